Source: an optimization exercise on an open RTL-to-GDS flow (aim: small area, a short achievable clock period and few clock cycles per item). Production flows keep margins and buffers that such runs may drop. Only simulation tests tie the RTL to the original design; equivalence was not proved. Runs are listed by start time; runs that overlapped did not see each other's results, and the first one shown may already differ from the original design. The series may have gaps, and a smaller design here may also do less where the tests do not look. Power and IR drop assume default switching activity.

--- flow/run.sh ---
#!/bin/bash
# synth_recipe.tcl (not shown) runs the flow's synth.tcl, then flattens the netlist and writes it again
# the make line also repeats each setting of config.mk as NAME=value (left out here)
make -C /OpenROAD-flow-scripts/flow DESIGN_CONFIG=/design/flow/config.mk WORK_HOME=/design/flow/orfs CLKGATE_MAP_FILE= SYNTH_SCRIPT=/design/flow/synth_recipe.tcl finish
--- flow/config.mk ---
export PLATFORM = sky130hd
export DESIGN_NAME = kmeans_top
export DESIGN_NICKNAME = kmeans_top
export VERILOG_FILES = /design/flow/design.v
export SDC_FILE = /design/flow/constraint.sdc
export NUM_CORES = 4
export LEC_CHECK = 0
export CAP_MARGIN = 20
export CORE_MARGIN = 2
export CORE_UTILIZATION = 40
export SLEW_MARGIN = 20
--- flow/constraint.sdc ---
create_clock -name core_clock -period 25.0 [get_ports {clk}]
set_input_delay 5.0000 -clock core_clock [delete_from_list [all_inputs] [get_ports {clk}]]
set_output_delay 5.0000 -clock core_clock [all_outputs]
set_load 0.01 [all_outputs]
--- flow/design.v ---
package kmeans_pkg;
  localparam int NUM_CLUSTERS = 4;
  localparam int NUM_POINTS   = 64;
  localparam int COORD_W = 8;
  localparam int POINT_W = 2 * COORD_W;
  localparam int DIST_W  = COORD_W + 1;
  localparam int IDX_W   = $clog2(NUM_CLUSTERS);
  localparam int ADDR_W  = $clog2(NUM_POINTS);
  localparam int SUM_W   = COORD_W + ADDR_W;
  localparam int COUNT_W = ADDR_W + 1;
  typedef logic [COORD_W-1:0] coord_t;
  typedef logic [POINT_W-1:0] point_t;
  typedef logic [DIST_W-1:0]  dist_t;
  typedef logic [IDX_W-1:0]   cluster_idx_t;
  typedef logic [ADDR_W-1:0]  addr_t;
  typedef logic [SUM_W-1:0]   sum_t;
  typedef logic [COUNT_W-1:0] count_t;
  typedef enum logic [2:0] {
    st_idle,
    st_load_init,
    st_load_data,
    st_assign,
    st_update,
    st_check,
    st_output
  } kmeans_state_t;
endpackage
`timescale 1ns/1ps
module point_mem (
  input  logic   clk,
  input  kmeans_pkg::addr_t  addr,
  input  logic   we,
  input  kmeans_pkg::point_t wdata,
  output kmeans_pkg::point_t rdata
);
  localparam int NUM_POINTS = kmeans_pkg::NUM_POINTS;
  typedef kmeans_pkg::point_t point_t;
  point_t mem [NUM_POINTS];
  always_ff @(posedge clk) begin
    if (we) begin
      mem[addr] <= wdata;
    end
    rdata <= mem[addr];
  end
endmodule
`timescale 1ns/1ps
module centroid_bank (
  input  logic         clk,
  input  logic         rst_n,
  input  logic         load_en,
  input  kmeans_pkg::cluster_idx_t load_idx,
  input  kmeans_pkg::point_t       load_data,
  input  logic         snapshot_en,
  input  logic         update_en,
  input  kmeans_pkg::sum_t         sum_x0,
  input  kmeans_pkg::sum_t         sum_x1,
  input  kmeans_pkg::sum_t         sum_x2,
  input  kmeans_pkg::sum_t         sum_x3,
  input  kmeans_pkg::sum_t         sum_y0,
  input  kmeans_pkg::sum_t         sum_y1,
  input  kmeans_pkg::sum_t         sum_y2,
  input  kmeans_pkg::sum_t         sum_y3,
  input  kmeans_pkg::count_t       count0,
  input  kmeans_pkg::count_t       count1,
  input  kmeans_pkg::count_t       count2,
  input  kmeans_pkg::count_t       count3,
  output kmeans_pkg::point_t       centroid0,
  output kmeans_pkg::point_t       centroid1,
  output kmeans_pkg::point_t       centroid2,
  output kmeans_pkg::point_t       centroid3,
  output logic         converged,
  input  kmeans_pkg::cluster_idx_t out_sel,
  output kmeans_pkg::point_t       out_data
);
  localparam int COORD_W = kmeans_pkg::COORD_W;
  localparam int NUM_CLUSTERS = kmeans_pkg::NUM_CLUSTERS;
  typedef kmeans_pkg::coord_t coord_t;
  typedef kmeans_pkg::point_t point_t;
  typedef kmeans_pkg::sum_t sum_t;
  typedef kmeans_pkg::count_t count_t;
  point_t cur  [NUM_CLUSTERS];
  point_t prev [NUM_CLUSTERS];
  sum_t   sx   [NUM_CLUSTERS];
  sum_t   sy   [NUM_CLUSTERS];
  count_t cnt  [NUM_CLUSTERS];
  assign sx[0]  = sum_x0;
  assign sx[1]  = sum_x1;
  assign sx[2]  = sum_x2;
  assign sx[3]  = sum_x3;
  assign sy[0]  = sum_y0;
  assign sy[1]  = sum_y1;
  assign sy[2]  = sum_y2;
  assign sy[3]  = sum_y3;
  assign cnt[0] = count0;
  assign cnt[1] = count1;
  assign cnt[2] = count2;
  assign cnt[3] = count3;
  always_ff @(posedge clk) begin
    if (!rst_n) begin
      for (int i = 0; i < NUM_CLUSTERS; i++) begin
        cur[i] <= '0;
      end
    end else if (load_en) begin
      cur[load_idx] <= load_data;
    end else if (update_en) begin
      for (int i = 0; i < NUM_CLUSTERS; i++) begin
        if (cnt[i] != '0) begin
          cur[i] <= {COORD_W'(sx[i] / cnt[i]), COORD_W'(sy[i] / cnt[i])};
        end
      end
    end
  end
  always_ff @(posedge clk) begin
    if (snapshot_en) begin
      for (int i = 0; i < NUM_CLUSTERS; i++) begin
        prev[i] <= cur[i];
      end
    end
  end
  always_comb begin
    converged = 1'b1;
    for (int i = 0; i < NUM_CLUSTERS; i++) begin
      if (cur[i] != prev[i]) begin
        converged = 1'b0;
      end
    end
  end
  always_ff @(posedge clk) begin
    if (!rst_n) begin
      out_data <= '0;
    end else begin
      out_data <= cur[out_sel];
    end
  end
  assign centroid0 = cur[0];
  assign centroid1 = cur[1];
  assign centroid2 = cur[2];
  assign centroid3 = cur[3];
endmodule
`timescale 1ns/1ps
module nearest_centroid (
  input  logic         clk,
  input  logic         rst_n,
  input  logic         point_valid,
  input  kmeans_pkg::point_t       point,
  input  kmeans_pkg::point_t       centroid0,
  input  kmeans_pkg::point_t       centroid1,
  input  kmeans_pkg::point_t       centroid2,
  input  kmeans_pkg::point_t       centroid3,
  output logic         assign_valid,
  output kmeans_pkg::cluster_idx_t assign_idx,
  output kmeans_pkg::point_t       assign_point
);
  localparam int IDX_W = kmeans_pkg::IDX_W;
  localparam int DIST_W = kmeans_pkg::DIST_W;
  localparam int NUM_CLUSTERS = kmeans_pkg::NUM_CLUSTERS;
  typedef kmeans_pkg::coord_t coord_t;
  typedef kmeans_pkg::point_t point_t;
  typedef kmeans_pkg::dist_t dist_t;
  typedef kmeans_pkg::cluster_idx_t cluster_idx_t;
  point_t       cent [NUM_CLUSTERS];
  point_t       pt_q;
  logic         busy;
  cluster_idx_t scan_idx;
  cluster_idx_t cand_idx;
  point_t       cand_point;
  dist_t        cand_dist;
  dist_t        min_dist;
  cluster_idx_t min_idx;
  logic         better;
  function automatic dist_t manhattan(point_t a, point_t b);
    coord_t dx;
    coord_t dy;
    dx = (a[15:8] > b[15:8]) ? a[15:8] - b[15:8] : b[15:8] - a[15:8];
    dy = (a[7:0] > b[7:0]) ? a[7:0] - b[7:0] : b[7:0] - a[7:0];
    manhattan = DIST_W'(dx) + DIST_W'(dy);
  endfunction
  assign cent[0] = centroid0;
  assign cent[1] = centroid1;
  assign cent[2] = centroid2;
  assign cent[3] = centroid3;
  assign cand_idx   = point_valid ? IDX_W'(0) : scan_idx;
  assign cand_point = point_valid ? point : pt_q;
  assign cand_dist  = manhattan(cand_point, cent[cand_idx]);
  assign better     = cand_dist < min_dist;
  always_ff @(posedge clk) begin
    if (!rst_n) begin
      busy         <= 1'b0;
      scan_idx     <= '0;
      assign_valid <= 1'b0;
    end else begin
      assign_valid <= busy && (scan_idx == IDX_W'(NUM_CLUSTERS - 1));
      if (point_valid) begin
        busy     <= 1'b1;
        scan_idx <= IDX_W'(1);
      end else if (busy) begin
        scan_idx <= scan_idx + 1'b1;
        if (scan_idx == IDX_W'(NUM_CLUSTERS - 1)) begin
          busy <= 1'b0;
        end
      end
    end
  end
  always_ff @(posedge clk) begin
    if (point_valid) begin
      pt_q     <= point;
      min_dist <= cand_dist;
      min_idx  <= '0;
    end else if (busy && better) begin
      min_dist <= cand_dist;
      min_idx  <= scan_idx;
    end
    if (busy && (scan_idx == IDX_W'(NUM_CLUSTERS - 1))) begin
      assign_idx   <= better ? scan_idx : min_idx;
      assign_point <= pt_q;
    end
  end
endmodule
`timescale 1ns/1ps
module cluster_accum (
  input  logic         clk,
  input  logic         rst_n,
  input  logic         acc_clear,
  input  logic         assign_valid,
  input  kmeans_pkg::cluster_idx_t assign_idx,
  input  kmeans_pkg::point_t       assign_point,
  output kmeans_pkg::sum_t         sum_x0,
  output kmeans_pkg::sum_t         sum_x1,
  output kmeans_pkg::sum_t         sum_x2,
  output kmeans_pkg::sum_t         sum_x3,
  output kmeans_pkg::sum_t         sum_y0,
  output kmeans_pkg::sum_t         sum_y1,
  output kmeans_pkg::sum_t         sum_y2,
  output kmeans_pkg::sum_t         sum_y3,
  output kmeans_pkg::count_t       count0,
  output kmeans_pkg::count_t       count1,
  output kmeans_pkg::count_t       count2,
  output kmeans_pkg::count_t       count3
);
  localparam int SUM_W = kmeans_pkg::SUM_W;
  localparam int NUM_CLUSTERS = kmeans_pkg::NUM_CLUSTERS;
  localparam int NUM_POINTS = kmeans_pkg::NUM_POINTS;
  typedef kmeans_pkg::sum_t sum_t;
  typedef kmeans_pkg::count_t count_t;
  sum_t   sx  [NUM_CLUSTERS];
  sum_t   sy  [NUM_CLUSTERS];
  count_t cnt [NUM_CLUSTERS];
  always_ff @(posedge clk) begin
    if (!rst_n || acc_clear) begin
      for (int i = 0; i < NUM_CLUSTERS; i++) begin
        sx[i]  <= '0;
        sy[i]  <= '0;
        cnt[i] <= '0;
      end
    end else if (assign_valid) begin
      sx[assign_idx]  <= sx[assign_idx] + SUM_W'(assign_point[15:8]);
      sy[assign_idx]  <= sy[assign_idx] + SUM_W'(assign_point[7:0]);
      cnt[assign_idx] <= cnt[assign_idx] + 1'b1;
    end
  end
  assign sum_x0 = sx[0];
  assign sum_x1 = sx[1];
  assign sum_x2 = sx[2];
  assign sum_x3 = sx[3];
  assign sum_y0 = sy[0];
  assign sum_y1 = sy[1];
  assign sum_y2 = sy[2];
  assign sum_y3 = sy[3];
  assign count0 = cnt[0];
  assign count1 = cnt[1];
  assign count2 = cnt[2];
  assign count3 = cnt[3];
endmodule
`timescale 1ns/1ps
module kmeans_ctrl (
  input  logic         clk,
  input  logic         rst_n,
  input  logic         in_valid,
  input  kmeans_pkg::point_t       in_data,
  output kmeans_pkg::addr_t        mem_addr,
  output logic         mem_we,
  output kmeans_pkg::point_t       mem_wdata,
  output logic         load_en,
  output kmeans_pkg::cluster_idx_t load_idx,
  output logic         snapshot_en,
  output logic         update_en,
  output logic         acc_clear,
  output logic         point_valid,
  input  logic         assign_valid,
  input  logic         converged,
  output kmeans_pkg::cluster_idx_t out_sel,
  output logic         out_valid
);
  localparam int IDX_W = kmeans_pkg::IDX_W;
  localparam int COUNT_W = kmeans_pkg::COUNT_W;
  localparam int ADDR_W = kmeans_pkg::ADDR_W;
  localparam int NUM_CLUSTERS = kmeans_pkg::NUM_CLUSTERS;
  localparam int NUM_POINTS = kmeans_pkg::NUM_POINTS;
  typedef kmeans_pkg::cluster_idx_t cluster_idx_t;
  typedef kmeans_pkg::addr_t addr_t;
  typedef kmeans_pkg::count_t count_t;
  typedef kmeans_pkg::kmeans_state_t kmeans_state_t;
  kmeans_state_t state;
  kmeans_state_t next_state;
  cluster_idx_t  init_cnt;
  addr_t         wr_addr;
  count_t        rd_cnt;
  count_t        done_cnt;
  logic [2:0]    phase;
  cluster_idx_t  out_cnt;
  logic          read_issue;
  logic          pass_done;
  assign read_issue = (state == kmeans_pkg::st_assign) && (phase == 3'd0) &&
                      (rd_cnt != COUNT_W'(NUM_POINTS));
  assign pass_done  = (state == kmeans_pkg::st_assign) && assign_valid &&
                      (done_cnt == COUNT_W'(NUM_POINTS - 1));
  always_comb begin
    next_state = state;
    case (state)
      kmeans_pkg::st_idle: begin
        if (in_valid) begin
          next_state = kmeans_pkg::st_load_init;
        end
      end
      kmeans_pkg::st_load_init: begin
        if (init_cnt == IDX_W'(NUM_CLUSTERS - 1)) begin
          next_state = kmeans_pkg::st_load_data;
        end
      end
      kmeans_pkg::st_load_data: begin
        if (!in_valid) begin
          next_state = kmeans_pkg::st_assign;
        end
      end
      kmeans_pkg::st_assign: begin
        if (pass_done) begin
          next_state = kmeans_pkg::st_update;
        end
      end
      kmeans_pkg::st_update: next_state = kmeans_pkg::st_check;
      kmeans_pkg::st_check:  next_state = converged ? kmeans_pkg::st_output : kmeans_pkg::st_assign;
      kmeans_pkg::st_output: begin
        if (out_cnt == IDX_W'(NUM_CLUSTERS - 1)) begin
          next_state = kmeans_pkg::st_idle;
        end
      end
      default:   next_state = kmeans_pkg::st_idle;
    endcase
  end
  always_ff @(posedge clk) begin
    if (!rst_n) begin
      state       <= kmeans_pkg::st_idle;
      init_cnt    <= '0;
      wr_addr     <= '0;
      rd_cnt      <= '0;
      done_cnt    <= '0;
      phase       <= '0;
      out_cnt     <= '0;
      point_valid <= 1'b0;
      out_valid   <= 1'b0;
    end else begin
      state       <= next_state;
      init_cnt    <= load_en ? init_cnt + 1'b1 : '0;
      wr_addr     <= mem_we ? wr_addr + 1'b1 : (state == kmeans_pkg::st_load_data ? wr_addr : '0);
      rd_cnt      <= (state != kmeans_pkg::st_assign) ? '0 : rd_cnt + COUNT_W'(read_issue);
      done_cnt    <= (state != kmeans_pkg::st_assign) ? '0 : done_cnt + COUNT_W'(assign_valid);
      phase       <= (state != kmeans_pkg::st_assign || phase == 3'd4) ? '0 : phase + 1'b1;
      out_cnt     <= (state == kmeans_pkg::st_output) ? out_cnt + 1'b1 : '0;
      point_valid <= read_issue;
      out_valid   <= (state == kmeans_pkg::st_output);
    end
  end
  assign mem_addr    = (state == kmeans_pkg::st_load_data) ? wr_addr : ADDR_W'(rd_cnt);
  assign mem_we      = (state == kmeans_pkg::st_load_data) && in_valid;
  assign mem_wdata   = in_data;
  assign load_en     = ((state == kmeans_pkg::st_idle) && in_valid) || (state == kmeans_pkg::st_load_init);
  assign load_idx    = init_cnt;
  assign snapshot_en = (state == kmeans_pkg::st_update);
  assign update_en   = (state == kmeans_pkg::st_update);
  assign acc_clear   = (next_state == kmeans_pkg::st_assign) && (state != kmeans_pkg::st_assign);
  assign out_sel     = out_cnt;
endmodule
`timescale 1ns/1ps
module kmeans_top (
  input  logic   clk,
  input  logic   rst_n,
  input  logic   in_valid,
  input  kmeans_pkg::point_t in_data,
  output logic   out_valid,
  output kmeans_pkg::point_t out_data
);
  typedef kmeans_pkg::point_t point_t;
  typedef kmeans_pkg::cluster_idx_t cluster_idx_t;
  typedef kmeans_pkg::addr_t addr_t;
  typedef kmeans_pkg::sum_t sum_t;
  typedef kmeans_pkg::count_t count_t;
  addr_t        mem_addr;
  logic         mem_we;
  point_t       mem_wdata;
  point_t       mem_rdata;
  logic         load_en;
  cluster_idx_t load_idx;
  logic         snapshot_en;
  logic         update_en;
  logic         acc_clear;
  logic         point_valid;
  logic         converged;
  cluster_idx_t out_sel;
  point_t       centroid0;
  point_t       centroid1;
  point_t       centroid2;
  point_t       centroid3;
  logic         assign_valid;
  cluster_idx_t assign_idx;
  point_t       assign_point;
  sum_t         sum_x0;
  sum_t         sum_x1;
  sum_t         sum_x2;
  sum_t         sum_x3;
  sum_t         sum_y0;
  sum_t         sum_y1;
  sum_t         sum_y2;
  sum_t         sum_y3;
  count_t       count0;
  count_t       count1;
  count_t       count2;
  count_t       count3;
  kmeans_ctrl u_ctrl (
    .clk          (clk),
    .rst_n        (rst_n),
    .in_valid     (in_valid),
    .in_data      (in_data),
    .mem_addr     (mem_addr),
    .mem_we       (mem_we),
    .mem_wdata    (mem_wdata),
    .load_en      (load_en),
    .load_idx     (load_idx),
    .snapshot_en  (snapshot_en),
    .update_en    (update_en),
    .acc_clear    (acc_clear),
    .point_valid  (point_valid),
    .assign_valid (assign_valid),
    .converged    (converged),
    .out_sel      (out_sel),
    .out_valid    (out_valid)
  );
  point_mem u_mem (
    .clk   (clk),
    .addr  (mem_addr),
    .we    (mem_we),
    .wdata (mem_wdata),
    .rdata (mem_rdata)
  );
  centroid_bank u_bank (
    .clk         (clk),
    .rst_n       (rst_n),
    .load_en     (load_en),
    .load_idx    (load_idx),
    .load_data   (in_data),
    .snapshot_en (snapshot_en),
    .update_en   (update_en),
    .sum_x0      (sum_x0),
    .sum_x1      (sum_x1),
    .sum_x2      (sum_x2),
    .sum_x3      (sum_x3),
    .sum_y0      (sum_y0),
    .sum_y1      (sum_y1),
    .sum_y2      (sum_y2),
    .sum_y3      (sum_y3),
    .count0      (count0),
    .count1      (count1),
    .count2      (count2),
    .count3      (count3),
    .centroid0   (centroid0),
    .centroid1   (centroid1),
    .centroid2   (centroid2),
    .centroid3   (centroid3),
    .converged   (converged),
    .out_sel     (out_sel),
    .out_data    (out_data)
  );
  nearest_centroid u_scan (
    .clk          (clk),
    .rst_n        (rst_n),
    .point_valid  (point_valid),
    .point        (mem_rdata),
    .centroid0    (centroid0),
    .centroid1    (centroid1),
    .centroid2    (centroid2),
    .centroid3    (centroid3),
    .assign_valid (assign_valid),
    .assign_idx   (assign_idx),
    .assign_point (assign_point)
  );
  cluster_accum u_accum (
    .clk          (clk),
    .rst_n        (rst_n),
    .acc_clear    (acc_clear),
    .assign_valid (assign_valid),
    .assign_idx   (assign_idx),
    .assign_point (assign_point),
    .sum_x0       (sum_x0),
    .sum_x1       (sum_x1),
    .sum_x2       (sum_x2),
    .sum_x3       (sum_x3),
    .sum_y0       (sum_y0),
    .sum_y1       (sum_y1),
    .sum_y2       (sum_y2),
    .sum_y3       (sum_y3),
    .count0       (count0),
    .count1       (count1),
    .count2       (count2),
    .count3       (count3)
  );
endmodule
==> results of run 1 <==
==> logic make-up (layout without fill, tap and decap cells) <==
group / after synthesis / after routing / synth area share (%)
mux: 341 / 341 / 4.94
fa+ha+maj: 716 / 716 / 10.4
buf+inv: 578 / 1025 / 2.54
simple gates: 2238 / 2239 / 12.7
compound gates: 2325 / 2325 / 18.8
xor+xnor: 272 / 272 / 2.75
flops: 1407 / 1407 / 47.8
other cells: 0 / 2 / 0
==> final timing paths <==
kind,start,to,slack [ns],cells after the start
setup / recovery,u_accum.cnt[2][3],u_bank.cur[2][0],1.25,118
hold / removal,u_scan.pt_q[7],u_scan.assign_point[7],0.44,0
setup reg to reg,u_accum.cnt[2][3],u_bank.cur[2][0],1.25,118
hold reg to reg,u_scan.pt_q[7],u_scan.assign_point[7],0.44,0
==> per-layer routing <==
metal	vias up	share of wire, %	global-route usage (%)
met5	-	0.025	0
met4	10	4.4	9.73
met3	490	6.6	3.16
met2	2464	47	39.9
met1	33500	42	32.3
li1	31300	-	-
==> final cells by class <==
type                            instances  area, sq um
Tap cell                             2838         3550
Inverter                              226          852
Multi-Input combinational cell       5893        44700
Timing Repair Buffer                  529         4030
Sequential cell                      1407        41400
Antenna cell                            2         5.00
Clock inverter                         86          898
Clock buffer                          184         3880
Fill cell                           19500       116000
==> timing repair <==
action | in CTS | in global routing
hold endpoints to repair | 0 | 0
setup endpoints to repair | 8 | 16
hold buffers | 0 | 0
gates resized for setup | 47 | 365
setup buffers | 11 | 152
cloned | 1 | 1
pin swaps | 7 | 114
==> cells in the final DEF (no fill, tap or decap), types with 65 or more instances in the layout <==
master and count:
mux2_2 166, buf_4 488, nand3_1 77, a22oi_1 328, ha_1 695, nand2b_1 112
inv_1 223, a21oi_1 340, nor2b_1 77, a31oi_1 113, dfxtp_1 86, nor2_1 627
a21o_1 104, edfxtp_1 1319, a22o_1 66, or3_1 65, nor3_1 334, xor2_1 93
o31ai_1 87, clkbuf_16 147, nand2_1 458, o21a_1 333, mux2i_1 104, o21ai_0 256
xnor2_1 179, a221oi_1 92
==> sequential cells by signal, summed over array words and instances (netlist names), 28 cells and up, named ones only <==
signal       flops
u_bank.cur      64
u_accum.cnt     28
u_accum.sx      56
u_bank.prev     64
u_accum.sy      56
u_mem.mem     1024
==> worst max-delay path: cells and delay by family (launching register included) <==
family | cells | cell delay [ns]
AOI/OAI and AO/OA | 63 | 10.57
and+or+nand+nor | 36 | 7.50
adders and majority gates | 13 | 3.59
buffers and inverters | 5 | 0.91
DFF | 1 | 0.44
muxes | 1 | 0.37
==> through the flow <==
step	setup WS (ns)	TNS, ns	instances
after detailed placement	-1.09	-3.58	10700
final	1.25	0	11200
after global routing	-0.158	-0.839	11200
after floorplan	0.433	0	7877
after CTS	-0.0254	-0.0254	11000
after global placement	-0.815	-1.22	10700
==> results.txt, run 1 <==
status no timing/DRC/antenna violations; drt via density around 6; register area share after synthesis between 40% and 50%; layout cell share with drive strength beyond 1 about 16%; CTS sink count about 1400; Crit-path slowest cell or4b_2; Root Driver clkbuf_16; worst hold slack approximately 0.44 ns; Max Fclk ~42 MHz; area share of the leading cell type in the synthesized netlist a little under half; Yosys cell types about 120; core area approximately 210000 sq um; PortBufs 35; worst-path maximum fanout 10; Vias around 68000; Rows 170; overflow left after global routing 0; Rel. slew slack 12.5%; Mapped Cells 7877; TritonRoute pass-1 iters 6; Die X-Extent ~470 microns; CTS tree built; worst slew pin tran 1.30 ns; synthesized area per cell around 11 sq um; Main synth FF type edfxtp_1; type of the worst setup path flip-flop to flip-flop; fin util around 46%; Setup-failing EPs final 0; number of global-route vias before repair between 60000 and 70000; HP Class flip-flop to flip-flop; flops & latches, synth roughly 1400; CTS clk-pin slew, worst paths 0.06 ns; first-pass GRT wire length 406 mm; top cells by area, synth edfxtp_1 (46%), ha_1 (10%), o21a_1 (2.9%), nor2_1 (2.9%), a22oi_1 (2.8%); Final Skew 0.0452 ns; P&R area growth vs syn 14.8%; clock tree buffer depth 3; unrepaired setup endpoints after global routing true; Critical Path RT about 25 ns; cts bufs inserted roughly 150; critical path arrival approximately 24 ns; residual DRC count 0; Synth area leader edfxtp_1; gpl congestion between 0.9 and 1; most frequent CP cell o21a_1; synthesized area 86500 sq um; Die Area approximately 220000 sq um; Area after DPL slightly above 90000 sq um; Worst Setup Start Kind flip-flop; max-slew violation count 0; H-tree levels 4; Final period util between 90% and 100%; Final Net Count ~9000; hpwl dp 188 mm; # IOs 36; minimum clock period ~24 ns; Max Cap Violations 0; WL per Instance ~25 microns; CP peak stage delay 0.71 ns; count leader, synth edfxtp_1; final antenna-violating net count 0; Tot GR Track Use about a quarter; largest net degree at the start of global routing approximately 70; Worst Setup End Kind flip-flop; Post-synth EDFFs ~1300; yosys warns 10; Worst-Skew Late Latency ~0.8 ns; fin area around 99000 sq um; drt total wl ~280 mm; Starting Density roughly two fifths; Die Span Y around 470 microns; top cells by count, synth edfxtp_1 (1319), ha_1 (703), nor2_1 (665); DRT iter0 DRCs roughly 6700; asr flop ratio synth 0%; Final Hold Vio Count 0; initial antenna violation count 11
Testbench counts, summed over its fixed seeds: cycles 242,103, jobs 144.
Power of run 1 is not shown: default switching activity piles up to over one toggle a cycle in this logic, so the estimate is an artifact.
==> inputs of run 2 (changes only) <==
==> flow/design.v (replaced) <==
`timescale 1ns/1ps
module kmeans_top (
  input  logic        clk,
  input  logic        rst_n,
  input  logic        in_valid,
  input  logic [15:0] in_data,
  output logic        out_valid,
  output logic [15:0] out_data
);
  localparam int L  = 4;        
  localparam int T  = 64 / L;       
  localparam int K  = 2;        
  localparam int D  = 8 / K;        
  localparam logic [2:0] S_IDLE   = 3'd0;
  localparam logic [2:0] S_LOAD   = 3'd1;
  localparam logic [2:0] S_WAIT   = 3'd2;
  localparam logic [2:0] S_DIV    = 3'd3;
  localparam logic [2:0] S_STREAM = 3'd4;
  localparam logic [2:0] S_OUT    = 3'd5;
  logic [2:0]  st;
  logic [6:0]  cnt;
  logic        ld_v;
  logic        chg_q;
  logic [15:0] ring [64];
  logic [7:0]  cx [4];
  logic [7:0]  cy [4];
  logic [13:0] sx [4];
  logic [13:0] sy [4];
  logic [6:0]  n  [4];
  logic [1:0]  a_q [L];
  logic [L-1:0] v2;
  logic [L-1:0] v1;
  always_ff @(posedge clk) begin
    ring[0] <= in_valid ? in_data : ring[63];
    for (int i = 1; i < 64; i++) ring[i] <= ring[i-1];
  end
  function automatic logic [8:0] mdist(input logic [15:0] p, input logic [7:0] x, input logic [7:0] y);
    logic [7:0] dx, dy;
    dx = (p[15:8] > x) ? p[15:8] - x : x - p[15:8];
    dy = (p[7:0] > y) ? p[7:0] - y : y - p[7:0];
    mdist = {1'b0, dx} + {1'b0, dy};
  endfunction
  always_comb begin
    v1 = '0;
    if (st == S_STREAM) v1 = '1;
    v1[0] = v1[0] | ld_v;
  end
  for (genvar j = 0; j < L; j++) begin : g_lane
    logic [15:0] p;
    logic [8:0]  d0, d1, d2, d3, m01, m23;
    logic        b01, b23, b;
    assign p   = ring[j*T];
    assign d0  = mdist(p, cx[0], cy[0]);
    assign d1  = mdist(p, cx[1], cy[1]);
    assign d2  = mdist(p, cx[2], cy[2]);
    assign d3  = mdist(p, cx[3], cy[3]);
    assign b01 = d1 < d0;
    assign b23 = d3 < d2;
    assign m01 = b01 ? d1 : d0;
    assign m23 = b23 ? d3 : d2;
    assign b   = m23 < m01;
    always_ff @(posedge clk) begin
      a_q[j] <= b ? {1'b1, b23} : {1'b0, b01};
    end
  end
  always_ff @(posedge clk) begin
    if (!rst_n) v2 <= '0;
    else        v2 <= v1;
  end
  logic [13:0] incx [4];
  logic [13:0] incy [4];
  logic [6:0]  incn [4];
  always_comb begin
    for (int k = 0; k < 4; k++) begin
      incx[k] = '0;
      incy[k] = '0;
      incn[k] = '0;
      for (int j = 0; j < L; j++) begin
        if (v2[j] && a_q[j] == k[1:0]) begin
          incx[k] = incx[k] + {6'd0, ring[(j*T+1) % 64][15:8]};
          incy[k] = incy[k] + {6'd0, ring[(j*T+1) % 64][7:0]};
          incn[k] = incn[k] + 7'd1;
        end
      end
    end
  end
  function automatic logic [13:0] divk(input logic [13:0] z, input logic [6:0] dv);
    logic [13:0] r;
    logic [6:0]  t;
    r = z;
    for (int s = 0; s < K; s++) begin
      t = {r[13:8], r[7]};
      if (t >= dv) begin
        t = t - dv;
        r = {t[5:0], r[6:0], 1'b1};
      end else begin
        r = {t[5:0], r[6:0], 1'b0};
      end
    end
    divk = r;
  endfunction
  logic [13:0] qx [4];
  logic [13:0] qy [4];
  logic        div_last;
  logic        changed;
  always_comb begin
    for (int k = 0; k < 4; k++) begin
      qx[k] = divk(sx[k], n[k]);
      qy[k] = divk(sy[k], n[k]);
    end
  end
  assign div_last = (st == S_DIV) && (cnt == 7'(D - 1));
  always_comb begin
    changed = 1'b0;
    for (int k = 0; k < 4; k++) begin
      if (n[k] != 7'd0 && (qx[k][7:0] != cx[k] || qy[k][7:0] != cy[k])) changed = 1'b1;
    end
  end
  always_ff @(posedge clk) begin
    for (int k = 0; k < 4; k++) begin
      if (st == S_IDLE || div_last) begin
        sx[k] <= '0;
        sy[k] <= '0;
        n[k]  <= '0;
      end else if (st == S_DIV) begin
        sx[k] <= qx[k];
        sy[k] <= qy[k];
      end else begin
        sx[k] <= sx[k] + incx[k];
        sy[k] <= sy[k] + incy[k];
        n[k]  <= n[k] + incn[k];
      end
    end
  end
  always_ff @(posedge clk) begin
    for (int k = 0; k < 4; k++) begin
      if (st == S_LOAD && cnt == 7'd4) begin
        cx[k] <= ring[3-k][15:8];
        cy[k] <= ring[3-k][7:0];
      end else if (div_last && n[k] != 7'd0) begin
        cx[k] <= qx[k][7:0];
        cy[k] <= qy[k][7:0];
      end
    end
  end
  always_ff @(posedge clk) begin
    if (!rst_n) begin
      st        <= S_IDLE;
      cnt       <= '0;
      ld_v      <= 1'b0;
      chg_q     <= 1'b0;
      out_valid <= 1'b0;
    end else begin
      ld_v      <= (st == S_LOAD) && (cnt >= 7'd4);
      out_valid <= 1'b0;
      case (st)
        S_IDLE: begin
          cnt <= 7'd1;
          if (in_valid) st <= S_LOAD;
        end
        S_LOAD: begin
          cnt <= cnt + 7'd1;
          if (cnt == 7'd67) begin
            st  <= S_WAIT;
            cnt <= 7'd0;
          end
        end
        S_WAIT: begin
          cnt <= cnt + 7'd1;
          if (cnt == 7'd1) begin
            st  <= S_DIV;
            cnt <= 7'd0;
          end
        end
        S_DIV: begin
          cnt <= cnt + 7'd1;
          if (div_last) begin
            st    <= S_STREAM;
            cnt   <= 7'd0;
            chg_q <= changed;
          end
        end
        S_STREAM: begin
          cnt <= cnt + 7'd1;
          if (cnt == 7'd0 && !chg_q) begin
            st        <= S_OUT;
            cnt       <= 7'd1;
            out_valid <= 1'b1;
          end else if (cnt == 7'(T - 1)) begin
            st  <= S_WAIT;
            cnt <= 7'd1;
          end
        end
        S_OUT: begin
          cnt       <= cnt + 7'd1;
          out_valid <= 1'b1;
          if (cnt == 7'd3) st <= S_IDLE;
        end
        default: st <= S_IDLE;
      endcase
    end
  end
  always_ff @(posedge clk) begin
    if (!rst_n) out_data <= '0;
    else if (st == S_STREAM) out_data <= {cx[0], cy[0]};
    else out_data <= {cx[cnt[1:0]], cy[cnt[1:0]]};
  end
endmodule
==> run 2 against run 1 <==
Effect of this change: flip-flop and latch count down 140; worst setup slack better by 16 ns; design area down 13%; routed wire length up 3.6%; hold slack worse by 0.15 ns; critical endpoint is now a_q[3][0]; largest cell class unchanged.
==> results.txt, run 2 <==
mux cell area share after synthesis 5.93% (was 4.94%); Final Net Count 9557 (was 8933); Top Registers ring (1024), sx (56), sy (56) (was u_mem.mem (1024), u_bank.cur (64), u_bank.prev (64)); final antenna-violating net count 0 (unchanged); worst hold slack 0.289 ns (was 0.435 ns); Main synth FF type dfxtp_1 (was edfxtp_1); post-route setup slack 16.84 ns (was 1.25 ns); Max IR drop VDD between 0.1 and 0.15 mV; placed cell count 10700 (about the same); Hold Buf Count CTS 0 (unchanged); Max Cap Violations 0 (unchanged); Seq pwr share between 30% and 40%; xor/xnor share of the synthesized area 7.18% (was 2.75%); Register Area 26000 sq um (was 41400 sq um); Area after DPL 81400 sq um (was 91600 sq um); count leader, synth dfxtp_1 (was edfxtp_1); Die Span Y 444 microns (was 469 microns); Vias 62300 (was 67800); Final Skew 0.0504 ns (was 0.0452 ns); worst slack, placed 16.91 ns (was -1.09 ns); delay-heaviest family, CP compound AO/OA/AOI/OAI gates (unchanged); Tot GR Track Use 28.2% (was 24.3%); type of the worst setup path flip-flop to flip-flop (unchanged); Max Fclk 123 MHz (was 42.1 MHz); worst slew pin tran 1.17 ns (was 1.30 ns); # resized after CTS 0 (was 47); cts bufs inserted 134 (was 147); hpwl dp 221 mm (was 188 mm); TritonRoute pass-1 iters 7 (was 6); clock share of power 30.7%; top cells by count, synth dfxtp_1 (1203), ha_1 (1113), a21oi_1 (615) (was edfxtp_1 (1319), ha_1 (703), nor2_1 (665)); # IOs 36 (unchanged); Setup-failing EPs final 0 (unchanged); Pwr Total slightly below 7 mW; gpl congestion 1.04 (was 0.906); Setup Fix Bufs, Post-CTS 0 (was 11); initial antenna violation count 31 (was 11); Die X-Extent 444 microns (was 469 microns); HP Class flip-flop to flip-flop (unchanged); synthesized area 77400 sq um (was 86500 sq um); core area 192000 sq um (was 215000 sq um); CP bufs+invs 1 (was 5); Rel. slew slack 21.7% (was 12.5%); Final period util 32.6% (was 95.0%); Mapped Cells 8149 (was 7877); fin area 86200 sq um (was 99300 sq um); largest family of logic cells by synthesized area adder cells (was compound AO/OA/AOI/OAI gates); register area share after synthesis 33.6% (was 47.8%); WL per Instance 26.1 microns (was 24.7 microns); minimum clock period 8.16 ns (was 23.75 ns); internal power ~4.3 mW; Final Hold Vio Count 0 (unchanged); Die Area 197000 sq um (was 220000 sq um); Compound-Gate Fraction of Synth Area 17.2% (was 18.8%); PortBufs 35 (unchanged); commonest non-fill, non-tap cell in the layout dfxtp_1 (was edfxtp_1); number of flip-flops in the largest register 1024 (unchanged); unrepaired setup endpoints after global routing false (was true); TNS Setup 0 ns (unchanged); fin util 44.8% (was 46.2%); Post-synth EDFFs 64 (was 1319); Lkg Pwr approximately 38 nW; P&R area growth vs syn 11.3% (was 14.8%); pwr dens between 70 and 80 nW/um^2; layout cell share with drive strength beyond 1 8.76% (was 16.2%); Adder-Cell Fraction of Synth Area 21.6% (was 10.4%); Starting Density 40.2% (was 40.3%); drt total wl 286 mm (was 276 mm); top cells by area, synth dfxtp_1 (31%), ha_1 (18%), xnor2_1 (4.7%), a21oi_1 (4.0%), mux2_2 (3.6%) (was edfxtp_1 (46%), ha_1 (10%), o21a_1 (2.9%), nor2_1 (2.9%), a22oi_1 (2.8%)); Largest Register ring (was u_mem.mem); CP peak stage delay 0.80 ns (was 0.71 ns); worst-path maximum fanout 16 (was 10); H-tree levels 4 (unchanged); Worst-Skew Late Latency 0.83 ns (was 0.80 ns); combinational share of power ~36%; Cell Count, Final, Fillers Out 10900 (was 11200); critical path arrival 8.85 ns (was 24.23 ns); clock tree buffer depth 3 (unchanged); overflow left after global routing 0 (unchanged); first-pass GRT wire length 406 mm (about the same); Synth area leader dfxtp_1 (was edfxtp_1); simple-gate share of the synthesized area 10.8% (was 12.7%); Yosys cell types 101 (was 116); most frequent cells in the layout dfxtp_1 (1203), ha_1 (1113), a21oi_1 (614) (was edfxtp_1 (1319), ha_1 (695), nor2_1 (627)); switching fraction of total power between 30% and 40%; DRT iter0 DRCs 5642 (was 6730); Worst Setup End Kind flip-flop (unchanged); asr flop ratio synth 0% (unchanged); Root Driver clkbuf_16 (unchanged); Worst Setup Start Kind flip-flop (unchanged); largest net degree at the start of global routing 73 (was 72); Critical Path RT 25.69 ns (was 25.48 ns); Rows 161 (was 170); synthesized area per cell 9.50 sq um (was 11.0 sq um); switching pwr 2.50 mW; drt via density 5.69 (was 6.07); flops & latches, synth 1267 (was 1407); Crit-path slowest cell edfxtp_1 (was or4b_2); fill count 18400 (was 19500); status no timing/DRC/antenna violations (unchanged); yosys warns 13 (was 10); area share of the leading cell type in the synthesized netlist 31.1% (was 45.8%); residual DRC count 0 (unchanged); max-slew violation count 0 (unchanged); CTS sink count 1267 (was 1407); CTS clk-pin slew, worst paths 0.07 ns (was 0.06 ns); CTS tree built (unchanged); number of global-route vias before repair 59600 (was 64100); footprint of the multi-input gates 48700 sq um (was 44700 sq um)
[run 2: final cells by class]
class / count / area share [%]
Multi-Input combinational cell: 6135 / 56.5
Clock inverter: 71 / 1.03
Antenna cell: 18 / 0.0523
Timing Repair Buffer: 186 / 1.72
Sequential cell: 1267 / 30.2
Clock buffer: 173 / 4.40
Inverter: 569 / 2.48
Tap cell: 2526 / 3.67
[run 2: worst paths after layout]
check / startpoint / end / slack [ns] / cells after the start
setup / recovery: cy[3][1] / a_q[3][0] / 16.84 / 28
hold reg to reg: ring[5][10] / ring[6][10] / 0.29 / 0
hold / removal: ring[5][10] / ring[6][10] / 0.29 / 0
setup reg to reg: cy[3][1] / a_q[3][0] / 16.84 / 28
[run 2: power by group through the flow]
stage | sequential (mW) | combinational [mW] | clock, mW
5_1_grt | 2.27 | 2.73 | 2.22
2_1_floorplan | 2.24 | 1.74 | 0
4_1_cts | 2.26 | 2.44 | 2.15
6_report | 2.27 | 2.48 | 2.10
3_3_place_gp | 2.31 | 2.39 | 0
3_5_place_dp | 2.31 | 2.42 | 0
[run 2: cell families after synthesis]
logic type / Yosys count
other: 1
DFF: 1267
xor gates and xnor gates: 635
buffers and inverters: 750
and+or+nand+nor: 1764
muxes: 426
adders and majority gates: 1260
AOI/OAI and AO/OA: 2046
[run 2: per-layer routing]
metal	up-vias	global-route usage (%)	wire length [microns]
met2	2473	43.8	124000
met5	-	0	69
met4	10	17.4	19300
met1	29900	35.9	120000
li1	29200	-	-
met3	701	5.70	22600
Testbench counts for the RTL of run 2, summed over its fixed seeds: cycles 23,265, jobs 144.
==> inputs of run 3 (changes only) <==
==> flow/design.v (replaced) <==
`timescale 1ns/1ps
module km_mdist (
  input  logic [15:0] a,
  input  logic [15:0] b,
  output logic [8:0]  d
);
  logic [8:0] ex, ey;
  logic [7:0] xx, xy;
  assign ex = {1'b0, a[15:8]} + {1'b0, ~b[15:8]};
  assign ey = {1'b0, a[7:0]} + {1'b0, ~b[7:0]};
  assign xx = ex[7:0] ^ {8{~ex[8]}};
  assign xy = ey[7:0] ^ {8{~ey[8]}};
  assign d  = {1'b0, xx} + {1'b0, xy} + {7'd0, ex[8] & ey[8], ex[8] ^ ey[8]};
endmodule
module km_argmin (
  input  logic [35:0] d,      
  output logic [1:0]  idx
);
  logic [8:0] d0, d1, d2, d3, m01, m23;
  logic       b01, b23, b;
  assign {d3, d2, d1, d0} = d;
  assign b01 = d1 < d0;
  assign b23 = d3 < d2;
  assign m01 = b01 ? d1 : d0;
  assign m23 = b23 ? d3 : d2;
  assign b   = m23 < m01;
  assign idx = b ? {1'b1, b23} : {1'b0, b01};
endmodule
module km_sum #(parameter int L = 1, parameter int K = 2) (
  input  logic           clk,
  input  logic           clr,
  input  logic           div,
  input  logic [L-1:0]   m,
  input  logic [8*L-1:0] v,
  input  logic [6:0]     n,
  output logic [13:0]    q       
);
  logic [13:0] s;
  logic [13:0] inc;
  always_comb begin
    inc = '0;
    for (int j = 0; j < L; j++) begin
      if (m[j]) inc = inc + {6'd0, v[8*j +: 8]};
    end
  end
  always_comb begin
    logic [6:0] t;
    q = s;
    for (int i = 0; i < K; i++) begin
      t = {q[13:8], q[7]};
      if (t >= n) begin
        t = t - n;
        q = {t[5:0], q[6:0], 1'b1};
      end else begin
        q = {t[5:0], q[6:0], 1'b0};
      end
    end
  end
  always_ff @(posedge clk) begin
    if (clr)      s <= '0;
    else if (div) s <= q;
    else          s <= s + inc;
  end
endmodule
module kmeans_top (
  input  logic        clk,
  input  logic        rst_n,
  input  logic        in_valid,
  input  logic [15:0] in_data,
  output logic        out_valid,
  output logic [15:0] out_data
);
  localparam int L  = 2;        
  localparam int T  = 64 / L;       
  localparam int K  = 2;        
  localparam int D  = 8 / K;        
  localparam logic [2:0] S_IDLE   = 3'd0;
  localparam logic [2:0] S_LOAD   = 3'd1;
  localparam logic [2:0] S_WAIT   = 3'd2;
  localparam logic [2:0] S_DIV    = 3'd3;
  localparam logic [2:0] S_STREAM = 3'd4;
  localparam logic [2:0] S_OUT    = 3'd5;
  logic [2:0]  st;
  logic [6:0]  cnt;
  logic        ld_v;
  logic        chg_q;
  logic [15:0] ring [64];
  logic [7:0]  cx [4];
  logic [7:0]  cy [4];
  logic [6:0]  n  [4];
  logic [63:0] cvec;
  logic [1:0]   a_q [L];
  logic [L-1:0] v2;
  logic [L-1:0] v1;
  always_ff @(posedge clk) begin
    ring[0] <= in_valid ? in_data : ring[63];
    for (int i = 1; i < 64; i++) ring[i] <= ring[i-1];
  end
  assign cvec = {cx[3], cy[3], cx[2], cy[2], cx[1], cy[1], cx[0], cy[0]};
  always_comb begin
    v1 = '0;
    if (st == S_STREAM) v1 = '1;
    v1[0] = v1[0] | ld_v;
  end
  logic [L-1:0] vA;
  for (genvar j = 0; j < L; j++) begin : g_lane
    logic [35:0] d, d_q;
    logic [1:0]  idx;
    km_mdist u_d0 (.a(ring[j*T]), .b(cvec[15:0]),  .d(d[8:0]));
    km_mdist u_d1 (.a(ring[j*T]), .b(cvec[31:16]), .d(d[17:9]));
    km_mdist u_d2 (.a(ring[j*T]), .b(cvec[47:32]), .d(d[26:18]));
    km_mdist u_d3 (.a(ring[j*T]), .b(cvec[63:48]), .d(d[35:27]));
    always_ff @(posedge clk) d_q <= d;
    km_argmin u_am (.d(d_q), .idx(idx));
    always_ff @(posedge clk) a_q[j] <= idx;
  end
  always_ff @(posedge clk) begin
    if (!rst_n) begin
      vA <= '0;
      v2 <= '0;
    end else begin
      vA <= v1;
      v2 <= vA;
    end
  end
  logic [8*L-1:0] vx, vy;
  logic [L-1:0]   mk [4];
  logic [13:0]    qx [4];
  logic [13:0]    qy [4];
  logic           clr, dv;
  logic           div_last;
  logic           changed;
  always_comb begin
    for (int j = 0; j < L; j++) begin
      vx[8*j +: 8] = ring[(j*T+2) % 64][15:8];
      vy[8*j +: 8] = ring[(j*T+2) % 64][7:0];
      for (int k = 0; k < 4; k++) mk[k][j] = v2[j] && (a_q[j] == k[1:0]);
    end
  end
  assign div_last = (st == S_DIV) && (cnt == 7'(D - 1));
  assign clr      = (st == S_IDLE) || div_last;
  assign dv       = (st == S_DIV);
  for (genvar k = 0; k < 4; k++) begin : g_clu
    km_sum #(.L(L), .K(K)) u_sx (.clk(clk), .clr(clr), .div(dv), .m(mk[k]), .v(vx), .n(n[k]), .q(qx[k]));
    km_sum #(.L(L), .K(K)) u_sy (.clk(clk), .clr(clr), .div(dv), .m(mk[k]), .v(vy), .n(n[k]), .q(qy[k]));
    logic [6:0] incn;
    always_comb begin
      incn = '0;
      for (int j = 0; j < L; j++) incn = incn + {6'd0, mk[k][j]};
    end
    always_ff @(posedge clk) begin
      if (clr)      n[k] <= '0;
      else if (!dv) n[k] <= n[k] + incn;
    end
  end
  always_comb begin
    changed = 1'b0;
    for (int k = 0; k < 4; k++) begin
      if (n[k] != 7'd0 && (qx[k][7:0] != cx[k] || qy[k][7:0] != cy[k])) changed = 1'b1;
    end
  end
  always_ff @(posedge clk) begin
    for (int k = 0; k < 4; k++) begin
      if (st == S_LOAD && cnt == 7'd4) begin
        cx[k] <= ring[3-k][15:8];
        cy[k] <= ring[3-k][7:0];
      end else if (div_last && n[k] != 7'd0) begin
        cx[k] <= qx[k][7:0];
        cy[k] <= qy[k][7:0];
      end
    end
  end
  always_ff @(posedge clk) begin
    if (!rst_n) begin
      st        <= S_IDLE;
      cnt       <= '0;
      ld_v      <= 1'b0;
      chg_q     <= 1'b0;
      out_valid <= 1'b0;
    end else begin
      ld_v      <= (st == S_LOAD) && (cnt >= 7'd4);
      out_valid <= 1'b0;
      case (st)
        S_IDLE: begin
          cnt <= 7'd1;
          if (in_valid) st <= S_LOAD;
        end
        S_LOAD: begin
          cnt <= cnt + 7'd1;
          if (cnt == 7'd67) begin
            st  <= S_WAIT;
            cnt <= 7'd0;
          end
        end
        S_WAIT: begin
          cnt <= cnt + 7'd1;
          if (cnt == 7'd2) begin
            st  <= S_DIV;
            cnt <= 7'd0;
          end
        end
        S_DIV: begin
          cnt <= cnt + 7'd1;
          if (div_last) begin
            st    <= S_STREAM;
            cnt   <= 7'd0;
            chg_q <= changed;
          end
        end
        S_STREAM: begin
          cnt <= cnt + 7'd1;
          if (cnt == 7'd0 && !chg_q) begin
            st        <= S_OUT;
            cnt       <= 7'd1;
            out_valid <= 1'b1;
          end else if (cnt == 7'(T - 1)) begin
            st  <= S_WAIT;
            cnt <= 7'd1;
          end
        end
        S_OUT: begin
          cnt       <= cnt + 7'd1;
          out_valid <= 1'b1;
          if (cnt == 7'd3) st <= S_IDLE;
        end
        default: st <= S_IDLE;
      endcase
    end
  end
  always_ff @(posedge clk) begin
    if (!rst_n) out_data <= '0;
    else if (st == S_STREAM) out_data <= {cx[0], cy[0]};
    else out_data <= {cx[cnt[1:0]], cy[cnt[1:0]]};
  end
endmodule
==> run 3 against run 2 <==
Effect of this change: register-to-register slack better by 2.9 ns; clock skew shrank 0.013 ns; synthesized area down 29%; via count shrank 42%; routed wire length shrank 52%; design area decreased by 27%; clock power up 3%; combinational power shrank about 50%; worst setup slack improved by 1.5 ns; fmax increased by 23%; critical endpoint is now out_data[7]; first-iteration DRC count decreased by 54%; final cell count decreased by 35%.
==> results.txt, run 3 <==
largest family of logic cells by synthesized area adder cells (unchanged); Largest Register ring (unchanged); initial antenna violation count 7 (was 31); TNS Setup 0 ns (unchanged); Max IR drop VDD 0.0566 mV (was 0.130 mV); delay-heaviest family, CP buffers and inverters (was compound AO/OA/AOI/OAI gates); # resized after CTS 0 (unchanged); fill count 12600 (was 18400); H-tree levels 4 (unchanged); Rows 136 (was 161); hpwl dp 103 mm (was 221 mm); CTS sink count 1337 (was 1267); internal power 4.11 mW (was 4.34 mW); Hold Buf Count CTS 0 (unchanged); CTS clk-pin slew, worst paths 0.06 ns (was 0.07 ns); Final Skew 0.0375 ns (was 0.0504 ns); critical path, cell by cell clkdlybuf4s50_1; GR peak layer met2 (unchanged); P&R area growth vs syn 13.5% (was 11.3%); simple-gate share of the synthesized area 7.75% (was 10.8%); Die Area 141000 sq um (was 197000 sq um); Crit-path slowest cell clkdlybuf4s50_1 (was edfxtp_1); Die Span Y 375 microns (was 444 microns); Lkg Pwr 27.3 nW (was 38.4 nW); Setup-failing EPs final 0 (unchanged); worst slew pin tran 1.09 ns (was 1.17 ns); number of flip-flops in the largest register 1024 (unchanged); core area 137000 sq um (was 192000 sq um); residual DRC count 0 (unchanged); area share of the leading cell type in the synthesized netlist 46.3% (was 31.1%); Top Registers ring (1024), g_lane.d_q (72) (was ring (1024), sx (56), sy (56)); Rel. slew slack 27.0% (was 21.7%); drt total wl 138 mm (was 286 mm); combinational share of power 21.3% (was 36.2%); HP Class flip-flop to flip-flop (unchanged); CP bufs+invs 1 (unchanged); clock tree buffer depth 3 (unchanged); first-pass GRT wire length 208 mm (was 406 mm); flops & latches, synth 1337 (was 1267); gpl congestion 0.925 (was 1.04); Mapped Cells 5133 (was 8149); Pwr Total 5.83 mW (was 6.84 mW); type of the worst setup path flip-flop to output pin (was flip-flop to flip-flop); layout cell share with drive strength beyond 1 6.38% (was 8.76%); M3 GR Usage 3.29% (was 5.70%); Setup Fix Bufs, Post-CTS 0 (unchanged); top cells by area, synth dfxtp_1 (46%), ha_1 (12%), xnor2_1 (5.8%), edfxtp_1 (3.5%), a21oi_1 (3.2%) (was dfxtp_1 (31%), ha_1 (18%), xnor2_1 (4.7%), a21oi_1 (4.0%), mux2_2 (3.6%)); Die X-Extent 375 microns (was 444 microns); Final Hold Vio Count 0 (unchanged); Final period util 26.5% (was 32.6%); synthesized area 55100 sq um (was 77400 sq um); DRT iter0 DRCs 2580 (was 5642); register area share after synthesis 49.8% (was 33.6%); largest net degree at the start of global routing 67 (was 73); unrepaired setup endpoints after global routing false (unchanged); CP peak stage delay 0.54 ns (was 0.80 ns); top cells by count, synth dfxtp_1 (1273), ha_1 (545), inv_1 (387) (was dfxtp_1 (1203), ha_1 (1113), a21oi_1 (615)); number of global-route vias before repair 35100 (was 59600); footprint of the multi-input gates 25800 sq um (was 48700 sq um); Max Fclk 151 MHz (was 123 MHz); max-slew violation count 0 (unchanged); xor/xnor share of the synthesized area 8.00% (was 7.18%); mux cell area share after synthesis 3.34% (was 5.93%); met2 Use GR 30.6% (was 43.8%); TritonRoute pass-1 iters 5 (was 7); Root Driver clkbuf_16 (unchanged); minimum clock period 6.62 ns (was 8.16 ns); met1 Track Usage GR 26.7% (was 35.9%); overflow left after global routing 0 (unchanged); CTS tree built (unchanged); Yosys cell types 78 (was 101); worst hold endpoint ring[31][6] (was ring[6][10]); switching fraction of total power 29.5% (was 36.6%); CP Depth 1 (was 28); R2R Path End chg_q (was a_q[3][0]); critical path arrival 1.62 ns (was 8.85 ns); cell depth of the worst flop-to-flop path 15 (was 28); Worst Setup End Kind output pin (was flip-flop); Main synth FF type dfxtp_1 (unchanged); Final Net Count 5877 (was 9557); Adder-Cell Fraction of Synth Area 15.1% (was 21.6%); WL per Instance 19.3 microns (was 26.1 microns); Worst Setup Start Kind flip-flop (unchanged); Post-synth EDFFs 64 (unchanged); switching pwr 1.72 mW (was 2.50 mW); hold depth 0 (unchanged); Seq pwr share 41.5% (was 33.2%); Worst-Skew Late Latency 0.78 ns (was 0.83 ns); cts bufs inserted 139 (was 134); final antenna-violating net count 0 (unchanged); Starting Density 40.2% (about the same); Register Area 27400 sq um (was 26000 sq um); asr flop ratio synth 0% (unchanged); drt via density 5.09 (was 5.69); synthesized area per cell 10.7 sq um (was 9.50 sq um); worst-path maximum fanout 1 (was 16); Critical Path RT 20.00 ns (was 25.69 ns); # IOs 36 (unchanged); Tot GR Track Use 19.5% (was 28.2%); status no timing/DRC/antenna violations (unchanged); most frequent cells in the layout dfxtp_1 (1273), ha_1 (545), inv_1 (387) (was dfxtp_1 (1203), ha_1 (1113), a21oi_1 (614)); Compound-Gate Fraction of Synth Area 12.5% (was 17.2%); count leader, synth dfxtp_1 (unchanged); commonest non-fill, non-tap cell in the layout dfxtp_1 (unchanged); hold_sp ring[30][6] (was ring[5][10]); R2R Setup Slk 19.76 ns (was 16.84 ns); yosys warns 16 (was 13); worst r2r src n[1][1] (was cy[3][1]); worst hold slack 0.302 ns (was 0.289 ns); pwr dens 93.2 nW/um^2 (was 79.4 nW/um^2); clock share of power 37.3% (was 30.7%); PortBufs 35 (unchanged); Vias 36400 (was 62300); Synth area leader dfxtp_1 (unchanged); Max Cap Violations 0 (unchanged)
## run 3: changes by cell type after synthesis, moves of 70 or more
| cell | previous run | this run |
|---|---|---|
| a21oi_1 | 615 | 351 |
| dfxtp_1 | 1203 | 1273 |
| ha_1 | 1113 | 545 |
| inv_1 | 567 | 387 |
| mux2_1 | 0 | 71 |
| mux2_2 | 245 | 56 |
| mux2i_1 | 177 | 41 |
| nand2_1 | 532 | 293 |
| nor2_1 | 519 | 249 |
| o21a_1 | 112 | 16 |
| o21ai_0 | 450 | 102 |
| o21ai_1 | 18 | 135 |
| xor2_1 | 219 | 137 |
## run 3: layout make-up
class	instances	share of cell area, %
Sequential cell	1337	43.9
Multi-Input combinational cell	3295	41.3
Clock buffer	191	6.33
Tap cell	1794	3.59
Inverter	393	2.36
Clock inverter	62	1.60
Timing Repair Buffer	71	0.989
Antenna cell	2	0.00801
## run 3: power by group through the flow
stage | sequential [mW] | clock [mW] | combinational (mW)
floorplan | 2.40 | 0 | 0.892
global placement | 2.46 | 0 | 1.21
detailed placement | 2.46 | 0 | 1.23
CTS | 2.41 | 2.23 | 1.24
global route | 2.43 | 2.32 | 1.37
finish | 2.42 | 2.17 | 1.24
## run 3: metal layers
metal	routed length [microns]	share of wire, %
met2	60300	44
met4	5170	3.8
met1	64100	47
met3	8140	5.9
met5	12	0.0087
## run 3: per-stage QoR
step	util, %	setup slack [ns]	area, sq um	cells
final	45.6	18.38	62500	7145
after global routing	45.6	18.28	62500	7143
after CTS	45.6	18.31	62500	7142
after detailed placement	42.0	18.40	57500	6889
after global placement	42.0	18.38	57500	6889
after floorplan	-	18.90	55100	5133
## run 3: kinds of logic (layout without fill, tap and decap cells)
logic type,count (synthesis),count (layout)
AOI/OAI and AO/OA,1090,1090
xor gates and xnor gates,503,503
adders and majority gates,621,621
buffers and inverters,501,717
DFF,1337,1337
muxes,168,168
other,0,2
and+or+nand+nor,913,913
## run 3: worst max path at each step
stage | from | to | slack [ns]
after floorplan | in_valid | ring[0][10] | 18.90
after global placement | in_valid | st[0] | 18.38
after detailed placement | in_valid | st[2] | 18.40
after CTS | out_data[7] | out_data[7] | 18.31
after global routing | out_data[7] | out_data[7] | 18.28
final | out_data[7] | out_data[7] | 18.38
Testbench counts for the RTL of run 3, summed over its fixed seeds: cycles 33,150, jobs 144.
==> inputs of run 4 (changes only) <==
==> flow/flow/run.sh (new file) <==
#!/bin/bash
# The standard ORFS layout, with a plain buffer (buf_4) instead of the
# default delay-cell buffer on every input and output port.
set -euo pipefail
export BUFFER_PORTS_ARGS="-buffer_cell sky130_fd_sc_hd__buf_4"
bash standard.sh finish > standard_flow.log 2>&1
==> flow/standard.sh (new file) <==
#!/bin/bash
# synth_recipe.tcl (not shown) runs the flow's synth.tcl, then flattens the netlist and writes it again
# the make line also repeats each setting of config.mk as NAME=value (left out here)
make -C /OpenROAD-flow-scripts/flow DESIGN_CONFIG=/design/flow/config.mk WORK_HOME=/design/flow/orfs CLKGATE_MAP_FILE= SYNTH_SCRIPT=/design/flow/synth_recipe.tcl "${@:-finish}"
--- a/flow/config.mk
+++ b/flow/config.mk
@@ -7,5 +7,8 @@
 export LEC_CHECK = 0
 export CAP_MARGIN = 20
 export CORE_MARGIN = 2
-export CORE_UTILIZATION = 40
+export CORE_UTILIZATION = 80
+export CTS_BUF_LIST = sky130_fd_sc_hd__clkbuf_16
+export CTS_CLUSTER_DIAMETER = 60
+export CTS_CLUSTER_SIZE = 30
 export SLEW_MARGIN = 20
removed: flow/run.sh
==> run 4 against run 3 <==
Effect of this change: final cell count decreased by 15%; clock skew increased by 0.0017 ns; critical endpoint is now out_valid; non-clock buffer count decreased by 15.
==> results.txt, run 4 <==
status no timing/DRC/antenna violations (unchanged); register area share after synthesis 49.8% (unchanged); synthesized area 55100 sq um (unchanged); first-pass GRT wire length 233 mm (was 208 mm); Root Driver clkbuf_16 (unchanged); Die Area 70900 sq um (was 141000 sq um); delay-heaviest family, CP flip-flops (was buffers and inverters); largest net degree at the start of global routing 85 (was 67); synthesized area per cell 10.7 sq um (unchanged); Worst Setup Start Kind flip-flop (unchanged); # resized after CTS 0 (unchanged); HP Class flip-flop to flip-flop (unchanged); top cells by area, synth dfxtp_1 (46%), ha_1 (12%), xnor2_1 (5.8%), edfxtp_1 (3.5%), a21oi_1 (3.2%) (unchanged); H-tree levels 3 (was 4); commonest non-fill, non-tap cell in the layout dfxtp_1 (unchanged); CTS tree built (unchanged); Final period util 24.6% (was 26.5%); mux cell area share after synthesis 3.34% (unchanged); Register Area 27400 sq um (unchanged); count leader, synth dfxtp_1 (unchanged); Starting Density 80.6% (was 40.2%); Main synth FF type dfxtp_1 (unchanged); clock tree buffer depth 3 (unchanged); placed cell count 5963 (was 6889); # IOs 36 (unchanged); Die X-Extent 266 microns (was 375 microns); Cell Count, Final, Fillers Out 6075 (was 7145); Final Net Count 5790 (was 5877); asr flop ratio synth 0% (unchanged); number of global-route vias before repair 40500 (was 35100); Largest Register ring (unchanged); Rel. slew slack 20.4% (was 27.0%); initial antenna violation count 28 (was 7); worst slew pin tran 1.19 ns (was 1.09 ns); flops & latches, synth 1337 (unchanged); minimum clock period 6.16 ns (was 6.62 ns); Die Span Y 266 microns (was 375 microns); Post-synth EDFFs 64 (unchanged); TNS Setup 0 ns (unchanged); layout cell share with drive strength beyond 1 4.65% (was 6.38%); most frequent cells in the layout dfxtp_1 (1273), ha_1 (545), inv_1 (388) (was dfxtp_1 (1273), ha_1 (545), inv_1 (387)); Max Fclk 162 MHz (was 151 MHz); DRT iter0 DRCs 4883 (was 2580); gpl congestion 1.06 (was 0.925); Vias 39900 (was 36400); footprint of the multi-input gates 25800 sq um (about the same); Synth area leader dfxtp_1 (unchanged); final antenna-violating net count 0 (unchanged); CP peak stage delay 0.37 ns (was 0.54 ns); Tot GR Track Use 43.7% (was 19.5%); switching fraction of total power 33.9% (was 29.5%); top cells by count, synth dfxtp_1 (1273), ha_1 (545), inv_1 (387) (unchanged); CP bufs+invs 1 (unchanged); largest family of logic cells by synthesized area adder cells (unchanged); Max Cap Violations 0 (unchanged); critical path arrival 1.16 ns (was 1.62 ns); worst-path maximum fanout 1 (unchanged); CTS sink count 1337 (unchanged); switching pwr 1.73 mW (was 1.72 mW); drt via density 6.57 (was 5.09); overflow left after global routing 0 (unchanged); internal power 3.37 mW (was 4.11 mW); type of the worst setup path flip-flop to output pin (unchanged); yosys warns 16 (unchanged); unrepaired setup endpoints after global routing false (unchanged); PortBufs 35 (unchanged); Mapped Cells 5133 (unchanged); Max IR drop VDD 0.0922 mV (was 0.0566 mV); Lkg Pwr 26.0 nW (was 27.3 nW); Seq pwr share 47.8% (was 41.5%); Adder-Cell Fraction of Synth Area 15.1% (unchanged); WL per Instance 25.6 microns (was 19.3 microns); clock share of power 25.9% (was 37.3%); drt total wl 156 mm (was 138 mm); Yosys cell types 78 (unchanged); CTS clk-pin slew, worst paths 0.10 ns (was 0.06 ns); Hold Buf Count CTS 0 (unchanged); Rows 96 (was 136); number of flip-flops in the largest register 1024 (unchanged); worst hold slack 0.321 ns (was 0.302 ns); Setup Fix Bufs, Post-CTS 0 (unchanged); Worst-Skew Late Latency 0.69 ns (was 0.78 ns); combinational share of power 26.4% (was 21.3%); Top Registers ring (1024), g_lane.d_q (72) (unchanged); residual DRC count 0 (unchanged); area share of the leading cell type in the synthesized netlist 46.3% (unchanged); Crit-path slowest cell dfxtp_1 (was clkdlybuf4s50_1); xor/xnor share of the synthesized area 8.00% (unchanged); Critical Path RT 20.00 ns (about the same); Final Skew 0.0392 ns (was 0.0375 ns); cts bufs inserted 67 (was 139); Setup-failing EPs final 0 (unchanged); pwr dens 87.1 nW/um^2 (was 93.2 nW/um^2); hpwl dp 107 mm (was 103 mm); Compound-Gate Fraction of Synth Area 12.5% (unchanged); P&R area growth vs syn 6.30% (was 13.5%); Worst Setup End Kind output pin (unchanged); max-slew violation count 0 (unchanged); Final Hold Vio Count 0 (unchanged); critical path, cell by cell buf_4 (was clkdlybuf4s50_1); fill count 3329 (was 12600); simple-gate share of the synthesized area 7.75% (unchanged); core area 68300 sq um (was 137000 sq um); TritonRoute pass-1 iters 10 (was 5)
## run 4: path summary, 6_finish.rpt
| path | to | slack (ns) | startpoint | cells past startpoint |
|---|---|---|---|---|
| worst min register to register | ring[42][5] | 0.32 | ring[41][5] | 0 |
| worst min-delay path | ring[42][5] | 0.32 | ring[41][5] | 0 |
| worst max-delay path | out_valid | 18.84 | out_valid | 1 |
| worst max register to register | chg_q | 18.90 | n[0][1] | 16 |
## run 4: power by group through the flow
stage	Combinational [mW]	Sequential, mW	Clock (mW)
6_report	1.34	2.44	1.32
5_1_grt	1.43	2.44	1.39
3_3_place_gp	1.14	2.46	0
3_5_place_dp	1.22	2.47	0
2_1_floorplan	0.892	2.40	0
4_1_cts	1.29	2.43	1.32
## run 4: area by class of cell
cell class | instances | share of cell area [%]
tap | 882 | 1.89
clock inverter | 39 | 1.10
timing repair buffer | 56 | 0.718
inverter | 393 | 2.52
clock buffer | 67 | 2.86
antenna | 6 | 0.0257
sequential | 1337 | 46.8
multi-input combinational | 3295 | 44.1
## run 4: logic make-up (layout without fill, tap and decap cells)
logic type,Yosys count,in the layout
DFF,1337,1337
AOI/OAI and AO/OA,1090,1090
and+or+nand+nor,913,913
adders and majority gates,621,621
xor gates and xnor gates,503,503
buffers and inverters,501,555
muxes,168,168
other,0,6
## run 4: layer usage
| layer | GRT usage [%] | vias to the layer above | wire length [microns] |
|---|---|---|---|
| met5 | 0.208 | - | 211 |
| met4 | 34.2 | 26 | 14500 |
| met3 | 12.2 | 978 | 18600 |
| met2 | 68.9 | 2616 | 69000 |
| met1 | 50.5 | 18700 | 53400 |
| li1 | - | 17600 | - |
## run 4: per-stage QoR
stage | setup slack, ns | instance area [sq um] | total power, mW | utilization (%)
6_report | 18.84 | 58500 | 5.10 | 85.6
5_1_grt | 18.82 | 58500 | 5.26 | 85.6
4_1_cts | 18.83 | 58500 | 5.03 | 85.6
3_5_place_dp | 18.46 | 56200 | 3.69 | 82.2
3_3_place_gp | 18.60 | 56200 | 3.59 | 82.2
2_1_floorplan | 18.90 | 55100 | 3.30 | -
==> inputs of run 5 (changes only) <==
--- a/flow/design.v
+++ b/flow/design.v
@@ -26,23 +26,15 @@
   assign b   = m23 < m01;
   assign idx = b ? {1'b1, b23} : {1'b0, b01};
 endmodule
-module km_sum #(parameter int L = 1, parameter int K = 2) (
-  input  logic           clk,
-  input  logic           clr,
-  input  logic           div,
-  input  logic [L-1:0]   m,
-  input  logic [8*L-1:0] v,
-  input  logic [6:0]     n,
-  output logic [13:0]    q       
+module km_sum #(parameter int K = 2) (
+  input  logic        clk,
+  input  logic        clr,
+  input  logic        div,
+  input  logic [8:0]  inc,
+  input  logic [6:0]  n,
+  output logic [13:0] q       
 );
   logic [13:0] s;
-  logic [13:0] inc;
-  always_comb begin
-    inc = '0;
-    for (int j = 0; j < L; j++) begin
-      if (m[j]) inc = inc + {6'd0, v[8*j +: 8]};
-    end
-  end
   always_comb begin
     logic [6:0] t;
     q = s;
@@ -59,7 +51,7 @@
   always_ff @(posedge clk) begin
     if (clr)      s <= '0;
     else if (div) s <= q;
-    else          s <= s + inc;
+    else          s <= s + {5'd0, inc};
   end
 endmodule
 module kmeans_top (
@@ -123,34 +115,44 @@
       v2 <= vA;
     end
   end
-  logic [8*L-1:0] vx, vy;
-  logic [L-1:0]   mk [4];
-  logic [13:0]    qx [4];
-  logic [13:0]    qy [4];
-  logic           clr, dv;
-  logic           div_last;
-  logic           changed;
-  always_comb begin
-    for (int j = 0; j < L; j++) begin
-      vx[8*j +: 8] = ring[(j*T+2) % 64][15:8];
-      vy[8*j +: 8] = ring[(j*T+2) % 64][7:0];
-      for (int k = 0; k < 4; k++) mk[k][j] = v2[j] && (a_q[j] == k[1:0]);
+  logic [7:0]  x0, x1, y0, y1;
+  logic [8:0]  sxy_x, sxy_y;
+  logic [3:0]  m0, m1;
+  logic [13:0] qx [4];
+  logic [13:0] qy [4];
+  logic        clr, dv;
+  logic        div_last;
+  logic        changed;
+  assign x0 = ring[2][15:8];
+  assign y0 = ring[2][7:0];
+  assign x1 = ring[T+2][15:8];
+  assign y1 = ring[T+2][7:0];
+  assign sxy_x = {1'b0, x0} + {1'b0, x1};
+  assign sxy_y = {1'b0, y0} + {1'b0, y1};
+  always_comb begin
+    for (int k = 0; k < 4; k++) begin
+      m0[k] = v2[0] && (a_q[0] == k[1:0]);
+      m1[k] = v2[1] && (a_q[1] == k[1:0]);
     end
   end
   assign div_last = (st == S_DIV) && (cnt == 7'(D - 1));
   assign clr      = (st == S_IDLE) || div_last;
   assign dv       = (st == S_DIV);
   for (genvar k = 0; k < 4; k++) begin : g_clu
-    km_sum #(.L(L), .K(K)) u_sx (.clk(clk), .clr(clr), .div(dv), .m(mk[k]), .v(vx), .n(n[k]), .q(qx[k]));
-    km_sum #(.L(L), .K(K)) u_sy (.clk(clk), .clr(clr), .div(dv), .m(mk[k]), .v(vy), .n(n[k]), .q(qy[k]));
-    logic [6:0] incn;
+    logic [8:0] ix, iy;
     always_comb begin
-      incn = '0;
-      for (int j = 0; j < L; j++) incn = incn + {6'd0, mk[k][j]};
-    end
+      case ({m1[k], m0[k]})
+        2'b11:   begin ix = sxy_x;        iy = sxy_y;        end
+        2'b01:   begin ix = {1'b0, x0};   iy = {1'b0, y0};   end
+        2'b10:   begin ix = {1'b0, x1};   iy = {1'b0, y1};   end
+        default: begin ix = '0;           iy = '0;           end
+      endcase
+    end
+    km_sum #(.K(K)) u_sx (.clk(clk), .clr(clr), .div(dv), .inc(ix), .n(n[k]), .q(qx[k]));
+    km_sum #(.K(K)) u_sy (.clk(clk), .clr(clr), .div(dv), .inc(iy), .n(n[k]), .q(qy[k]));
     always_ff @(posedge clk) begin
       if (clr)      n[k] <= '0;
-      else if (!dv) n[k] <= n[k] + incn;
+      else if (!dv) n[k] <= n[k] + {6'd0, m0[k]} + {6'd0, m1[k]};
     end
   end
   always_comb begin
==> flow/flow/run.sh (replaced) <==
#!/bin/bash
set -euo pipefail
export BUFFER_PORTS_ARGS="-buffer_cell sky130_fd_sc_hd__buf_4"
export SETUP_SLACK_MARGIN=19.3
bash standard.sh finish > standard_flow.log 2>&1
--- a/flow/config.mk
+++ b/flow/config.mk
@@ -7,7 +7,7 @@
 export LEC_CHECK = 0
 export CAP_MARGIN = 20
 export CORE_MARGIN = 2
-export CORE_UTILIZATION = 80
+export CORE_UTILIZATION = 65
 export CTS_BUF_LIST = sky130_fd_sc_hd__clkbuf_16
 export CTS_CLUSTER_DIAMETER = 60
 export CTS_CLUSTER_SIZE = 30
==> run 5 against run 4 <==
Effect of this change: global-route usage is 13 points lower; critical path depth stayed put; final cell count increased by 3.1%; non-clock buffer count increased by 7; synthesized area shrank 2.3%; total power up 5.2%; flip-flop and latch count did not move; die area rose by 20%.
==> results.txt, run 5 <==
status no timing/DRC/antenna violations (unchanged); top cells by area, synth dfxtp_1 (47%), ha_1 (12%), xnor2_1 (5.9%), edfxtp_1 (3.6%), a21oi_1 (3.0%) (was dfxtp_1 (46%), ha_1 (12%), xnor2_1 (5.8%), edfxtp_1 (3.5%), a21oi_1 (3.2%)); residual DRC count 0 (unchanged); top cells by count, synth dfxtp_1 (1273), ha_1 (497), nand2_1 (429) (was dfxtp_1 (1273), ha_1 (545), inv_1 (387)); Rel. slew slack 21.6% (was 20.4%); hold depth 0 (unchanged); Crit-path slowest cell dfxtp_4 (was dfxtp_1); Die Area 85100 sq um (was 70900 sq um); delay-heaviest family, CP flip-flops (unchanged); unrepaired setup endpoints after global routing true (was false); hold_sp ring[35][12] (was ring[41][5]); worst slew pin tran 1.17 ns (was 1.19 ns); largest net degree at the start of global routing 83 (was 85); Die Span Y 292 microns (was 266 microns); TritonRoute pass-1 iters 8 (was 10); first-pass GRT wire length 198 mm (was 233 mm); clock tree buffer depth 3 (unchanged); synthesized area 53800 sq um (was 55100 sq um); Starting Density 65.6% (was 80.6%); cell depth of the worst flop-to-flop path 17 (was 16); Top Registers ring (1024), g_lane.d_q (72) (unchanged); number of global-route vias before repair 34700 (was 40500); Max IR drop VDD 0.110 mV (was 0.0922 mV); area share of the leading cell type in the synthesized netlist 47.4% (was 46.3%); fill count 6071 (was 3329); Area after DPL 55200 sq um (was 56200 sq um); Pwr Total 5.36 mW (was 5.10 mW); layout cell share with drive strength beyond 1 6.30% (was 4.65%); Worst-Skew Late Latency 0.69 ns (about the same); number of flip-flops in the largest register 1024 (unchanged); pwr dens 91.5 nW/um^2 (was 87.1 nW/um^2); flops & latches, synth 1337 (unchanged); worst hold endpoint ring[36][12] (was ring[42][5]); worst slack, placed 18.37 ns (was 18.46 ns); TNS Setup 0 ns (unchanged); Hold Buf Count CTS 0 (unchanged); asr flop ratio synth 0% (unchanged); Main synth FF type dfxtp_1 (unchanged); Worst Setup Start Kind flip-flop (unchanged); CP bufs+invs 1 (unchanged); Final period util 24.6% (about the same); Final Net Count 5716 (was 5790); CTS tree built (unchanged); Lkg Pwr 25.2 nW (was 26.0 nW); CP peak stage delay 0.37 ns (about the same); max-slew violation count 0 (unchanged); Root Driver clkbuf_16 (unchanged); Tot GR Track Use 30.5% (was 43.7%); # IOs 36 (unchanged); initial antenna violation count 3 (was 28); R2R Path End chg_q (unchanged); CTS clk-pin slew, worst paths 0.10 ns (about the same); synthesized area per cell 10.6 sq um (was 10.7 sq um); gpl congestion 1.00 (was 1.06); count leader, synth dfxtp_1 (unchanged); R2R Setup Slk 19.66 ns (was 18.90 ns); cts bufs inserted 84 (was 67); PortBufs 35 (unchanged); critical path arrival 1.16 ns (about the same); Final Skew 0.0477 ns (was 0.0392 ns); crit path launch out_data[6] (was out_valid); worst-path maximum fanout 1 (unchanged); CTS sink count 1337 (unchanged); Synth area leader dfxtp_1 (unchanged); Max Cap Violations 0 (unchanged); Critical Path RT 20.00 ns (about the same); minimum clock period 6.16 ns (about the same); fin area 58600 sq um (was 58500 sq um); HP Class flip-flop to flip-flop (unchanged); Vias 36000 (was 39900); critical path, cell by cell buf_6 (was buf_4); DRT iter0 DRCs 2771 (was 4883); drt total wl 131 mm (was 156 mm); Mapped Cells 5094 (was 5133); core area 82000 sq um (was 68300 sq um); overflow left after global routing 0 (unchanged); Worst Setup End Kind output pin (unchanged); most frequent cells in the layout dfxtp_1 (1256), ha_1 (497), nand2_1 (429) (was dfxtp_1 (1273), ha_1 (545), inv_1 (388)); Rows 105 (was 96); H-tree levels 3 (unchanged); Post-synth EDFFs 64 (unchanged); hpwl dp 96.6 mm (was 107 mm); Yosys cell types 83 (was 78); drt via density 5.74 (was 6.57); final antenna-violating net count 0 (unchanged); Final Hold Vio Count 0 (unchanged); worst r2r src n[1][1] (was n[0][1]); Die X-Extent 292 microns (was 266 microns); register area share after synthesis 50.9% (was 49.8%); Setup-failing EPs final 0 (unchanged); commonest non-fill, non-tap cell in the layout dfxtp_1 (unchanged); P&R area growth vs syn 8.96% (was 6.30%); Max Fclk 162 MHz (about the same); type of the worst setup path flip-flop to output pin (unchanged); Largest Register ring (unchanged); post-route setup slack 18.84 ns (about the same); yosys warns 14 (was 16); WL per Instance 21.0 microns (was 25.6 microns)
==> run 5: cell count changes in the layout (fill, tap and decap cells not counted), sizes merged, moves of 23 or more <==
cell	previous run	this run
xor2	137	89
a21boi	24	47
a21oi	355	330
and2	76	18
nand2	293	430
mux2i	41	101
a21o	158	115
ha	545	497
inv	411	435
o21bai	81	46
mux2	127	58
==> run 5: worst max path at each step <==
stage                   endpoint  cells past startpoint
finish               out_data[6]                      1
global route         out_data[5]                      1
CTS                  out_data[5]                      1
detailed placement  out_data[15]                      3
global placement          cnt[6]                      4
floorplan                  st[1]                      8
==> run 5: timing repair <==
item / in CTS / in global routing
cloned: 0 / 0
pin swaps: 0 / 1
gates resized for setup: 31 / 7
setup buffers: 0 / 2
endpoints found under the hold margin: 0 / 0
setup endpoints to repair: 36 / 18
==> run 5: logic make-up after synthesis <==
group | synth area share, %
adders and majority gates | 14.2
buffers and inverters | 3.70
muxes | 3.09
and+or+nand+nor | 8.56
AOI/OAI and AO/OA | 12.2
DFF | 50.9
xor gates and xnor gates | 7.31
==> run 5: cell type report <==
cell class | instances | area [sq um] | share of cell area, %
sequential | 1337 | 27400 | 46.8
multi-input combinational | 3236 | 24500 | 41.8
clock buffer | 88 | 2200 | 3.76
inverter | 408 | 1530 | 2.61
tap | 1070 | 1340 | 2.28
clock inverter | 61 | 1090 | 1.86
timing repair buffer | 63 | 537 | 0.916
antenna | 3 | 7.51 | 0.0128
==> run 5: metrics by stage <==
| step | hold WS [ns] | util [%] | instances |
|---|---|---|---|
| 2_1_floorplan | 0.310 | - | 5094 |
| 3_3_place_gp | 0.309 | 67.3 | 6112 |
| 3_5_place_dp | 0.312 | 67.3 | 6112 |
| 4_1_cts | 0.313 | 71.5 | 6261 |
| 5_1_grt | 0.315 | 71.5 | 6263 |
| 6_report | 0.312 | 71.5 | 6266 |
==> run 5: layer usage <==
metal	track usage, %	vias to the layer above	part of all wire (%)
li1	-	17400	-
met1	39.2	16900	41
met2	49.4	1251	45
met3	6.13	358	8.0
met4	14.7	0	5.3
met5	0	-	0
==> run 5: report_power, final <==
part | leakage, nW | internal, mW | switching (mW)
combinational | 12.5 | 0.571 | 0.786
sequential | 11.1 | 2.30 | 0.102
clock | 1.56 | 0.739 | 0.862
total | 25.2 | 3.61 | 1.75
Testbench counts for the RTL of run 5, summed over its fixed seeds: cycles 33,150, jobs 144.
==> inputs of run 6 (changes only) <==
--- a/flow/design.v
+++ b/flow/design.v
@@ -30,7 +30,8 @@
   input  logic        clk,
   input  logic        clr,
   input  logic        div,
-  input  logic [8:0]  inc,
+  input  logic [8:0]  inc0,
+  input  logic [8:0]  inc1,
   input  logic [6:0]  n,
   output logic [13:0] q       
 );
@@ -51,7 +52,7 @@
   always_ff @(posedge clk) begin
     if (clr)      s <= '0;
     else if (div) s <= q;
-    else          s <= s + {5'd0, inc};
+    else          s <= s + {5'd0, inc0} + {5'd0, inc1};
   end
 endmodule
 module kmeans_top (
@@ -62,7 +63,7 @@
   output logic        out_valid,
   output logic [15:0] out_data
 );
-  localparam int L  = 2;        
+  localparam int L  = 4;        
   localparam int T  = 64 / L;       
   localparam int K  = 2;        
   localparam int D  = 8 / K;        
@@ -75,7 +76,6 @@
   logic [2:0]  st;
   logic [6:0]  cnt;
   logic        ld_v;
-  logic        chg_q;
   logic [15:0] ring [64];
   logic [7:0]  cx [4];
   logic [7:0]  cy [4];
@@ -115,44 +115,48 @@
       v2 <= vA;
     end
   end
-  logic [7:0]  x0, x1, y0, y1;
-  logic [8:0]  sxy_x, sxy_y;
-  logic [3:0]  m0, m1;
+  logic [7:0]  px [4];
+  logic [7:0]  py [4];
+  logic [8:0]  pair_x [2];
+  logic [8:0]  pair_y [2];
+  logic [3:0]  m [4];
   logic [13:0] qx [4];
   logic [13:0] qy [4];
   logic        clr, dv;
   logic        div_last;
   logic        changed;
-  assign x0 = ring[2][15:8];
-  assign y0 = ring[2][7:0];
-  assign x1 = ring[T+2][15:8];
-  assign y1 = ring[T+2][7:0];
-  assign sxy_x = {1'b0, x0} + {1'b0, x1};
-  assign sxy_y = {1'b0, y0} + {1'b0, y1};
-  always_comb begin
-    for (int k = 0; k < 4; k++) begin
-      m0[k] = v2[0] && (a_q[0] == k[1:0]);
-      m1[k] = v2[1] && (a_q[1] == k[1:0]);
+  always_comb begin
+    for (int j = 0; j < 4; j++) begin
+      px[j] = ring[j*T+2][15:8];
+      py[j] = ring[j*T+2][7:0];
+      for (int k = 0; k < 4; k++) m[j][k] = v2[j] && (a_q[j] == k[1:0]);
+    end
+    for (int h = 0; h < 2; h++) begin
+      pair_x[h] = {1'b0, px[2*h]} + {1'b0, px[2*h+1]};
+      pair_y[h] = {1'b0, py[2*h]} + {1'b0, py[2*h+1]};
     end
   end
   assign div_last = (st == S_DIV) && (cnt == 7'(D - 1));
   assign clr      = (st == S_IDLE) || div_last;
   assign dv       = (st == S_DIV);
   for (genvar k = 0; k < 4; k++) begin : g_clu
-    logic [8:0] ix, iy;
+    logic [8:0] hx [2];
+    logic [8:0] hy [2];
     always_comb begin
-      case ({m1[k], m0[k]})
-        2'b11:   begin ix = sxy_x;        iy = sxy_y;        end
-        2'b01:   begin ix = {1'b0, x0};   iy = {1'b0, y0};   end
-        2'b10:   begin ix = {1'b0, x1};   iy = {1'b0, y1};   end
-        default: begin ix = '0;           iy = '0;           end
-      endcase
-    end
-    km_sum #(.K(K)) u_sx (.clk(clk), .clr(clr), .div(dv), .inc(ix), .n(n[k]), .q(qx[k]));
-    km_sum #(.K(K)) u_sy (.clk(clk), .clr(clr), .div(dv), .inc(iy), .n(n[k]), .q(qy[k]));
+      for (int h = 0; h < 2; h++) begin
+        case ({m[2*h+1][k], m[2*h][k]})
+          2'b11:   begin hx[h] = pair_x[h];          hy[h] = pair_y[h];          end
+          2'b01:   begin hx[h] = {1'b0, px[2*h]};    hy[h] = {1'b0, py[2*h]};    end
+          2'b10:   begin hx[h] = {1'b0, px[2*h+1]};  hy[h] = {1'b0, py[2*h+1]};  end
+          default: begin hx[h] = '0;                 hy[h] = '0;                 end
+        endcase
+      end
+    end
+    km_sum #(.K(K)) u_sx (.clk(clk), .clr(clr), .div(dv), .inc0(hx[0]), .inc1(hx[1]), .n(n[k]), .q(qx[k]));
+    km_sum #(.K(K)) u_sy (.clk(clk), .clr(clr), .div(dv), .inc0(hy[0]), .inc1(hy[1]), .n(n[k]), .q(qy[k]));
     always_ff @(posedge clk) begin
       if (clr)      n[k] <= '0;
-      else if (!dv) n[k] <= n[k] + {6'd0, m0[k]} + {6'd0, m1[k]};
+      else if (!dv) n[k] <= n[k] + {6'd0, m[0][k]} + {6'd0, m[1][k]} + {6'd0, m[2][k]} + {6'd0, m[3][k]};
     end
   end
   always_comb begin
@@ -177,7 +181,6 @@
       st        <= S_IDLE;
       cnt       <= '0;
       ld_v      <= 1'b0;
-      chg_q     <= 1'b0;
       out_valid <= 1'b0;
     end else begin
       ld_v      <= (st == S_LOAD) && (cnt >= 7'd4);
@@ -204,18 +207,19 @@
         S_DIV: begin
           cnt <= cnt + 7'd1;
           if (div_last) begin
-            st    <= S_STREAM;
-            cnt   <= 7'd0;
-            chg_q <= changed;
+            cnt <= 7'd0;
+            if (changed) begin
+              st <= S_STREAM;
+            end else begin
+              st        <= S_OUT;
+              cnt       <= 7'd1;
+              out_valid <= 1'b1;
+            end
           end
         end
         S_STREAM: begin
           cnt <= cnt + 7'd1;
-          if (cnt == 7'd0 && !chg_q) begin
-            st        <= S_OUT;
-            cnt       <= 7'd1;
-            out_valid <= 1'b1;
-          end else if (cnt == 7'(T - 1)) begin
+          if (cnt == 7'(T - 1)) begin
             st  <= S_WAIT;
             cnt <= 7'd1;
           end
@@ -231,7 +235,7 @@
   end
   always_ff @(posedge clk) begin
     if (!rst_n) out_data <= '0;
-    else if (st == S_STREAM) out_data <= {cx[0], cy[0]};
+    else if (st == S_DIV) out_data <= {cx[0], cy[0]};
     else out_data <= {cx[cnt[1:0]], cy[cnt[1:0]]};
   end
 endmodule
==> run 6 against run 5 <==
Effect of this change: still clean on timing, DRC and antenna; register-to-register slack lost 0.22 ns; via count is 37% higher; clock skew is 0.0056 ns lower; core utilization down 0.89 points; synthesized area up 29%; synthesized cell count increased by 30%; hold slack about the same; non-clock buffer count is 19 higher; sequential share of layout area is 7.9 points lower; worst setup slack worse by 0.0064 ns; count of clock-buffer cells in the layout is 4 higher; combinational power increased by 79%.
==> results.txt, run 6 <==
register area share after synthesis 41.8% (was 50.9%); critical path, cell by cell buf_6 (unchanged); largest net degree at the start of global routing 78 (was 83); asr flop ratio synth 0% (unchanged); critical path arrival 1.17 ns (was 1.16 ns); status no timing/DRC/antenna violations (unchanged); layout cell share with drive strength beyond 1 6.17% (was 6.30%); count leader, synth dfxtp_1 (unchanged); Synth area leader dfxtp_1 (unchanged); drt total wl 207 mm (was 131 mm); CTS sink count 1412 (was 1337); CP Depth 1 (unchanged); CP bufs+invs 1 (unchanged); minimum clock period 6.17 ns (was 6.16 ns); Worst Setup Start Kind flip-flop (unchanged); number of flip-flops in the largest register 1024 (unchanged); final antenna-violating net count 0 (unchanged); initial antenna violation count 23 (was 3); Post-synth EDFFs 64 (unchanged); clock tree buffer depth 3 (unchanged); delay-heaviest family, CP flip-flops (unchanged); flops & latches, synth 1412 (was 1337); core area 105000 sq um (was 82000 sq um); most frequent cells in the layout dfxtp_1 (1333), ha_1 (815), inv_1 (523) (was dfxtp_1 (1256), ha_1 (497), nand2_1 (429)); switching pwr 2.53 mW (was 1.75 mW); H-tree levels 3 (unchanged); cell depth of the worst flop-to-flop path 19 (was 17); Root Driver clkbuf_16 (unchanged); CTS tree built (unchanged); unrepaired setup endpoints after global routing true (unchanged); Setup-failing EPs final 0 (unchanged); Die Area 109000 sq um (was 85100 sq um); PortBufs 35 (unchanged); Critical Path RT 20.00 ns (about the same); internal power 4.27 mW (was 3.61 mW); hold depth 0 (unchanged); Final period util 24.7% (was 24.6%); type of the worst setup path flip-flop to output pin (unchanged); Hold Buf Count CTS 0 (unchanged); drt via density 6.10 (was 5.74); P&R area growth vs syn 7.65% (was 8.96%); Starting Density 65.6% (about the same); TNS Setup 0 ns (unchanged); HP Class flip-flop to flip-flop (unchanged); synthesized area per cell 10.5 sq um (was 10.6 sq um); yosys warns 40 (was 14); synthesized area 69200 sq um (was 53800 sq um); Mapped Cells 6609 (was 5094); Rows 119 (was 105); cts bufs inserted 91 (was 84); fin util 70.6% (was 71.5%); Top Registers ring (1024), g_lane.d_q (144) (was ring (1024), g_lane.d_q (72)); TritonRoute pass-1 iters 22 (was 8); worst slack, placed 18.68 ns (was 18.37 ns); fin area 74400 sq um (was 58600 sq um); worst slew pin tran 1.18 ns (was 1.17 ns); residual DRC count 0 (unchanged); DRT iter0 DRCs 5596 (was 2771); Area after DPL 70800 sq um (was 55200 sq um); Vias 49300 (was 36000); combinational share of power 35.7% (was 25.3%); Seq pwr share 39.3% (was 44.9%); Final Skew 0.0421 ns (was 0.0477 ns); commonest non-fill, non-tap cell in the layout dfxtp_1 (unchanged); CTS clk-pin slew, worst paths 0.10 ns (about the same); top cells by area, synth dfxtp_1 (39%), ha_1 (15%), xnor2_1 (6.4%), fa_1 (5.6%), a21o_1 (3.8%) (was dfxtp_1 (47%), ha_1 (12%), xnor2_1 (5.9%), edfxtp_1 (3.6%), a21oi_1 (3.0%)); Crit-path slowest cell dfxtp_2 (was dfxtp_4); pwr dens 91.4 nW/um^2 (was 91.5 nW/um^2); clock share of power 25.0% (was 29.8%); Die X-Extent 330 microns (was 292 microns); hpwl dp 154 mm (was 96.6 mm); switching fraction of total power 37.3% (was 32.6%); Die Span Y 330 microns (was 292 microns); Rel. slew slack 21.4% (was 21.6%); Yosys cell types 89 (was 83); Main synth FF type dfxtp_1 (unchanged); Worst-Skew Late Latency 0.74 ns (was 0.69 ns); number of global-route vias before repair 47400 (was 34700); gpl congestion 1.05 (was 1.00); Largest Register ring (unchanged); Max Fclk 162 MHz (about the same); Max Cap Violations 0 (unchanged); overflow left after global routing 0 (unchanged); post-route setup slack 18.83 ns (was 18.84 ns); Worst Setup End Kind output pin (unchanged); worst-path maximum fanout 1 (unchanged); max-slew violation count 0 (unchanged); WL per Instance 25.6 microns (was 21.0 microns); area share of the leading cell type in the synthesized netlist 39.0% (was 47.4%); Final Net Count 7645 (was 5716); CP peak stage delay 0.36 ns (was 0.37 ns); first-pass GRT wire length 299 mm (was 198 mm); Max IR drop VDD 0.0856 mV (was 0.110 mV); Final Hold Vio Count 0 (unchanged); top cells by count, synth dfxtp_1 (1348), ha_1 (817), inv_1 (518) (was dfxtp_1 (1273), ha_1 (497), nand2_1 (429)); worst hold slack 0.312 ns (about the same); Tot GR Track Use 37.7% (was 30.5%); # IOs 36 (unchanged); Lkg Pwr 33.9 nW (was 25.2 nW)
run 6: cell types whose count changed after synthesis, sizes merged, moves of 75 or more:
cell and change:
dfxtp +75, xnor2 +147, o21bai +89, fa +122, nor2b +84, ha +320, nand2 -158, inv +116
xor2 +114, nor2 +82, a21oi +141, a21o +236
run 6: power by group through the flow:
| stage | registers, mW | logic (mW) | clock network [mW] |
|---|---|---|---|
| floorplan | 2.63 | 1.77 | 0 |
| global placement | 2.71 | 2.31 | 0 |
| detailed placement | 2.71 | 2.36 | 0 |
| CTS | 2.66 | 2.40 | 1.72 |
| global route | 2.69 | 2.69 | 1.80 |
| finish | 2.67 | 2.43 | 1.70 |
run 6: what timing repair did:
item	4_1_cts	5_1_grt
setup buffers	0	3
endpoints found under the setup margin	17	28
resized for setup	23	15
pin swaps	0	0
run 6: cell families (layout without fill, tap and decap cells):
kind of cell	after synthesis	after routing	share of synthesized area, %
adder cells (fa/ha/maj)	1009	1009	20.3
XOR/XNOR	710	710	8.99
flip-flops	1412	1412	41.8
AND/OR/NAND/NOR	1065	1065	7.38
other	0	10	0
multiplexers	195	195	3.04
AO/OA/AOI/OAI	1528	1528	14.6
buffers and inverters	690	763	3.87
run 6: metal layers:
metal | track usage (%) | up-vias | wire (microns)
met2 | 55.5 | 2307 | 85700
met3 | 9.48 | 689 | 22300
li1 | - | 22900 | -
met1 | 49.7 | 23400 | 83400
met4 | 23.7 | 12 | 15400
met5 | 0 | - | 78
run 6: path summary, 6_finish.rpt:
kind / end / start / slack (ns)
hold / removal: ring[5][10] / ring[4][10] / 0.31
setup reg to reg: g_clu[0].u_sy.s[11] / ring[34][0] / 19.44
setup / recovery: out_valid / out_valid / 18.83
hold reg to reg: ring[5][10] / ring[4][10] / 0.31
run 6: layout make-up:
cell class                 count  area [sq um]
clock buffer                  92          2300
sequential                  1412         28900
inverter                     523          1970
fill                        7818         31000
antenna                       10          25.0
tap                         1391          1740
multi-input combinational   4507         37600
clock inverter                66          1150
timing repair buffer          82           699
run 6: per-stage QoR:
stage | power, mW | std cells
final | 6.80 | 8083
after global routing | 7.17 | 8073
after CTS | 6.79 | 8070
after detailed placement | 5.07 | 7912
after global placement | 5.02 | 7911
after floorplan | 4.40 | 6609
Testbench counts for the RTL of run 6, summed over its fixed seeds: cycles 23,838, jobs 144.
==> inputs of run 7 (changes only) <==
==> flow/flow/run.sh (replaced) <==
#!/bin/bash
set -euo pipefail
export BUFFER_PORTS_ARGS="-buffer_cell sky130_fd_sc_hd__buf_4"
export SETUP_SLACK_MARGIN=19.3
export CTS_ARGS="-sink_clustering_enable -repair_clock_nets -sink_clustering_size 30 -sink_clustering_max_diameter 60 -buf_list sky130_fd_sc_hd__clkbuf_16 -dont_use_dummy_load"
bash standard.sh finish > standard_flow.log 2>&1
--- a/flow/config.mk
+++ b/flow/config.mk
@@ -8,7 +8,4 @@
 export CAP_MARGIN = 20
 export CORE_MARGIN = 2
 export CORE_UTILIZATION = 65
-export CTS_BUF_LIST = sky130_fd_sc_hd__clkbuf_16
-export CTS_CLUSTER_DIAMETER = 60
-export CTS_CLUSTER_SIZE = 30
 export SLEW_MARGIN = 20
==> run 7 against run 6 <==
Effect of this change: synthesized area stayed put; critical path depth unchanged; worst setup slack gained 0.057 ns; routed wire length decreased by 0.24%; flip-flop and latch count is the same; fmax up 0.93%; sequential share of layout area up 0.63 points; clock skew grew 0.075 ns; critical path type unchanged; largest cell class unchanged; first-iteration DRC count fell by 0.50%; core utilization decreased by 1.1 points; count of clock-buffer cells in the layout decreased by 1; synthesized cell count did not move.
==> results.txt, run 7 <==
residual DRC count 0 (unchanged); Worst Setup End Kind output pin (unchanged); Worst-Skew Late Latency 0.74 ns (about the same); Setup-failing EPs final 0 (unchanged); Max Fclk 164 MHz (was 162 MHz); TNS Setup 0 ns (unchanged); fill count 7971 (was 7818); type of the worst setup path flip-flop to output pin (unchanged); Final Hold Vio Count 0 (unchanged); Final Skew 0.117 ns (was 0.0421 ns); critical path, cell by cell buf_6 (unchanged); first-pass GRT wire length 298 mm (was 299 mm); number of global-route vias before repair 47000 (was 47400); Die Area 109000 sq um (unchanged); Die X-Extent 330 microns (unchanged); HP Class flip-flop to flip-flop (unchanged); delay-heaviest family, CP flip-flops (unchanged); fin area 73300 sq um (was 74400 sq um); Main synth FF type dfxtp_1 (unchanged); Max IR drop VDD 0.0827 mV (was 0.0856 mV); overflow left after global routing 0 (unchanged); Final period util 24.4% (was 24.7%); commonest non-fill, non-tap cell in the layout dfxtp_1 (unchanged); Vias 48900 (was 49300); # IOs 36 (unchanged); CTS sink count 1412 (unchanged); count leader, synth dfxtp_1 (unchanged); Top Registers ring (1024), g_lane.d_q (144) (unchanged); asr flop ratio synth 0% (unchanged); worst slew pin tran 1.25 ns (was 1.18 ns); drt total wl 206 mm (was 207 mm); synthesized area per cell 10.5 sq um (unchanged); Root Driver clkbuf_16 (unchanged); number of flip-flops in the largest register 1024 (unchanged); most frequent cells in the layout dfxtp_1 (1332), ha_1 (815), inv_1 (516) (was dfxtp_1 (1333), ha_1 (815), inv_1 (523)); worst-path maximum fanout 1 (unchanged); WL per Instance 25.8 microns (was 25.6 microns); met2 WL post-DR 86.4 mm (was 85.7 mm); Mapped Cells 6609 (unchanged); area share of the leading cell type in the synthesized netlist 39.0% (unchanged); DR WL met3 22.3 mm (about the same); DRT iter0 DRCs 5568 (was 5596); Final Net Count 7645 (unchanged); minimum clock period 6.11 ns (was 6.17 ns); Tot GR Track Use 37.5% (was 37.7%); H-tree levels 3 (unchanged); Starting Density 65.6% (unchanged); max-slew violation count 0 (unchanged); final antenna-violating net count 0 (unchanged); Max Cap Violations 0 (unchanged); drt via density 6.11 (was 6.10); P&R area growth vs syn 5.95% (was 7.65%); synthesized area 69200 sq um (unchanged); Synth area leader dfxtp_1 (unchanged); CTS tree built (unchanged); CP bufs+invs 1 (unchanged); top cells by area, synth dfxtp_1 (39%), ha_1 (15%), xnor2_1 (6.4%), fa_1 (5.6%), a21o_1 (3.8%) (unchanged); critical path arrival 1.11 ns (was 1.17 ns); PortBufs 35 (unchanged); largest net degree at the start of global routing 78 (unchanged); TritonRoute pass-1 iters 22 (unchanged); wire length on met1 84.1 mm (was 83.4 mm); CTS clk-pin slew, worst paths 0.10 ns (about the same); Rel. slew slack 16.7% (was 21.4%); Area after DPL 70800 sq um (unchanged); Die Span Y 330 microns (unchanged); Post-synth EDFFs 64 (unchanged); pwr dens 88.2 nW/um^2 (was 91.4 nW/um^2); core area 105000 sq um (unchanged); Top Metal Used met5 (unchanged); Critical Path RT 20.00 ns (about the same); Worst Setup Start Kind flip-flop (unchanged); Largest Register ring (unchanged); register area share after synthesis 41.8% (unchanged); Yosys cell types 89 (unchanged); Crit-path slowest cell dfxtp_2 (unchanged); gpl congestion 1.05 (unchanged); Lkg Pwr 33.3 nW (was 33.9 nW); unrepaired setup endpoints after global routing true (unchanged); yosys warns 40 (unchanged); flops & latches, synth 1412 (unchanged); hpwl dp 154 mm (unchanged); Rows 119 (unchanged); status no timing/DRC/antenna violations (unchanged); CP peak stage delay 0.33 ns (was 0.36 ns); layout cell share with drive strength beyond 1 5.40% (was 6.17%); top cells by count, synth dfxtp_1 (1348), ha_1 (817), inv_1 (518) (unchanged); cts bufs inserted 91 (unchanged); clock tree buffer depth 3 (unchanged); initial antenna violation count 19 (was 23)
-- run 7: changes by cell type in the layout (fill, tap and decap cells not counted), sizes merged --
cell / previous run / this run
inv: 554 / 517
clkinvlp: 4 / 3
diode: 10 / 7
clkinv: 30 / 3
clkbuf: 92 / 91
bufinv: 1 / 0
-- run 7: area by class of cell --
class                           instances  area [sq um]  area share, %
Clock buffer                           91          2280           3.11
Timing Repair Buffer                   82           703          0.960
Inverter                              523          1970           2.69
Tap cell                             1391          1740           2.38
Multi-Input combinational cell       4507         37600           51.4
Antenna cell                            7          17.5         0.0239
Sequential cell                      1412         28900           39.5
-- run 7: through the flow --
stage	total power, mW	worst slack [ns]	util, %	cells	hold slack [ns]
finish	6.46	18.89	69.5	8013	0.250
global route	6.83	18.85	69.5	8006	0.237
CTS	6.44	18.86	69.4	8003	0.239
detailed placement	5.07	18.68	67.2	7912	0.312
global placement	5.02	18.73	67.2	7911	0.310
floorplan	4.40	19.12	-	6609	0.310
-- run 7: report_power, final --
| group | leakage (nW) | switching [mW] | internal (mW) |
|---|---|---|---|
| Combinational | 20.5 | 1.42 | 1.00 |
| Sequential | 11.8 | 0.173 | 2.50 |
| Clock | 1.12 | 0.724 | 0.642 |
-- run 7: timing repair --
action                     CTS  global route
hold buffers                 0             0
gates resized for setup     22            18
cloned                       0             0
setup endpoints to repair   17            27
setup buffers                0             3
-- run 7: worst paths after layout --
check | start | endpoint | slack [ns] | depth (start not counted)
worst max-delay path | out_data[11] | out_data[11] | 18.89 | 1
worst min-delay path | ring[4][10] | ring[5][10] | 0.25 | 0
worst max register to register | ring[34][0] | g_clu[2].u_sy.s[13] | 19.44 | 17
worst min register to register | ring[4][10] | ring[5][10] | 0.25 | 0
-- run 7: metal layers --
layer / vias to the layer above / track usage [%]
li1: 22800 / -
met5: - / 0
met4: 6 / 20.7
met2: 2290 / 56.3
met1: 23200 / 49.6
met3: 618 / 9.40
-- run 7: kinds of logic after synthesis --
logic type	Yosys count	share of synthesized area (%)
flops	1412	41.8
xor+xnor	710	8.99
simple gates	1065	7.38
buf+inv	690	3.87
compound gates	1528	14.6
fa+ha+maj	1009	20.3
mux	195	3.04

==> separate check: timing with driven ports <==
How much do the figures lean on ideal ports? The routed layouts below were timed once more, with nothing changed but the port constraints.
Step 1: set_driving_cell puts a clkbuf_16 on clk and a buf_2 on each other input, an assumption about the parent block.
Step 2 moves the port delays by t, midway between the first and last clock arrival at a register: inputs arrive t later, outputs are due t later. That takes back most of the time a late clock gives input paths.
Slacks: no drivers / after step 1 / after step 2; pairs: no drivers / after step 1.
run | shift t [ns] | setup slack, ns | worst setup path after step 2 | latest minus earliest clock arrival (ns) | cell pins on the clock port's net
run 1 | 0.867 | 1.251 / 1.251 / 1.251 | register to register | 0.045 / 0.045 | 1
run 2 | 0.891 | 16.840 / 16.840 / 16.840 | register to register | 0.051 / 0.051 | 1
run 3 | 0.839 | 18.376 / 18.295 / 18.401 | input to register | 0.041 / 0.040 | 1
run 4 | 0.738 | 18.839 / 18.771 / 18.355 | input to register | 0.043 / 0.043 | 1
run 5 | 0.736 | 18.841 / 18.771 / 18.630 | input to register | 0.049 / 0.049 | 1
run 6 | 0.795 | 18.835 / 18.760 / 18.620 | input to register | 0.044 / 0.044 | 1
run 7 | 0.755 | 18.892 / 18.818 / 18.696 | input to register | 0.121 / 0.121 | 1
After both steps every run listed still meets setup and hold. The setup slack of run 4, which loses most, moves by -0.068 ns with the drivers and by -0.484 ns with both steps.
